This is an optimization exercise on Yosys and OpenROAD, whose aim is small area, a short achievable clock period and few clock cycles, not a production implementation.
In this exercise RTL edits were held to simulation tests only and were not proved equivalent to the original.
Order is by start time. A run may have started before the one above it ended, and the first run may already hold edits.
The series may have gaps, and a smaller design here may also do less where the tests do not look.
Power is estimated from default activity; no workload was simulated.

## design/flow/design.v

```verilog
module dcache_top (
    input  logic                   clk,
    input  logic                   rst_n,
    input  logic                   cpu_req_valid_i,
    input  logic                   cpu_req_op_i,      
    input  logic [24-1:0]   cpu_req_tag_i,
    input  logic [4-1:0] cpu_req_index_i,
    input  logic [2-1:0]  cpu_req_wsel_i,
    input  logic [4-1:0]    cpu_req_be_i,
    input  logic [32-1:0]  cpu_req_wdata_i,
    output logic                   cpu_req_ready_o,
    output logic                   cpu_rsp_done_o,
    output logic [32-1:0]  cpu_rsp_rdata_o,
    output logic                   mem_wr_req_o,
    output logic [32-1:0]  mem_wr_addr_o,
    output logic [(4*32)-1:0]  mem_wr_line_o,
    input  logic                   mem_wr_rdy_i,
    output logic                   mem_rd_req_o,
    output logic [32-1:0]  mem_rd_addr_o,
    input  logic                   mem_rd_rdy_i,
    input  logic                   mem_rd_valid_i,
    input  logic [32-1:0]  mem_rd_data_i
);
    localparam int OFS_W  = 32 - 24 - 4;
    localparam int BYTE_W = 32 / 4;
    logic [24-1:0]  tag_mem   [2][16];
    logic [(4*32)-1:0] data_mem  [2][16];
    logic [16-1:0]   dirty_mem [2];
    logic [16-1:0]   valid_q   [2];
    logic [16-1:0]   lru_q;                
    logic [2:0]              state_q;
    logic [2:0]              state_d;
    logic                    req_op_q;
    logic [24-1:0]    req_tag_q;
    logic [4-1:0]  req_index_q;
    logic [2-1:0]   req_wsel_q;
    logic [4-1:0]     req_be_q;
    logic [32-1:0]   req_wdata_q;        
    logic [2-1:0]   cnt_q;              
    logic                    hit_q;
    logic                    hit_way_q;
    logic                    vway_q;             
    logic                    victim_q;           
    logic                    vdirty_q;           
    logic [24-1:0]    vtag_q;
    logic [(4*32)-1:0]   vline_q;
    logic [32-1:0]   word_q;
    logic s_idle, s_look, s_wb, s_rd, s_burst;
    assign s_idle  = (state_q == 3'd0);
    assign s_look  = (state_q == 3'd1);
    assign s_wb    = (state_q == 3'd2);
    assign s_rd    = (state_q == 3'd3);
    assign s_burst = (state_q == 3'd4);
    logic look_hit, look_miss, refill_wr, last_word, done, ready, accept;
    assign look_hit  = s_look && hit_q;
    assign look_miss = s_look && !hit_q;
    assign refill_wr = s_burst && mem_rd_valid_i;
    assign last_word = refill_wr && (cnt_q == 2'd3);
    assign done      = look_hit || last_word;
    assign ready     = s_idle || done;
    assign accept    = ready && cpu_req_valid_i;
    logic wr_req, rd_req, rd_hs;
    assign wr_req = s_wb || (look_miss && vdirty_q);
    assign rd_req = s_rd || (look_miss && !vdirty_q);
    assign rd_hs  = rd_req && mem_rd_rdy_i;
    always_comb begin
        state_d = state_q;
        case (state_q)
            3'd0:  if (cpu_req_valid_i) state_d = 3'd1;
            3'd1: begin
                if (hit_q)               state_d = cpu_req_valid_i ? 3'd1 : 3'd0;
                else if (vdirty_q)       state_d = mem_wr_rdy_i ? 3'd3 : 3'd2;
                else                     state_d = mem_rd_rdy_i ? 3'd4 : 3'd3;
            end
            3'd2:    if (mem_wr_rdy_i) state_d = 3'd3;
            3'd3:    if (mem_rd_rdy_i) state_d = 3'd4;
            3'd4: if (last_word)    state_d = cpu_req_valid_i ? 3'd1 : 3'd0;
            default:     state_d = 3'd0;
        endcase
    end
    always_ff @(posedge clk or negedge rst_n) begin
        if (!rst_n) begin
            state_q <= 3'd0;
        end else begin
            state_q <= state_d;
        end
    end
    always_ff @(posedge clk) begin
        if (accept) begin
            req_op_q    <= cpu_req_op_i;
            req_tag_q   <= cpu_req_tag_i;
            req_index_q <= cpu_req_index_i;
            req_wsel_q  <= cpu_req_wsel_i;
            req_be_q    <= cpu_req_be_i;
            req_wdata_q <= cpu_req_wdata_i;
        end else if (refill_wr && !req_op_q && cnt_q == req_wsel_q) begin
            req_wdata_q <= mem_rd_data_i;
        end
        if (s_look) begin
            victim_q <= vway_q;
        end
        if (rd_hs) begin
            cnt_q <= '0;
        end else if (refill_wr) begin
            cnt_q <= cnt_q + 2'd1;
        end
    end
    logic                  wr_data_en;
    logic                  wr_way;
    logic [2-1:0] wr_word;
    logic [4-1:0]   wr_be;
    logic [32-1:0] wr_data;
    logic                  used_way;
    logic                  cur_victim;
    assign wr_data_en = (look_hit && req_op_q) || refill_wr;
    assign used_way   = s_look ? hit_way_q : victim_q;
    assign wr_way     = used_way;
    assign cur_victim = s_look ? vway_q : victim_q;
    assign wr_word    = s_look ? req_wsel_q : cnt_q;
    always_comb begin
        for (int b = 0; b < 4; b++) begin
            wr_be[b] = s_burst || req_be_q[b];
            wr_data[b*BYTE_W +: BYTE_W] =
                (req_op_q && req_be_q[b] && wr_word == req_wsel_q) ?
                    req_wdata_q[b*BYTE_W +: BYTE_W] : mem_rd_data_i[b*BYTE_W +: BYTE_W];
        end
    end
    always_ff @(posedge clk) begin
        for (int w = 0; w < 2; w++) begin
            for (int b = 0; b < 4; b++) begin
                if (wr_data_en && wr_way == 1'(w) && wr_be[b]) begin
                    data_mem[w][req_index_q][wr_word*32 + b*BYTE_W +: BYTE_W] <=
                        wr_data[b*BYTE_W +: BYTE_W];
                end
            end
            if (rd_hs && cur_victim == 1'(w)) begin
                tag_mem[w][req_index_q]   <= req_tag_q;
                dirty_mem[w][req_index_q] <= req_op_q;
            end else if (look_hit && req_op_q && hit_way_q == 1'(w)) begin
                dirty_mem[w][req_index_q] <= 1'b1;
            end
        end
    end
    always_ff @(posedge clk or negedge rst_n) begin
        if (!rst_n) begin
            for (int w = 0; w < 2; w++) valid_q[w] <= '0;
            lru_q <= '0;
        end else begin
            for (int w = 0; w < 2; w++) begin
                if (rd_hs && cur_victim == 1'(w)) valid_q[w][req_index_q] <= 1'b1;
            end
            if (done) lru_q[req_index_q] <= ~used_way;    
        end
    end
    logic                   lk_new;
    logic [4-1:0] lk_index;
    logic [24-1:0]   lk_tag;
    logic [2-1:0]  lk_wsel;
    assign lk_new   = s_idle || s_burst || look_hit;
    assign lk_index = lk_new ? cpu_req_index_i : req_index_q;
    assign lk_tag   = lk_new ? cpu_req_tag_i   : req_tag_q;
    assign lk_wsel  = lk_new ? cpu_req_wsel_i  : req_wsel_q;
    logic [2-1:0]   rd_valid;
    logic [2-1:0]   rd_dirty;
    logic [2-1:0]   rd_hit;
    logic [24-1:0]  rd_tag  [2];
    logic [(4*32)-1:0] rd_line [2];
    logic [32-1:0] rd_word [2];
    always_comb begin
        for (int w = 0; w < 2; w++) begin
            rd_valid[w] = valid_q[w][lk_index];
            rd_dirty[w] = dirty_mem[w][lk_index];
            rd_tag[w]   = tag_mem[w][lk_index];
            rd_line[w]  = data_mem[w][lk_index];
            rd_word[w]  = rd_line[w][lk_wsel*32 +: 32];
            rd_hit[w]   = rd_valid[w] && (rd_tag[w] == lk_tag);
        end
    end
    logic rd_lru, victim_new;
    assign rd_lru     = (done && cpu_req_index_i == req_index_q) ? ~used_way : lru_q[lk_index];
    assign victim_new = !rd_valid[0] ? 1'b0 : !rd_valid[1] ? 1'b1 : rd_lru;
    logic                  fwd;
    logic [32-1:0] hit_word;
    assign fwd = wr_data_en && lk_new &&
                 (cpu_req_index_i == req_index_q) && (cpu_req_tag_i == req_tag_q) &&
                 (cpu_req_wsel_i == wr_word);
    always_comb begin
        hit_word = rd_hit[1] ? rd_word[1] : rd_word[0];
        for (int b = 0; b < 4; b++) begin
            if (fwd && wr_be[b]) hit_word[b*BYTE_W +: BYTE_W] = wr_data[b*BYTE_W +: BYTE_W];
        end
    end
    always_ff @(posedge clk) begin
        hit_q     <= rd_hit[0] || rd_hit[1];
        hit_way_q <= rd_hit[1];                      
        vdirty_q  <= victim_new ? (rd_valid[1] && rd_dirty[1]) : (rd_valid[0] && rd_dirty[0]);
        vtag_q    <= rd_tag[victim_new];
        vline_q   <= rd_line[victim_new];
        word_q    <= hit_word;
        vway_q    <= victim_new;
    end
    assign cpu_req_ready_o = ready;
    assign cpu_rsp_done_o  = done;
    assign cpu_rsp_rdata_o = !s_burst ? word_q :
                             (req_wsel_q == 2'd3) ? mem_rd_data_i : req_wdata_q;
    assign mem_wr_req_o  = wr_req;
    assign mem_wr_addr_o = {vtag_q, req_index_q, {OFS_W{1'b0}}};
    assign mem_wr_line_o = vline_q;
    assign mem_rd_req_o  = rd_req;
    assign mem_rd_addr_o = {req_tag_q, req_index_q, {OFS_W{1'b0}}};
endmodule
```

## design/flow/run.sh

```bash
#!/bin/bash
# synth_recipe.tcl (not shown) runs the flow's synth.tcl, then flattens the netlist and writes it again
# the make line also repeats each setting of config.mk as NAME=value (left out here)
make -C /OpenROAD-flow-scripts/flow DESIGN_CONFIG=/design/flow/config.mk WORK_HOME=/design/flow/orfs CLKGATE_MAP_FILE= SYNTH_SCRIPT=/design/flow/synth_recipe.tcl finish
```

## design/flow/config.mk

```make
export PLATFORM = sky130hd
export DESIGN_NAME = dcache_top
export DESIGN_NICKNAME = dcache_top
export VERILOG_FILES = /design/flow/design.v
export SDC_FILE = /design/flow/constraint.sdc
export NUM_CORES = 4
export LEC_CHECK = 0
export CAP_MARGIN = 20
export CORE_MARGIN = 2
export CORE_UTILIZATION = 40
export SETUP_SLACK_MARGIN = 5
export SLEW_MARGIN = 20
```

## design/flow/constraint.sdc

```tcl
create_clock -name core_clock -period 9.0 [get_ports {clk}]
set_input_delay 1.8000 -clock core_clock [delete_from_list [all_inputs] [get_ports {clk}]]
set_output_delay 1.8000 -clock core_clock [all_outputs]
set_load 0.01 [all_outputs]
```

==> results_dict.tcl, run 1 <==
set metrics [dict create \
    cts_tree "built" \
    floorplan.die_area_mm2 0.5373 \
    cp_slowest_cell "dfrtp_4" \
    ys.warnings.count 6 \
    critPathTopFamily "buffers and inverters" \
    crit_buf_inv 4 \
    slowest_delay_ns 0.54 \
    drive_gt1_share_pct 17.95 \
    synthFlopType "edfxtp_1" \
    num-nets-final 17510 \
    tightest_slew_ns 1.144 \
    rr_startpoint "state_q[1]" \
    ys_types 94 \
    cts.clk_slew.worst_paths_ns 0.06 \
    grt_pass1_wl_mm 1049 \
    period_share_pct 53.61 \
    wl_per_cell_um 30.75 \
    ys_ff_latch 5205 \
    hp-class "register to register" \
    htreeDepth 6 \
    worstPathRequired_ns 7.20 \
    synth_cells 16700 \
    pin_count 333 \
    finalClockSkew_ns 0.07253 \
    grt.overflow.total 0 \
    start_util_pct 40.17 \
    grt_antenna_before_repair 55 \
    num_vias 149500 \
    grt_pass1_vias 138100 \
    yosys-top-cells-area "edfxtp_1 (70%), nand2_1 (8.1%), nand3_1 (3.6%)" \
    numCtsBuffers 555 \
    min_period_ns 4.825 \
    finalSetupViolations 0 \
    slew_viol_final 0 \
    hpwl_mm 409.2 \
    cp_cell_sequence "nor3b_4 > buf_12 > buf_16 > buf_8 > nor2_4 > a21oi_4 > buf_6" \
    postSynthAreaPerCell_um2 12.73 \
    ant_nets 0 \
    yosysMostFrequentCell "edfxtp_1" \
    final.setup.tns_ns 0 \
    power_mw 97.17 \
    fillers 44820 \
    hold_viol_final 0 \
    die_w_um 733.0 \
    cp-startpoint "state_q[1]" \
    slew_headroom_pct 21.56 \
    worstPathMaxFanout 9 \
    utilization_pct 48.87 \
    end_kind "primary output" \
    drc 0 \
    clockBufferDepth 4 \
    fin_area_mm2 0.2586 \
    gp_congestion 0.8926 \
    p_per_area_mw_per_mm2 375.8 \
    drt-initial-drc-count 20700 \
    syn_to_final_growth_pct 21.64 \
    wirelength_mm 765.3 \
    netlist_area_mm2 0.2126 \
    synth_top_area_cell "edfxtp_1" \
    cts_root_buffer "clkbuf_16" \
    grt_max_degree 148 \
    stdcell_count 24890 \
    grtUsageTotal_pct 27.04 \
    die_h_um 733.0 \
    cts-hold-fix-buffers 0 \
    clock_sinks 5205 \
    core_area_mm2 0.5292 \
    insertion_delay_ns 1.10 \
    outcome "finished clean" \
    synthTopCellsByCount "edfxtp_1 (4963), nand2_1 (4598), nand3_1 (1533), nor2_1 (859), clkbuf_1 (792)" \
    num_rows 267 \
    ys_seq_area_share_pct 72.50 \
    power.leakage_nw 91.23 \
    place_area_mm2 0.2253 \
    fmax_mhz 207.3 \
    via_per_inst 6.006 \
    drt_pass1_iterations 14 \
    synth_edf_count 4963 \
    dp_cells 23190 \
    synth_top_area_share_pct 70.10 \
    cap_violations 0 \
    rsz0062_at_grt "yes" \
    worstPathArrival_ns 3.02 \
    io_buffer_count 324 \
    synthArstFlopShare_pct 0.9798 \
    worstHoldStart "valid_q[1][2]" \
    vdd_drop_max_mv 0.3053 \
    crit_type "register to primary output" \
    startpoint_type "register" \
]
-- registers in the layout, indices dropped and copies added (netlist names), 2 cells and up --
| signal | cells |
|---|---|
| data_mem | 4096 |
| tag_mem | 768 |
| vline_q | 128 |
| dirty_mem | 32 |
| req_wdata_q | 32 |
| valid_q | 32 |
| word_q | 32 |
| req_tag_q | 24 |
| vtag_q | 24 |
| lru_q | 16 |
| req_be_q | 4 |
| req_index_q | 4 |
| state_q | 3 |
| cnt_q | 2 |
| req_wsel_q | 2 |
-- area by class of cell --
| type | instances | area (µm²) | share of cell area [%] |
|---|---|---|---|
| repair buffers | 1363 | 17960 | 6.945 |
| diodes | 36 | 90.09 | 0.03484 |
| inverters | 8 | 32.53 | 0.01258 |
| clock buffers | 744 | 15060 | 5.823 |
| flip-flops and latches | 5205 | 154200 | 59.65 |
| well taps | 6994 | 8751 | 3.384 |
| multi-input cells | 10260 | 59800 | 23.13 |
| clock inverters | 275 | 2661 | 1.029 |
-- layout by cell type, fill, tap and decap left out, types with 125 or more instances in the layout --
cell / Yosys / layout
nor2_4: 0 / 211
buf_12: 0 / 182
edfxtp_1: 4963 / 4963
nand3_1: 1533 / 1497
buf_4: 27 / 546
a211oi_1: 256 / 242
a311oi_1: 706 / 680
dfxtp_1: 191 / 135
nor2_1: 859 / 239
clkdlybuf4s50_1: 0 / 231
mux2i_1: 369 / 254
clkbuf_16: 0 / 585
a21oi_1: 182 / 128
a21o_1: 160 / 157
and3_1: 620 / 615
a31oi_1: 223 / 211
a31o_2: 125 / 125
nand2_1: 4598 / 4557
nor2_2: 2 / 417
clkbuf_1: 792 / 152
-- cells by family (layout without fill, tap and decap cells) --
family	count (synthesis)	after routing	synth area share (%)
AO/OA/AOI/OAI	1974	1974	7.127
XOR/XNOR	79	79	0.3255
adder cells (fa/ha/maj)	7	7	0.04120
buffers and inverters	1268	2390	2.515
flip-flops	5205	5205	72.50
multiplexers	420	423	2.013
other	1	44	0.001764
AND/OR/NAND/NOR	7741	7771	15.47
-- through the flow --
step                      setup slack (ns)  hold WS [ns]
after global placement               1.431        0.4503
after global routing                 4.134        0.4870
after floorplan                      4.339        0.4343
after CTS                            4.232        0.4673
after detailed placement             1.377        0.4548
final                                4.175        0.4652
-- timing repair --
action / in CTS / in global routing
pin swaps: 102 / 99
gates resized for setup: 1269 / 487
setup buffers: 344 / 126
cloned: 141 / 28
setup endpoints to repair: 8687 / 3462
-- layer usage --
layer / track usage [%] / share of wire, % / wire, µm / vias to the layer above
met2: 39.80 / 43 / 330200 / 9308
met3: 8.015 / 13 / 97030 / 1799
met4: 14.46 / 6.4 / 48910 / 32
li1: - / - / - / 63280
met5: 0 / 0.11 / 844 / -
met1: 36.10 / 38 / 288300 / 75060
-- worst reg2reg max path: stages (launching register included) --
cell,delay [ns]
dfrtp_4,0.54
buf_6,0.15
buf_6,0.12
buf_6,0.13
nor3b_4,0.18
buf_6,0.15
buf_6,0.11
nor2_4,0.05
nor2_4,0.13
buf_12,0.17
buf_16,0.18
buf_16,0.19
buf_4,0.15
nand2_1,0.06
a311oi_1,0.32
a32o_2,0.26
xnor2_4,0.14
a2111oi_4,0.36
and4_4,0.31
buf_12,0.17
buf_12,0.14
and2_4,0.18
buf_12,0.15
mux2i_1,0.22
mux2i_1,0.10
-- final timing paths --
path	endpoint	slack, ns	cells after the start
setup / recovery	cpu_rsp_rdata_o[28]	4.18	7
hold / removal	valid_q[1][2]	0.47	1
setup reg to reg	word_q[12]	4.20	24
hold reg to reg	valid_q[1][2]	0.47	1
max in group asynchronous	state_q[0]	7.58	2
min in group asynchronous	state_q[1]	0.88	2
-- power by group --
group	switching [mW]	internal [mW]	total [mW]
combinational	29.8	16.0	45.8
sequential	0.853	28.0	28.8
clock	9.83	12.7	22.6
==> inputs of run 2 (changes only) <==
--- a/design/flow/design.v
+++ b/design/flow/design.v
@@ -1,3 +1,52 @@
+module dc_a222oi (
+    input  logic a1, a2, b1, b2, c1, c2,
+    output logic y
+);
+    assign y = ~((a1 & a2) | (b1 & b2) | (c1 & c2));
+endmodule
+module dc_nand2 (
+    input  logic a, b,
+    output logic y
+);
+    assign y = ~(a & b);
+endmodule
+module dc_nand3 (
+    input  logic a, b, c,
+    output logic y
+);
+    assign y = ~(a & b & c);
+endmodule
+module dc_or2 (
+    input  logic a, b,
+    output logic y
+);
+    assign y = a | b;
+endmodule
+module dc_mux16 (
+    input  logic [15:0] sel,
+    input  logic [15:0] d,
+    output logic        y
+);
+    logic [5:0] t;    
+    logic       n0, n1;
+    for (genvar g = 0; g < 5; g++) begin : g_t
+        dc_a222oi u_t (.a1(sel[3*g]),   .a2(d[3*g]),
+                       .b1(sel[3*g+1]), .b2(d[3*g+1]),
+                       .c1(sel[3*g+2]), .c2(d[3*g+2]), .y(t[g]));
+    end
+    dc_nand2 u_t5 (.a(sel[15]), .b(d[15]), .y(t[5]));
+    dc_nand3 u_n0 (.a(t[0]), .b(t[1]), .c(t[2]), .y(n0));
+    dc_nand3 u_n1 (.a(t[3]), .b(t[4]), .c(t[5]), .y(n1));
+    dc_or2   u_y  (.a(n0), .b(n1), .y(y));
+endmodule
+module dc_dec16 (
+    input  logic [3:0]  a,
+    output logic [15:0] y
+);
+    always_comb begin
+        for (int s = 0; s < 16; s++) y[s] = (a == 4'(s));
+    end
+endmodule
 module dcache_top (
     input  logic                   clk,
     input  logic                   rst_n,
@@ -35,7 +84,7 @@
     logic [4-1:0]  req_index_q;
     logic [2-1:0]   req_wsel_q;
     logic [4-1:0]     req_be_q;
-    logic [32-1:0]   req_wdata_q;        
+    logic [32-1:0]   req_wdata_q;
     logic [2-1:0]   cnt_q;              
     logic                    hit_q;
     logic                    hit_way_q;
@@ -44,7 +93,13 @@
     logic                    vdirty_q;           
     logic [24-1:0]    vtag_q;
     logic [(4*32)-1:0]   vline_q;
-    logic [32-1:0]   word_q;
+    logic [32-1:0]   word_q    [2];  
+    logic                    rdy_q;              
+    logic                    lh_q;               
+    logic                    b3_q;               
+    logic                    wrq_q;              
+    logic                    rdq_q;              
+    logic                    selm_q;             
     logic s_idle, s_look, s_wb, s_rd, s_burst;
     assign s_idle  = (state_q == 3'd0);
     assign s_look  = (state_q == 3'd1);
@@ -59,10 +114,8 @@
     assign done      = look_hit || last_word;
     assign ready     = s_idle || done;
     assign accept    = ready && cpu_req_valid_i;
-    logic wr_req, rd_req, rd_hs;
-    assign wr_req = s_wb || (look_miss && vdirty_q);
-    assign rd_req = s_rd || (look_miss && !vdirty_q);
-    assign rd_hs  = rd_req && mem_rd_rdy_i;
+    logic rd_hs;
+    assign rd_hs  = rdq_q && mem_rd_rdy_i;
     always_comb begin
         state_d = state_q;
         case (state_q)
@@ -78,11 +131,25 @@
             default:     state_d = 3'd0;
         endcase
     end
+    logic hit_new, vdirty_new;
+    logic [2-1:0] cnt_d;
     always_ff @(posedge clk or negedge rst_n) begin
         if (!rst_n) begin
             state_q <= 3'd0;
+            rdy_q   <= 1'b1;
+            lh_q    <= 1'b0;
+            b3_q    <= 1'b0;
+            wrq_q   <= 1'b0;
+            rdq_q   <= 1'b0;
+            selm_q  <= 1'b0;
         end else begin
             state_q <= state_d;
+            rdy_q   <= (state_d == 3'd0) || ((state_d == 3'd1) && hit_new);
+            lh_q    <= (state_d == 3'd1) && hit_new;
+            b3_q    <= (state_d == 3'd4) && (cnt_d == 2'd3);
+            wrq_q   <= (state_d == 3'd2) || ((state_d == 3'd1) && !hit_new && vdirty_new);
+            rdq_q   <= (state_d == 3'd3) || ((state_d == 3'd1) && !hit_new && !vdirty_new);
+            selm_q  <= (state_d == 3'd4) && (req_wsel_q == 2'd3);
         end
     end
     always_ff @(posedge clk) begin
@@ -93,18 +160,13 @@
             req_wsel_q  <= cpu_req_wsel_i;
             req_be_q    <= cpu_req_be_i;
             req_wdata_q <= cpu_req_wdata_i;
-        end else if (refill_wr && !req_op_q && cnt_q == req_wsel_q) begin
-            req_wdata_q <= mem_rd_data_i;
         end
         if (s_look) begin
             victim_q <= vway_q;
         end
-        if (rd_hs) begin
-            cnt_q <= '0;
-        end else if (refill_wr) begin
-            cnt_q <= cnt_q + 2'd1;
-        end
-    end
+        cnt_q <= cnt_d;
+    end
+    assign cnt_d = rd_hs ? 2'd0 : refill_wr ? cnt_q + 2'd1 : cnt_q;
     logic                  wr_data_en;
     logic                  wr_way;
     logic [2-1:0] wr_word;
@@ -160,52 +222,88 @@
     assign lk_index = lk_new ? cpu_req_index_i : req_index_q;
     assign lk_tag   = lk_new ? cpu_req_tag_i   : req_tag_q;
     assign lk_wsel  = lk_new ? cpu_req_wsel_i  : req_wsel_q;
+    logic [16-1:0] lk_sel;
+    logic [16-1:0] lk_tsel;
+    dc_dec16 u_dec_d (.a(lk_index), .y(lk_sel));
+    dc_dec16 u_dec_t (.a(lk_index), .y(lk_tsel));
     logic [2-1:0]   rd_valid;
     logic [2-1:0]   rd_dirty;
     logic [2-1:0]   rd_hit;
     logic [24-1:0]  rd_tag  [2];
     logic [(4*32)-1:0] rd_line [2];
     logic [32-1:0] rd_word [2];
+    for (genvar w = 0; w < 2; w++) begin : g_rd
+        logic [16-1:0] vcol, dcol;
+        always_comb begin
+            for (int s = 0; s < 16; s++) begin
+                vcol[s] = valid_q[w][s];
+                dcol[s] = dirty_mem[w][s];
+            end
+        end
+        dc_mux16 u_v (.sel(lk_tsel), .d(vcol), .y(rd_valid[w]));
+        dc_mux16 u_d (.sel(lk_tsel), .d(dcol), .y(rd_dirty[w]));
+        for (genvar i = 0; i < 24; i++) begin : g_tag
+            logic [16-1:0] col;
+            always_comb begin
+                for (int s = 0; s < 16; s++) col[s] = tag_mem[w][s][i];
+            end
+            dc_mux16 u_m (.sel(lk_tsel), .d(col), .y(rd_tag[w][i]));
+        end
+        for (genvar i = 0; i < (4*32); i++) begin : g_line
+            logic [16-1:0] col;
+            always_comb begin
+                for (int s = 0; s < 16; s++) col[s] = data_mem[w][s][i];
+            end
+            dc_mux16 u_m (.sel(lk_sel), .d(col), .y(rd_line[w][i]));
+        end
+    end
     always_comb begin
         for (int w = 0; w < 2; w++) begin
-            rd_valid[w] = valid_q[w][lk_index];
-            rd_dirty[w] = dirty_mem[w][lk_index];
-            rd_tag[w]   = tag_mem[w][lk_index];
-            rd_line[w]  = data_mem[w][lk_index];
-            rd_word[w]  = rd_line[w][lk_wsel*32 +: 32];
-            rd_hit[w]   = rd_valid[w] && (rd_tag[w] == lk_tag);
+            rd_word[w] = rd_line[w][lk_wsel*32 +: 32];
+            rd_hit[w]  = rd_valid[w] && (rd_tag[w] == lk_tag);
         end
     end
     logic rd_lru, victim_new;
     assign rd_lru     = (done && cpu_req_index_i == req_index_q) ? ~used_way : lru_q[lk_index];
     assign victim_new = !rd_valid[0] ? 1'b0 : !rd_valid[1] ? 1'b1 : rd_lru;
     logic                  fwd;
-    logic [32-1:0] hit_word;
+    logic [32-1:0] lk_word [2];
     assign fwd = wr_data_en && lk_new &&
                  (cpu_req_index_i == req_index_q) && (cpu_req_tag_i == req_tag_q) &&
                  (cpu_req_wsel_i == wr_word);
     always_comb begin
-        hit_word = rd_hit[1] ? rd_word[1] : rd_word[0];
-        for (int b = 0; b < 4; b++) begin
-            if (fwd && wr_be[b]) hit_word[b*BYTE_W +: BYTE_W] = wr_data[b*BYTE_W +: BYTE_W];
-        end
-    end
+        for (int w = 0; w < 2; w++) begin
+            lk_word[w] = rd_word[w];
+            for (int b = 0; b < 4; b++) begin
+                if (fwd && wr_way == 1'(w) && wr_be[b]) begin
+                    lk_word[w][b*BYTE_W +: BYTE_W] = wr_data[b*BYTE_W +: BYTE_W];
+                end
+            end
+        end
+    end
+    assign hit_new    = rd_hit[0] || rd_hit[1];
+    assign vdirty_new = victim_new ? (rd_valid[1] && rd_dirty[1]) : (rd_valid[0] && rd_dirty[0]);
     always_ff @(posedge clk) begin
-        hit_q     <= rd_hit[0] || rd_hit[1];
+        hit_q     <= hit_new;
         hit_way_q <= rd_hit[1];                      
-        vdirty_q  <= victim_new ? (rd_valid[1] && rd_dirty[1]) : (rd_valid[0] && rd_dirty[0]);
+        vdirty_q  <= vdirty_new;
         vtag_q    <= rd_tag[victim_new];
         vline_q   <= rd_line[victim_new];
-        word_q    <= hit_word;
+        for (int w = 0; w < 2; w++) begin
+            if (!s_burst || last_word) begin
+                word_q[w] <= lk_word[w];
+            end else if (refill_wr && cnt_q == req_wsel_q) begin
+                word_q[w] <= mem_rd_data_i;
+            end
+        end
         vway_q    <= victim_new;
     end
-    assign cpu_req_ready_o = ready;
-    assign cpu_rsp_done_o  = done;
-    assign cpu_rsp_rdata_o = !s_burst ? word_q :
-                             (req_wsel_q == 2'd3) ? mem_rd_data_i : req_wdata_q;
-    assign mem_wr_req_o  = wr_req;
+    assign cpu_req_ready_o = rdy_q || (b3_q && mem_rd_valid_i);
+    assign cpu_rsp_done_o  = lh_q  || (b3_q && mem_rd_valid_i);
+    assign cpu_rsp_rdata_o = selm_q ? mem_rd_data_i : word_q[hit_way_q];
+    assign mem_wr_req_o  = wrq_q;
     assign mem_wr_addr_o = {vtag_q, req_index_q, {OFS_W{1'b0}}};
     assign mem_wr_line_o = vline_q;
-    assign mem_rd_req_o  = rd_req;
+    assign mem_rd_req_o  = rdq_q;
     assign mem_rd_addr_o = {req_tag_q, req_index_q, {OFS_W{1'b0}}};
 endmodule
--- a/design/flow/config.mk
+++ b/design/flow/config.mk
@@ -7,6 +7,7 @@
 export LEC_CHECK = 0
 export CAP_MARGIN = 20
 export CORE_MARGIN = 2
-export CORE_UTILIZATION = 40
+export CORE_UTILIZATION = 50
 export SETUP_SLACK_MARGIN = 5
 export SLEW_MARGIN = 20
+export SYNTH_HIERARCHICAL = 1
==> run 2 against run 1 <==
Effect of this change: fmax grew 1.5%; final cell count is 32% lower; synthesized cell count is 40% lower; sequential power barely moved; non-clock buffer count down 254; register-to-register slack better by 0.05 ns; clock skew fell by 0.011 ns; critical path type is now primary input to register; largest cell class unchanged.
==> results_dict.tcl, run 2 <==
set metrics [dict create \
    floorplan.die_area_mm2 0.3849 \
    cap_violations 0 \
    worstPathArrival_ns 5.76 \
    postSynthAreaPerCell_um2 19.03 \
    ant_nets 0 \
    syn_to_final_growth_pct 22.00 \
    insertion_delay_ns 1.08 \
    synthArstFlopShare_pct 1.087 \
    clockBufferDepth 4 \
    outcome "finished clean" \
    gp_congestion 0.8947 \
    hp-class "register to register" \
    cts_root_buffer "clkbuf_16" \
    grt_max_degree 126 \
    fin_area_mm2 0.2318 \
    ys_types 58 \
    drive_gt1_share_pct 23.37 \
    die_h_um 620.4 \
    grt_antenna_before_repair 39 \
    startpoint_type "primary input" \
    fmax_mhz 210.3 \
    min_period_ns 4.756 \
    pin_count 333 \
    reg_top3 "data_mem x4096, tag_mem x768, vline_q x128" \
    synth_edf_count 5027 \
    clock_sinks 5243 \
    numCtsBuffers 539 \
    period_share_pct 52.84 \
    finalWorstSetupSlack_ns 4.244 \
    cts.clk_slew.worst_paths_ns 0.06 \
    final.setup.tns_ns 0 \
    hold_viol_final 0 \
    num-nets-final 11580 \
    cts_tree "built" \
    ys_seq_area_share_pct 81.89 \
    worstPathRequired_ns 10.00 \
    grtUsageTotal_pct 33.72 \
    drt_pass1_iterations 15 \
    largest_reg_flops 4096 \
    die_w_um 620.4 \
    grt_pass1_vias 111400 \
    netlist_area_mm2 0.1900 \
    ys.warnings.count 20 \
    synth_top_area_share_pct 79.46 \
    slew_viol_final 0 \
    wirelength_mm 667.1 \
    start_util_pct 50.17 \
    yosys-top-cells-area "edfxtp_1 (79%), a222oi_1 (8.1%), dfxtp_1 (1.7%)" \
    p_per_area_mw_per_mm2 307.8 \
    io_buffer_count 324 \
    core_area_mm2 0.3786 \
    power.leakage_nw 79.19 \
    tightest_slew_ns 1.351 \
    wl_per_cell_um 39.34 \
    synth_cells 9983 \
    crit_type "primary input to register" \
    met1_usage_pct 43.94 \
    slew_headroom_pct 9.964 \
    met2_usage_pct 52.33 \
    drt-initial-drc-count 24030 \
    drc 0 \
    num_rows 226 \
    synth_top_area_cell "edfxtp_1" \
    via_per_inst 6.946 \
    vdd_drop_max_mv 0.2758 \
    final_cell_mix "edfxtp_1 (5027), a222oi_1 (1540), nand3_1 (622)" \
    yosysMostFrequentCell "edfxtp_1" \
    fin_hold_ws_ns 0.4755 \
    hpwl_mm 347.0 \
    num_vias 117800 \
    busiest_layer "met2" \
    finalSetupViolations 0 \
    rsz0062_at_grt "yes" \
    mostFrequentLayoutCell "edfxtp_1" \
    worstPathMaxFanout 46 \
    end_kind "register" \
    htreeDepth 6 \
    grt.overflow.total 0 \
    met3_usage_pct 7.407 \
    synthTopCellsByCount "edfxtp_1 (5027), a222oi_1 (1540), nor2_1 (723), nand3_1 (634), nand2_1 (460)" \
    place_area_mm2 0.2024 \
    cts-hold-fix-buffers 0 \
    ys_ff_latch 5243 \
    grt_pass1_wl_mm 897.0 \
    synthFlopType "edfxtp_1" \
    pre_cts_slack_ns 1.383 \
    finalClockSkew_ns 0.06180 \
    regMostFlops "data_mem" \
]
## run 2: Yosys stat by module, one instance, submodules excluded, a selection
module / flops+latches / cell area (µm²)
dc_a222oi: 0 / 10.01
dcache_top: 5243 / 167800
dc_nand3: 0 / 5.005
dc_nand2: 0 / 3.754
dc_or2: 0 / 6.256
dc_dec16: 0 / 276.5
## run 2: per-layer routing
layer	wire length (µm)	vias up
li1	-	46590
met1	231400	60270
met2	306600	9202
met3	82240	1699
met4	46800	14
met5	84	-
## run 2: critical path, stage by stage
cell,delay (ns)
clkdlybuf4s15_2,0.41
mux2_8,0.40
and4bb_4,0.31
buf_12,0.19
a222oi_1,0.57
nand3_1,0.26
or2_1,0.29
xnor2_1,0.16
nor4_1,0.37
nand3_1,0.24
o22ai_4,0.26
buf_12,0.17
and2_4,0.15
or2_1,0.09
## run 2: layout make-up
| type | count | area (µm²) |
|---|---|---|
| multi-input cells | 4565 | 38090 |
| fillers | 26550 | 146900 |
| repair inverters | 2 | 25.02 |
| flip-flops and latches | 5243 | 155600 |
| diodes | 31 | 77.57 |
| repair buffers | 1109 | 14660 |
| well taps | 5016 | 6276 |
| clock inverters | 245 | 2167 |
| clock buffers | 734 | 14790 |
| inverters | 11 | 85.08 |
## run 2: report_power, final
part	internal (mW)	switching (mW)	leakage [nW]
Clock	12.4	9.32	8.26
Combinational	8.48	12.3	18.7
Sequential	28.2	0.736	52.2
## run 2: what timing repair did
action / in CTS / in global routing
pin swaps: 445 / 152
cloned: 165 / 8
setup buffers: 252 / 47
gates resized for setup: 1565 / 208
setup endpoints to repair: 7583 / 2099
## run 2: path summary, 6_finish.rpt
path / startpoint / end / slack, ns / cells past startpoint
min in group asynchronous: rst_n / lh_q / 0.90 / 2
max in group asynchronous: rst_n / selm_q / 7.51 / 2
hold reg to reg: valid_q[0][14] / valid_q[0][14] / 0.48 / 1
hold / removal: valid_q[0][14] / valid_q[0][14] / 0.48 / 1
setup reg to reg: state_q[2] / word_q[1][23] / 4.25 / 20
setup / recovery: cpu_req_index_i[3] / rdy_q / 4.24 / 14
## run 2: cell families (layout without fill, tap and decap cells)
| logic type | after synthesis | in the layout | synth area share (%) |
|---|---|---|---|
| multiplexers | 423 | 431 | 2.794 |
| AND/OR/NAND/NOR | 2255 | 2277 | 5.574 |
| buffers and inverters | 212 | 2101 | 0.5229 |
| adder cells (fa/ha/maj) | 7 | 7 | 0.04610 |
| AO/OA/AOI/OAI | 1757 | 1757 | 8.783 |
| other | 1 | 39 | 0.001974 |
| XOR/XNOR | 85 | 85 | 0.3919 |
| flip-flops | 5243 | 5243 | 81.89 |
## run 2: per-stage QoR
stage | util (%) | instances | total power [mW]
after floorplan | - | 9990 | 35.64
after global placement | 53.41 | 15470 | 43.03
after detailed placement | 53.44 | 15470 | 43.21
after CTS | 60.83 | 16870 | 70.13
after global routing | 61.20 | 16930 | 72.52
final | 61.21 | 16960 | 71.34
Testbench counts for the RTL of run 2, summed over its fixed seeds: cycles 70,153.
==> inputs of run 3 (changes only) <==
--- a/design/flow/design.v
+++ b/design/flow/design.v
@@ -47,6 +47,59 @@
         for (int s = 0; s < 16; s++) y[s] = (a == 4'(s));
     end
 endmodule
+module dc_xor2 (
+    input  logic a, b,
+    output logic y
+);
+    assign y = a ^ b;
+endmodule
+module dc_nor4 (
+    input  logic a, b, c, d,
+    output logic y
+);
+    assign y = ~(a | b | c | d);
+endmodule
+module dc_nor3b (
+    input  logic a, b, c_n,
+    output logic y
+);
+    assign y = ~(a | b | ~c_n);
+endmodule
+module dc_hit24 (
+    input  logic [23:0] a,
+    input  logic [23:0] b,
+    input  logic        v,
+    output logic        y
+);
+    logic [23:0] x;
+    logic [5:0]  g;
+    logic [1:0]  n;
+    for (genvar i = 0; i < 24; i++) begin : g_x
+        dc_xor2 u_x (.a(a[i]), .b(b[i]), .y(x[i]));
+    end
+    for (genvar j = 0; j < 6; j++) begin : g_g
+        dc_nor4 u_g (.a(x[4*j]), .b(x[4*j+1]), .c(x[4*j+2]), .d(x[4*j+3]), .y(g[j]));
+    end
+    dc_nand3 u_n0 (.a(g[0]), .b(g[1]), .c(g[2]), .y(n[0]));
+    dc_nand3 u_n1 (.a(g[3]), .b(g[4]), .c(g[5]), .y(n[1]));
+    dc_nor3b u_y  (.a(n[0]), .b(n[1]), .c_n(v), .y(y));
+endmodule
+module dc_a22oi (
+    input  logic a1, a2, b1, b2,
+    output logic y
+);
+    assign y = ~((a1 & a2) | (b1 & b2));
+endmodule
+module dc_mux4 (
+    input  logic [3:0] sel,
+    input  logic [3:0] d,
+    output logic       y
+);
+    logic [1:0] t;
+    dc_a22oi u_t0 (.a1(sel[0]), .a2(d[0]), .b1(sel[1]), .b2(d[1]), .y(t[0]));
+    dc_a22oi u_t1 (.a1(sel[2]), .a2(d[2]), .b1(sel[3]), .b2(d[3]), .y(t[1]));
+    dc_nand2 u_y  (.a(t[0]), .b(t[1]), .y(y));
+endmodule
 module dcache_top (
     input  logic                   clk,
     input  logic                   rst_n,
@@ -100,6 +153,8 @@
     logic                    wrq_q;              
     logic                    rdq_q;              
     logic                    selm_q;             
+    logic                    rsel_q;             
+    logic                    lknew_q;            
     logic s_idle, s_look, s_wb, s_rd, s_burst;
     assign s_idle  = (state_q == 3'd0);
     assign s_look  = (state_q == 3'd1);
@@ -142,6 +197,7 @@
             wrq_q   <= 1'b0;
             rdq_q   <= 1'b0;
             selm_q  <= 1'b0;
+            lknew_q <= 1'b1;
         end else begin
             state_q <= state_d;
             rdy_q   <= (state_d == 3'd0) || ((state_d == 3'd1) && hit_new);
@@ -150,6 +206,8 @@
             wrq_q   <= (state_d == 3'd2) || ((state_d == 3'd1) && !hit_new && vdirty_new);
             rdq_q   <= (state_d == 3'd3) || ((state_d == 3'd1) && !hit_new && !vdirty_new);
             selm_q  <= (state_d == 3'd4) && (req_wsel_q == 2'd3);
+            lknew_q <= (state_d == 3'd0) || (state_d == 3'd4) ||
+                       ((state_d == 3'd1) && hit_new);
         end
     end
     always_ff @(posedge clk) begin
@@ -218,13 +276,17 @@
     logic [4-1:0] lk_index;
     logic [24-1:0]   lk_tag;
     logic [2-1:0]  lk_wsel;
-    assign lk_new   = s_idle || s_burst || look_hit;
+    assign lk_new   = lknew_q;
     assign lk_index = lk_new ? cpu_req_index_i : req_index_q;
     assign lk_tag   = lk_new ? cpu_req_tag_i   : req_tag_q;
     assign lk_wsel  = lk_new ? cpu_req_wsel_i  : req_wsel_q;
-    logic [16-1:0] lk_sel;
+    logic [16-1:0] lk_sel [2][2];   
     logic [16-1:0] lk_tsel;
-    dc_dec16 u_dec_d (.a(lk_index), .y(lk_sel));
+    for (genvar w = 0; w < 2; w++) begin : g_dec
+        for (genvar h = 0; h < 2; h++) begin : g_h
+            dc_dec16 u_dec_d (.a(lk_index), .y(lk_sel[w][h]));
+        end
+    end
     dc_dec16 u_dec_t (.a(lk_index), .y(lk_tsel));
     logic [2-1:0]   rd_valid;
     logic [2-1:0]   rd_dirty;
@@ -254,15 +316,24 @@
             always_comb begin
                 for (int s = 0; s < 16; s++) col[s] = data_mem[w][s][i];
             end
-            dc_mux16 u_m (.sel(lk_sel), .d(col), .y(rd_line[w][i]));
+            dc_mux16 u_m (.sel(lk_sel[w][i / ((4*32) / 2)]), .d(col), .y(rd_line[w][i]));
         end
     end
+    logic [4-1:0] lk_wsel_oh;
     always_comb begin
-        for (int w = 0; w < 2; w++) begin
-            rd_word[w] = rd_line[w][lk_wsel*32 +: 32];
-            rd_hit[w]  = rd_valid[w] && (rd_tag[w] == lk_tag);
+        for (int k = 0; k < 4; k++) lk_wsel_oh[k] = (lk_wsel == 2'(k));
+    end
+    for (genvar w = 0; w < 2; w++) begin : g_word
+        for (genvar i = 0; i < 32; i++) begin : g_b
+            dc_mux4 u_m (.sel(lk_wsel_oh),
+                         .d({rd_line[w][3*32 + i], rd_line[w][2*32 + i],
+                             rd_line[w][32 + i],   rd_line[w][i]}),
+                         .y(rd_word[w][i]));
         end
     end
+    for (genvar w = 0; w < 2; w++) begin : g_hit
+        dc_hit24 u_hit (.a(rd_tag[w]), .b(lk_tag), .v(rd_valid[w]), .y(rd_hit[w]));
+    end
     logic rd_lru, victim_new;
     assign rd_lru     = (done && cpu_req_index_i == req_index_q) ? ~used_way : lru_q[lk_index];
     assign victim_new = !rd_valid[0] ? 1'b0 : !rd_valid[1] ? 1'b1 : rd_lru;
@@ -286,6 +357,7 @@
     always_ff @(posedge clk) begin
         hit_q     <= hit_new;
         hit_way_q <= rd_hit[1];                      
+        rsel_q    <= rd_hit[1] && lk_new;
         vdirty_q  <= vdirty_new;
         vtag_q    <= rd_tag[victim_new];
         vline_q   <= rd_line[victim_new];
@@ -300,7 +372,7 @@
     end
     assign cpu_req_ready_o = rdy_q || (b3_q && mem_rd_valid_i);
     assign cpu_rsp_done_o  = lh_q  || (b3_q && mem_rd_valid_i);
-    assign cpu_rsp_rdata_o = selm_q ? mem_rd_data_i : word_q[hit_way_q];
+    assign cpu_rsp_rdata_o = selm_q ? mem_rd_data_i : word_q[rsel_q];
     assign mem_wr_req_o  = wrq_q;
     assign mem_wr_addr_o = {vtag_q, req_index_q, {OFS_W{1'b0}}};
     assign mem_wr_line_o = vline_q;
--- a/design/flow/config.mk
+++ b/design/flow/config.mk
@@ -8,6 +8,8 @@
 export CAP_MARGIN = 20
 export CORE_MARGIN = 2
 export CORE_UTILIZATION = 50
+export CTS_CLUSTER_DIAMETER = 100
+export CTS_CLUSTER_SIZE = 20
 export SETUP_SLACK_MARGIN = 5
 export SLEW_MARGIN = 20
 export SYNTH_HIERARCHICAL = 1
==> run 3 against run 2 <==
Effect of this change: clock skew is 0.0073 ns higher; via count is 3.4% higher; final cell count hardly changed; fmax is 1.9% lower; critical path type unchanged; largest cell class unchanged; largest power group unchanged; highest routed layer unchanged.
==> results_dict.tcl, run 3 <==
set metrics [dict create \
    outcome "finished clean" \
    drt-initial-drc-count 27130 \
    ys_seq_area_share_pct 81.47 \
    grt_max_degree 68 \
    cts.clk_slew.worst_paths_ns 0.09 \
    ys_types 66 \
    final_cell_mix "edfxtp_1 (5027), a222oi_1 (1540), nand3_1 (627)" \
    wirelength_mm 727.6 \
    fin_hold_ws_ns 0.4883 \
    numCtsBuffers 301 \
    p_sw_share_pct 34.65 \
    period_share_pct 53.87 \
    cts-hold-fix-buffers 0 \
    worstPathRequired_ns 9.74 \
    grt_pass1_vias 112900 \
    synth_top_area_cell "edfxtp_1" \
    final.setup.tns_ns 0 \
    grt_antenna_before_repair 57 \
    floorplan.die_area_mm2 0.3870 \
    vdd_drop_max_mv 0.2091 \
    synthFlopType "edfxtp_1" \
    comb_power_share_pct 37.2 \
    syn_to_final_growth_pct 19.42 \
    power.leakage_nw 70.95 \
    crit_type "primary input to register" \
    worstPathMaxFanout 8 \
    cts_root_buffer "clkbuf_16" \
    io_buffer_count 324 \
    postSynthAreaPerCell_um2 18.84 \
    power.internal_mw 44.88 \
    ant_nets 0 \
    finalClockSkew_ns 0.06907 \
    stdcell_count 16940 \
    clockBufferDepth 4 \
    seqCellArea_mm2 0.1556 \
    die_w_um 622.1 \
    ys_ff_latch 5245 \
    clkPwrFrac_pct 20.9 \
    pre_cts_slack_ns 1.189 \
    synth_edf_count 5027 \
    tightest_slew_ns 1.264 \
    hp-class "register to register" \
    drive_gt1_share_pct 23.79 \
    power_mw 68.68 \
    num_rows 226 \
    yosys-top-cells-area "edfxtp_1 (79%), a222oi_1 (8.1%), nand3_1 (1.8%)" \
    num_vias 121800 \
    net-switching-power_mw 23.80 \
    num-nets-final 11770 \
    fmax_mhz 206.2 \
    drc 0 \
    hpwl_mm 397.0 \
    grtUsageTotal_pct 35.75 \
    core_area_mm2 0.3795 \
    p_per_area_mw_per_mm2 301.1 \
    dp_cells 15640 \
    grt.overflow.total 0 \
    drt_pass1_iterations 14 \
    largest_reg_flops 4096 \
    fillers 27210 \
    mostFrequentLayoutCell "edfxtp_1" \
    start_util_pct 50.33 \
    place_area_mm2 0.2041 \
    netlist_area_mm2 0.1910 \
    slew_viol_final 0 \
    via_per_inst 7.191 \
    slew_headroom_pct 15.41 \
    rsz0062_at_grt "yes" \
    synthTopCellsByCount "edfxtp_1 (5027), a222oi_1 (1540), nor2_1 (758), nand3_1 (671), nand2_1 (483)" \
    htreeDepth 5 \
    utilization_pct 60.11 \
    yosysMostFrequentCell "edfxtp_1" \
    die_h_um 622.1 \
    pin_count 333 \
    finalSetupViolations 0 \
    min_period_ns 4.849 \
    pwr-share-seq_pct 41.9 \
    insertion_delay_ns 0.99 \
    finalWorstSetupSlack_ns 4.151 \
    grt_pass1_wl_mm 948.8 \
    hold_viol_final 0 \
    gp_congestion 0.9246 \
    regMostFlops "data_mem" \
    clock_sinks 5245 \
    worstPathArrival_ns 5.59 \
    synth_cells 10140 \
    startpoint_type "primary input" \
    end_kind "register" \
    reg_top3 "data_mem x4096, tag_mem x768, vline_q x128" \
    fin_area_mm2 0.2281 \
    synthArstFlopShare_pct 1.106 \
    cts_tree "built" \
    multi_input_area_mm2 0.03948 \
    cap_violations 0 \
    synth_top_area_share_pct 79.03 \
    ys.warnings.count 20 \
    wl_per_cell_um 42.95 \
]
[run 3: changes by cell type in the layout (fill, tap and decap cells not counted), sizes merged, moves of 37 or more]
cell,before,now
nand3,634,673
mux4,66,2
a21oi,85,42
clkbuf,741,540
clkinv,184,19
and4bb,19,56
buf,789,1027
mux2i,169,75
a22oi,2,128
a221o,0,64
[run 3: power by group through the flow]
stage	sequential (mW)	combinational (mW)	clock, mW
global route	28.8	25.5	15.1
detailed placement	29.3	17.0	0
CTS	28.8	22.9	14.3
finish	28.8	25.5	14.3
floorplan	29.0	8.93	0
global placement	29.3	16.8	0
[run 3: what timing repair did]
| item | in CTS | in global routing |
|---|---|---|
| setup endpoints to repair | 7276 | 1876 |
| gates cloned | 170 | 33 |
| pin swaps | 748 | 426 |
| setup buffers | 413 | 118 |
| resized for setup | 1358 | 416 |
[run 3: final timing paths]
check                                    from            end  slack [ns]  depth (start not counted)
max                        cpu_req_index_i[1]  word_q[0][18]        4.15                         16
min                             valid_q[1][3]  valid_q[1][3]        0.49                          1
max reg2reg                           lknew_q  word_q[0][18]        4.33                         15
min reg2reg                     valid_q[1][3]  valid_q[1][3]        0.49                          1
max in group asynchronous               rst_n         selm_q        7.38                          2
min in group asynchronous               rst_n       lru_q[2]        1.00                          2
[run 3: cells by family after synthesis]
group | after synthesis | share of synthesized area (%)
AOI/OAI and AO/OA | 1910 | 9.796
buffers and inverters | 227 | 0.5994
xor gates and xnor gates | 85 | 0.3898
muxes | 257 | 1.480
other | 1 | 0.001963
adders and majority gates | 7 | 0.04585
and+or+nand+nor | 2408 | 6.217
DFF | 5245 | 81.47
[run 3: critical path, stage by stage]
cell	delay, ns
buf_8	0.10
mux2i_4	0.21
buf_12	0.17
buf_8	0.11
clkinvlp_4	0.12
buf_12	0.15
buf_12	0.13
nor4b_4	0.15
buf_12	0.18
buf_16	0.17
a222oi_1	0.55
nand3_1	0.27
or2_4	0.33
a22oi_2	0.68
nand2_1	0.12
a221o_1	0.31
[run 3: final cells by class]
| type | count | area share (%) |
|---|---|---|
| flip-flops and latches | 5245 | 68.23 |
| multi-input cells | 4720 | 17.31 |
| repair buffers | 1365 | 7.688 |
| clock buffers | 501 | 3.706 |
| well taps | 5016 | 2.751 |
| repair inverters | 12 | 0.1103 |
| clock inverters | 22 | 0.1037 |
| inverters | 16 | 0.05266 |
| diodes | 45 | 0.04937 |
[run 3: per-module statistics from Yosys, one instance, submodules excluded, a selection]
| module | times used | cells inside | area, µm² | flip-flops and latches |
|---|---|---|---|---|
| dc_a222oi | 1540 | 1 | 10.01 | 0 |
| dc_a22oi | 128 | 1 | 12.51 | 0 |
| dc_dec16 | 5 | 20 | 276.5 | 0 |
| dc_nand2 | 372 | 1 | 3.754 | 0 |
| dc_nand3 | 620 | 1 | 5.005 | 0 |
| dc_nor3b | 2 | 1 | 12.51 | 0 |
| dc_nor4 | 12 | 1 | 12.51 | 0 |
| dc_or2 | 308 | 1 | 6.256 | 0 |
| dc_xor2 | 48 | 1 | 8.758 | 0 |
| dcache_top | 1 | 7010 | 165600 | 5245 |
[run 3: metal layers]
metal | track usage, % | vias up | wire length (µm)
met4 | 21.21 | 22 | 52690
met3 | 10.64 | 1750 | 112300
met2 | 52.57 | 10640 | 315300
met1 | 47.32 | 62290 | 247100
li1 | - | 47140 | -
met5 | 0 | - | 207
Testbench counts for the RTL of run 3, summed over its fixed seeds: cycles 70,153.
==> inputs of run 4 (changes only) <==
--- a/design/flow/design.v
+++ b/design/flow/design.v
@@ -125,8 +125,8 @@
 );
     localparam int OFS_W  = 32 - 24 - 4;
     localparam int BYTE_W = 32 / 4;
-    logic [24-1:0]  tag_mem   [2][16];
-    logic [(4*32)-1:0] data_mem  [2][16];
+    logic [2*16*24-1:0]  tag_r;
+    logic [2*16*(4*32)-1:0] data_r;
     logic [16-1:0]   dirty_mem [2];
     logic [16-1:0]   valid_q   [2];
     logic [16-1:0]   lru_q;                
@@ -138,7 +138,9 @@
     logic [2-1:0]   req_wsel_q;
     logic [4-1:0]     req_be_q;
     logic [32-1:0]   req_wdata_q;
-    logic [2-1:0]   cnt_q;              
+    logic [16-1:0]     set_oh_q;           
+    logic [4-1:0]    wsel_oh_q;          
+    logic [4-1:0]    cnt_q;              
     logic                    hit_q;
     logic                    hit_way_q;
     logic                    vway_q;             
@@ -165,7 +167,7 @@
     assign look_hit  = s_look && hit_q;
     assign look_miss = s_look && !hit_q;
     assign refill_wr = s_burst && mem_rd_valid_i;
-    assign last_word = refill_wr && (cnt_q == 2'd3);
+    assign last_word = refill_wr && cnt_q[3];
     assign done      = look_hit || last_word;
     assign ready     = s_idle || done;
     assign accept    = ready && cpu_req_valid_i;
@@ -187,7 +189,7 @@
         endcase
     end
     logic hit_new, vdirty_new;
-    logic [2-1:0] cnt_d;
+    logic [4-1:0]  cnt_d;
     always_ff @(posedge clk or negedge rst_n) begin
         if (!rst_n) begin
             state_q <= 3'd0;
@@ -202,7 +204,7 @@
             state_q <= state_d;
             rdy_q   <= (state_d == 3'd0) || ((state_d == 3'd1) && hit_new);
             lh_q    <= (state_d == 3'd1) && hit_new;
-            b3_q    <= (state_d == 3'd4) && (cnt_d == 2'd3);
+            b3_q    <= (state_d == 3'd4) && cnt_d[3];
             wrq_q   <= (state_d == 3'd2) || ((state_d == 3'd1) && !hit_new && vdirty_new);
             rdq_q   <= (state_d == 3'd3) || ((state_d == 3'd1) && !hit_new && !vdirty_new);
             selm_q  <= (state_d == 3'd4) && (req_wsel_q == 2'd3);
@@ -218,46 +220,68 @@
             req_wsel_q  <= cpu_req_wsel_i;
             req_be_q    <= cpu_req_be_i;
             req_wdata_q <= cpu_req_wdata_i;
+            for (int k = 0; k < 16; k++)  set_oh_q[k]  <= (cpu_req_index_i == 4'(k));
+            for (int k = 0; k < 4; k++) wsel_oh_q[k] <= (cpu_req_wsel_i == 2'(k));
         end
         if (s_look) begin
             victim_q <= vway_q;
         end
         cnt_q <= cnt_d;
     end
-    assign cnt_d = rd_hs ? 2'd0 : refill_wr ? cnt_q + 2'd1 : cnt_q;
+    assign cnt_d = rd_hs ? 4'(1) : refill_wr ? {cnt_q[4-2:0], cnt_q[4-1]} : cnt_q;
     logic                  wr_data_en;
     logic                  wr_way;
-    logic [2-1:0] wr_word;
+    logic                  word_match;           
     logic [4-1:0]   wr_be;
     logic [32-1:0] wr_data;
     logic                  used_way;
     logic                  cur_victim;
-    assign wr_data_en = (look_hit && req_op_q) || refill_wr;
+    logic                  store_hit;
+    logic [2-1:0]   st_way, rf_way;
+    logic [4-1:0]   wk_en [2][4];   
+    assign store_hit  = look_hit && req_op_q;
+    assign wr_data_en = store_hit || refill_wr;
     assign used_way   = s_look ? hit_way_q : victim_q;
     assign wr_way     = used_way;
     assign cur_victim = s_look ? vway_q : victim_q;
-    assign wr_word    = s_look ? req_wsel_q : cnt_q;
+    assign word_match = s_look || |(cnt_q & wsel_oh_q);
+    logic [4-1:0] wr_word_oh;                   
+    assign wr_word_oh = s_look ? wsel_oh_q : cnt_q;
     always_comb begin
+        for (int w = 0; w < 2; w++) begin
+            st_way[w] = store_hit && (hit_way_q == 1'(w));
+            rf_way[w] = refill_wr && (victim_q == 1'(w));
+            for (int k = 0; k < 4; k++) begin
+                for (int b = 0; b < 4; b++) begin
+                    wk_en[w][k][b] = (st_way[w] && wsel_oh_q[k] && req_be_q[b]) ||
+                                     (rf_way[w] && cnt_q[k]);
+                end
+            end
+        end
         for (int b = 0; b < 4; b++) begin
             wr_be[b] = s_burst || req_be_q[b];
             wr_data[b*BYTE_W +: BYTE_W] =
-                (req_op_q && req_be_q[b] && wr_word == req_wsel_q) ?
+                (req_op_q && req_be_q[b] && word_match) ?
                     req_wdata_q[b*BYTE_W +: BYTE_W] : mem_rd_data_i[b*BYTE_W +: BYTE_W];
         end
     end
     always_ff @(posedge clk) begin
         for (int w = 0; w < 2; w++) begin
-            for (int b = 0; b < 4; b++) begin
-                if (wr_data_en && wr_way == 1'(w) && wr_be[b]) begin
-                    data_mem[w][req_index_q][wr_word*32 + b*BYTE_W +: BYTE_W] <=
-                        wr_data[b*BYTE_W +: BYTE_W];
+            for (int s = 0; s < 16; s++) begin
+                for (int k = 0; k < 4; k++) begin
+                    for (int b = 0; b < 4; b++) begin
+                        if (set_oh_q[s] && wk_en[w][k][b]) begin
+                            data_r[(w*16 + s)*(4*32) + k*32 + b*BYTE_W +: BYTE_W] <=
+                                wr_data[b*BYTE_W +: BYTE_W];
+                        end
+                    end
+                end
+                if (set_oh_q[s] && rd_hs && cur_victim == 1'(w)) begin
+                    tag_r[(w*16 + s)*24 +: 24] <= req_tag_q;
+                    dirty_mem[w][s] <= req_op_q;
+                end else if (set_oh_q[s] && st_way[w]) begin
+                    dirty_mem[w][s] <= 1'b1;
                 end
-            end
-            if (rd_hs && cur_victim == 1'(w)) begin
-                tag_mem[w][req_index_q]   <= req_tag_q;
-                dirty_mem[w][req_index_q] <= req_op_q;
-            end else if (look_hit && req_op_q && hit_way_q == 1'(w)) begin
-                dirty_mem[w][req_index_q] <= 1'b1;
             end
         end
     end
@@ -266,10 +290,12 @@
             for (int w = 0; w < 2; w++) valid_q[w] <= '0;
             lru_q <= '0;
         end else begin
-            for (int w = 0; w < 2; w++) begin
-                if (rd_hs && cur_victim == 1'(w)) valid_q[w][req_index_q] <= 1'b1;
+            for (int s = 0; s < 16; s++) begin
+                for (int w = 0; w < 2; w++) begin
+                    if (set_oh_q[s] && rd_hs && cur_victim == 1'(w)) valid_q[w][s] <= 1'b1;
+                end
+                if (set_oh_q[s] && done) lru_q[s] <= ~used_way;    
             end
-            if (done) lru_q[req_index_q] <= ~used_way;    
         end
     end
     logic                   lk_new;
@@ -307,14 +333,14 @@
         for (genvar i = 0; i < 24; i++) begin : g_tag
             logic [16-1:0] col;
             always_comb begin
-                for (int s = 0; s < 16; s++) col[s] = tag_mem[w][s][i];
+                for (int s = 0; s < 16; s++) col[s] = tag_r[(w*16 + s)*24 + i];
             end
             dc_mux16 u_m (.sel(lk_tsel), .d(col), .y(rd_tag[w][i]));
         end
         for (genvar i = 0; i < (4*32); i++) begin : g_line
             logic [16-1:0] col;
             always_comb begin
-                for (int s = 0; s < 16; s++) col[s] = data_mem[w][s][i];
+                for (int s = 0; s < 16; s++) col[s] = data_r[(w*16 + s)*(4*32) + i];
             end
             dc_mux16 u_m (.sel(lk_sel[w][i / ((4*32) / 2)]), .d(col), .y(rd_line[w][i]));
         end
@@ -341,7 +367,7 @@
     logic [32-1:0] lk_word [2];
     assign fwd = wr_data_en && lk_new &&
                  (cpu_req_index_i == req_index_q) && (cpu_req_tag_i == req_tag_q) &&
-                 (cpu_req_wsel_i == wr_word);
+                 wr_word_oh[cpu_req_wsel_i];
     always_comb begin
         for (int w = 0; w < 2; w++) begin
             lk_word[w] = rd_word[w];
@@ -364,7 +390,7 @@
         for (int w = 0; w < 2; w++) begin
             if (!s_burst || last_word) begin
                 word_q[w] <= lk_word[w];
-            end else if (refill_wr && cnt_q == req_wsel_q) begin
+            end else if (refill_wr && |(cnt_q & wsel_oh_q)) begin
                 word_q[w] <= mem_rd_data_i;
             end
         end
==> design/flow/flow/run.sh (new file) <==
#!/bin/bash
# Layout flow: the standard ORFS flow (standard.sh, all steps unchanged)
# with one extra ORFS setting: the port buffers that global placement adds
# are a plain buffer cell (buf_4) instead of the delay-buffer cell that
# buffer_ports picks by default, so timing repair can size them like any
# other buffer. Everything ORFS prints goes to standard_flow.log here; each
# step's own log stays under orfs/logs/.
set -euo pipefail
export BUFFER_PORTS_ARGS="-buffer_cell sky130_fd_sc_hd__buf_4"
bash ./standard.sh > standard_flow.log 2>&1
==> design/flow/standard.sh (new file) <==
#!/bin/bash
# synth_recipe.tcl (not shown) runs the flow's synth.tcl, then flattens the netlist and writes it again
# the make line also repeats each setting of config.mk as NAME=value (left out here)
make -C /OpenROAD-flow-scripts/flow DESIGN_CONFIG=/design/flow/config.mk WORK_HOME=/design/flow/orfs CLKGATE_MAP_FILE= SYNTH_SCRIPT=/design/flow/synth_recipe.tcl "${@:-finish}"
removed: design/flow/run.sh
==> run 4 against run 3 <==
Effect of this change: final area shrank 3.3%; global-route usage down 3.4 points; non-clock buffer count is 439 lower; sequential share of layout area up 2.6 points; combinational power down 2%; hold slack got worse by 0.0070 ns; register-to-register slack improved by 0.11 ns.
==> results_dict.tcl, run 4 <==
set metrics [dict create \
    outcome "finished clean" \
    synth_comb_area_leader "compound AO/OA/AOI/OAI gates" \
    cts-hold-fix-buffers 0 \
    grt_pass1_wl_mm 874.5 \
    slew_viol_final 0 \
    busiest_layer "met2" \
    gp_congestion 0.9162 \
    finalWorstSetupSlack_ns 4.366 \
    ant_nets 0 \
    drive_gt1_share_pct 18.64 \
    htreeDepth 5 \
    ys_seq_area_share_pct 81.05 \
    final.setup.tns_ns 0 \
    grt_antenna_before_repair 84 \
    drc 0 \
    io_buffer_count 324 \
    die_w_um 624.9 \
    period_share_pct 51.49 \
    clockBufferDepth 4 \
    insertion_delay_ns 0.98 \
    synthFlopType "edfxtp_1" \
    synthMuxAreaShare_pct 1.482 \
    stdcell_count 16430 \
    dp_cells 15440 \
    slew_headroom_pct 19.03 \
    final_cell_mix "edfxtp_1 (5047), a222oi_1 (1540), nand3_1 (623)" \
    syn_to_final_growth_pct 14.42 \
    grt_pass1_vias 108000 \
    synth_top_area_share_pct 78.62 \
    hpwl_mm 372.0 \
    cp-startpoint "cpu_req_index_i[0]" \
    fmax_mhz 215.8 \
    hold_viol_final 0 \
    clock_sinks 5267 \
    netlist_area_mm2 0.1928 \
    synth_simple_gate_area_share_pct 6.977 \
    worstPathArrival_ns 5.35 \
    synth-adder-area-share_pct 0 \
    critPathTopFamily "compound AO/OA/AOI/OAI gates" \
    synthArstFlopShare_pct 1.101 \
    cts_tree "built" \
    ys.warnings.count 22 \
    met3_usage_pct 7.254 \
    yosysMostFrequentCell "edfxtp_1" \
    power.leakage_nw 70.61 \
    cp_cell_sequence "buf_12 > mux2i_4 > bufinv_16 > and4bb_4 > buf_4 > bufbuf_16 > a222oi_1 > nand3_1 > or2_4 > a22oi_2 > nand2_1 > a221o_1" \
    numCtsBuffers 301 \
    regMostFlops "data_r" \
    core_area_mm2 0.3848 \
    vdd_drop_max_mv 0.2591 \
    worstPathRequired_ns 9.72 \
    grtUsageTotal_pct 32.32 \
    worstPathMaxFanout 28 \
    cts.clk_slew.worst_paths_ns 0.08 \
    min_period_ns 4.634 \
    pin_count 333 \
    wl_per_cell_um 41.02 \
    slowest_delay_ns 0.62 \
    ys_ff_latch 5267 \
    finalClockSkew_ns 0.05190 \
    crit_buf_inv 4 \
    cts_root_buffer "clkbuf_16" \
    hp-class "register to register" \
    num_vias 116100 \
    floorplan.die_area_mm2 0.3905 \
    grt_max_degree 87 \
    met1_usage_pct 42.20 \
    start_util_pct 50.09 \
    met2_usage_pct 49.47 \
    rr_startpoint "lknew_q" \
    num_rows 228 \
    largest_reg_flops 4096 \
    reg_top3 "data_r x4096, tag_r x768, vline_q x128" \
    pre_cts_slack_ns 2.096 \
    cp_slowest_cell "a22oi_2" \
    ys_types 76 \
    end_kind "register" \
    via_per_inst 7.064 \
    die_h_um 624.9 \
    finalSetupViolations 0 \
    num-nets-final 11210 \
    synth_cells 10030 \
    drt-initial-drc-count 24970 \
    cap_violations 0 \
    synth_top_area_cell "edfxtp_1" \
    drt_pass1_iterations 12 \
    synthTopCellsByCount "edfxtp_1 (5047), a222oi_1 (1540), nand3_1 (625), nand2_1 (465), and2_1 (343)" \
    synthXorXnorAreaFrac_pct 0.3407 \
    r2r_slack_ns 4.44 \
    synth_compound_area_share_pct 9.551 \
    yosys-top-cells-area "edfxtp_1 (79%), a222oi_1 (8.0%), dfxtp_1 (1.7%)" \
    mostFrequentLayoutCell "edfxtp_1" \
    worstHoldStart "valid_q[0][4]" \
    p_per_area_mw_per_mm2 316.7 \
    synth_edf_count 5047 \
    wirelength_mm 673.8 \
    rsz0062_at_grt "yes" \
    postSynthAreaPerCell_um2 19.23 \
    crit_type "primary input to register" \
    tightest_slew_ns 1.215 \
    startpoint_type "primary input" \
    grt.overflow.total 0 \
    fillers 28400 \
]
==> run 4: changes by cell type after synthesis, sizes merged, moves of 26 or more <==
cell    delta
clkbuf    +27
and2     +336
buf       -26
o21bai    -30
a21oi     -38
mux2      +31
nor2b    +271
o311ai    +28
nand2b    +31
nor2     -726
and3      +30
nand3     -46
mux2i     -34
==> run 4: path summary, 6_finish.rpt <==
check | endpoint | cells after the start
hold / removal | valid_q[0][4] | 1
min in group asynchronous | lru_q[9] | 1
setup / recovery | word_q[1][25] | 12
max in group asynchronous | selm_q | 1
hold reg to reg | valid_q[0][4] | 1
setup reg to reg | wrq_q | 17
==> run 4: layout make-up <==
class                      count  area [µm²]  share of cell area (%)
timing repair inverter        13       224.0                  0.1015
clock buffer                 458        8295                   3.761
sequential                  5267      156300                   70.84
clock inverter                15       163.9                 0.07431
inverter                      19       107.6                 0.04878
multi-input combinational   4574       38450                   17.43
tap                         5060        6331                   2.870
timing repair buffer         926       10510                   4.764
antenna                       96       240.2                  0.1089
==> run 4: metal layers <==
metal	share of wire, %	vias up
li1	-	45800
met3	13	1439
met5	0.0080	-
met4	7.5	8
met1	34	59700
met2	45	9103
==> run 4: cells by family (layout without fill, tap and decap cells) <==
| group | after synthesis | after routing |
|---|---|---|
| AO/OA/AOI/OAI | 1858 | 1858 |
| XOR/XNOR | 75 | 75 |
| buffers and inverters | 231 | 1431 |
| flip-flops | 5267 | 5267 |
| multiplexers | 255 | 269 |
| other | 1 | 104 |
| AND/OR/NAND/NOR | 2339 | 2364 |
==> run 4: stage by stage <==
stage | hold slack, ns | utilization (%) | instance area, µm² | power, mW
after floorplan | 0.4384 | - | 193100 | 40.35
after global routing | 0.4889 | 57.27 | 220400 | 70.89
after CTS | 0.4771 | 56.41 | 217100 | 67.65
final | 0.4813 | 57.32 | 220600 | 69.86
after global placement | 0.4509 | 52.72 | 202900 | 49.17
after detailed placement | 0.4516 | 52.74 | 202900 | 49.50
==> run 4: timing repair <==
item	4_1_cts	5_1_grt
setup buffers	150	139
resized for setup	646	317
pin swaps	170	397
gates cloned	78	47
setup endpoints to repair	771	1477
==> run 4: power by group <==
| part | switching [mW] | leakage, nW | internal (mW) |
|---|---|---|---|
| clock | 7.72 | 4.07 | 6.41 |
| combinational | 16.0 | 19.0 | 9.00 |
| sequential | 1.14 | 47.6 | 29.6 |
| total | 24.9 | 70.6 | 45.0 |
==> run 4: per-module statistics from Yosys, one instance, submodules excluded, excerpt <==
module | cell area (µm²) | times used | flip-flops and latches
dcache_top | 167400 | 1 | 5267
dc_a22oi | 12.51 | 128 | 0
dc_nand2 | 3.754 | 372 | 0
dc_or2 | 6.256 | 308 | 0
dc_nand3 | 5.005 | 620 | 0
dc_dec16 | 276.5 | 5 | 0
Testbench counts for the RTL of run 4, summed over its fixed seeds: cycles 70,153.
==> inputs of run 5 (changes only) <==
==> design/flow/run.sh (new file) <==
#!/bin/bash
# synth_recipe.tcl (not shown) runs the flow's synth.tcl, then flattens the netlist and writes it again
# the make line also repeats each setting of config.mk as NAME=value (left out here)
make -C /OpenROAD-flow-scripts/flow DESIGN_CONFIG=/design/flow/config.mk WORK_HOME=/design/flow/orfs CLKGATE_MAP_FILE= SYNTH_SCRIPT=/design/flow/synth_recipe.tcl finish
--- a/design/flow/config.mk
+++ b/design/flow/config.mk
@@ -10,6 +10,6 @@
 export CORE_UTILIZATION = 50
 export CTS_CLUSTER_DIAMETER = 100
 export CTS_CLUSTER_SIZE = 20
-export SETUP_SLACK_MARGIN = 5
+export SETUP_SLACK_MARGIN = 4.5
 export SLEW_MARGIN = 20
 export SYNTH_HIERARCHICAL = 1
removed: design/flow/flow/run.sh
removed: design/flow/standard.sh
==> run 5 against run 4 <==
Effect of this change: critical path type unchanged; sequential power about the same; highest routed layer unchanged; final area decreased by 0.85%; largest power group unchanged; critical endpoint is now word_q[0][1]; flip-flop and latch count unchanged.
==> results_dict.tcl, run 5 <==
set metrics [dict create \
    synthTopCellsByCount "edfxtp_1 (5047), a222oi_1 (1540), nand3_1 (625), nand2_1 (465), and2_1 (343)" \
    synth_top_area_cell "edfxtp_1" \
    cts_tree "built" \
    synthFlopType "edfxtp_1" \
    drc 0 \
    grt_pass1_vias 107500 \
    end_kind "register" \
    drt-initial-drc-count 23080 \
    hpwl_mm 375.5 \
    hp-class "register to register" \
    via_per_inst 7.000 \
    slew_viol_final 0 \
    cts_root_buffer "clkbuf_16" \
    drive_gt1_share_pct 13.67 \
    cts.clk_slew.worst_paths_ns 0.08 \
    critPathTopFamily "compound AO/OA/AOI/OAI gates" \
    ys_seq_area_share_pct 81.05 \
    grt_max_degree 88 \
    rsz0062_at_grt "yes" \
    power.leakage_nw 68.98 \
    synth_edf_count 5047 \
    floorplan.die_area_mm2 0.3905 \
    synthXorXnorAreaFrac_pct 0.3407 \
    outcome "finished clean" \
    ys_ff_latch 5267 \
    worstPathMaxFanout 17 \
    htreeDepth 5 \
    cp_slowest_cell "a22oi_2" \
    regMostFlops "data_r" \
    synth_top_area_share_pct 78.62 \
    cts-hold-fix-buffers 0 \
    io_buffer_count 324 \
    startpoint_type "primary input" \
    largest_reg_flops 4096 \
    postSynthAreaPerCell_um2 19.23 \
    die_h_um 624.9 \
    rr_startpoint "lknew_q" \
    clock_sinks 5267 \
    core_area_mm2 0.3848 \
    reg_top3 "data_r x4096, tag_r x768, vline_q x128" \
    ant_nets 0 \
    hold_viol_final 0 \
    drt_pass1_iterations 11 \
    start_util_pct 50.09 \
    synth-adder-area-share_pct 0 \
    hold_path_depth 1 \
    syn_to_final_growth_pct 13.45 \
    final.setup.tns_ns 0 \
    crit_type "primary input to register" \
    finalSetupViolations 0 \
    worstPathArrival_ns 5.46 \
    yosysMostFrequentCell "edfxtp_1" \
    grt.overflow.total 0 \
    met3_usage_pct 6.405 \
    final_cell_mix "edfxtp_1 (5047), a222oi_1 (1540), nand3_1 (621)" \
    gp_congestion 0.9324 \
    synthArstFlopShare_pct 1.101 \
    met1_usage_pct 41.53 \
    synth_comb_area_leader "compound AO/OA/AOI/OAI gates" \
    met2_usage_pct 50.02 \
    mostFrequentLayoutCell "edfxtp_1" \
    worstHoldStart "valid_q[1][6]" \
    p_per_area_mw_per_mm2 309.6 \
    num_rows 228 \
    busiest_layer "met2" \
    die_w_um 624.9 \
    cp_cell_sequence "buf_6 > buf_8 > mux2_8 > buf_16 > buf_4 > buf_12 > and4bb_4 > a222oi_1 > nand3_1 > or2_4 > a22oi_2 > nand2_1 > o311ai_1 > nand3b_1" \
    grt_antenna_before_repair 79 \
    synth_compound_area_share_pct 9.551 \
    wirelength_mm 663.7 \
    cp_num_cells 14 \
    crit_buf_inv 5 \
    finalClockSkew_ns 0.06630 \
    vdd_drop_max_mv 0.2405 \
    pin_count 333 \
    tightest_slew_ns 1.219 \
    ff2ff_path_depth 18 \
    numCtsBuffers 302 \
    wl_per_cell_um 40.48 \
    ys_types 76 \
    synthMuxAreaShare_pct 1.482 \
    clockBufferDepth 4 \
    fin_hold_ws_ns 0.4779 \
    period_share_pct 52.95 \
    num-nets-final 11110 \
    min_to "valid_q[1][6]" \
    cap_violations 0 \
    grtUsageTotal_pct 32.09 \
    slew_headroom_pct 18.72 \
    ys.warnings.count 22 \
    netlist_area_mm2 0.1928 \
    yosys-top-cells-area "edfxtp_1 (79%), a222oi_1 (8.0%), dfxtp_1 (1.7%)" \
    synth_simple_gate_area_share_pct 6.977 \
    slowest_delay_ns 0.81 \
    num_vias 114800 \
    worstPathRequired_ns 9.69 \
    synth_cells 10030 \
    r2r_slack_ns 4.38 \
    regToRegEndpoint "rdy_q" \
    grt_pass1_wl_mm 869.5 \
    min_period_ns 4.766 \
    fmax_mhz 209.8 \
    insertion_delay_ns 0.98 \
]
[run 5: cell counts after synthesis]
Identical to the previous run, type by type.
[run 5: cell type report]
type | instances | area (µm²)
Multi-Input combinational cell | 4559 | 37140
Sequential cell | 5267 | 156300
Tap cell | 5060 | 6331
Timing Repair inverter | 8 | 136.4
Fill cell | 28780 | 166100
Clock buffer | 469 | 8482
Timing Repair Buffer | 845 | 9693
Antenna cell | 153 | 382.9
Clock inverter | 14 | 165.2
Inverter | 19 | 107.6
[run 5: per-stage QoR]
stage / total power [mW] / setup WS (ns) / instance area (µm²) / cells / util [%]
6_report: 67.71 / 4.234 / 218700 / 16390 / 56.83
5_1_grt: 68.85 / 4.215 / 218400 / 16280 / 56.76
4_1_cts: 65.52 / 4.240 / 215800 / 16120 / 56.08
3_5_place_dp: 49.88 / 1.832 / 204100 / 15480 / 53.04
3_3_place_gp: 49.60 / 1.721 / 204000 / 15470 / 53.02
2_1_floorplan: 40.35 / 3.386 / 193000 / 10030 / -
[run 5: metal layers]
metal / share of wire (%) / routed length [µm] / vias to the layer above
met5: 0.083 / 548 / -
met4: 7.3 / 48470 / 20
met3: 12 / 78890 / 1354
met2: 47 / 308700 / 8459
met1: 34 / 227100 / 59260
li1: - / - / 45660
[run 5: how the worst max path moves through the flow]
stage,start,endpoint
after floorplan,cpu_req_index_i[2],vline_q[103]
after global placement,cpu_req_index_i[3],wrq_q
after detailed placement,cpu_req_index_i[0],vline_q[46]
after CTS,mem_rd_data_i[8],cpu_rsp_rdata_o[8]
after global routing,cpu_req_index_i[2],wrq_q
final,cpu_req_index_i[2],word_q[0][1]
[run 5: cells by family after synthesis]
logic type | count (synthesis)
AOI/OAI and AO/OA | 1858
xor gates and xnor gates | 75
buffers and inverters | 231
DFF | 5267
muxes | 255
other | 1
and+or+nand+nor | 2339
[run 5: repair_timing]
| item | in CTS | in global routing |
|---|---|---|
| gates cloned | 49 | 37 |
| pin swaps | 130 | 260 |
| gates resized for setup | 470 | 269 |
| endpoints found under the setup margin | 271 | 147 |
| hold endpoints to repair | 0 | 0 |
| setup buffers | 114 | 78 |
[run 5: modules after synthesis, one instance, submodules excluded, a selection]
module | cells inside | copies in the design | flops+latches | area, µm²
dc_nand2 | 1 | 372 | 0 | 3.754
dc_nor4 | 1 | 12 | 0 | 12.51
dcache_top | 6896 | 1 | 5267 | 167400
dc_xor2 | 1 | 48 | 0 | 8.758
dc_a222oi | 1 | 1540 | 0 | 10.01
dc_nand3 | 1 | 620 | 0 | 5.005
dc_dec16 | 20 | 5 | 0 | 276.5
[run 5: where the power goes]
part           total, mW  switching (mW)  leakage, nW  internal (mW)
Combinational       22.6            14.9         17.3           7.74
Sequential          30.7            1.16         47.6           29.6
Clock               14.3            7.80         4.15           6.54
Total               67.7            23.9         69.0           43.8

-- port drivers added, routing unchanged --
In the flow no input, the clock included, has a driving cell. The finished layouts below were timed again as built, in two steps.
Step 1 sets driving cells, clkbuf_16 on the clock port and buf_2 on the other inputs (assumed; they add their load-dependent delay and slew).
Step 2 also shifts input and output timing later by t, the mid clock arrival at the registers, as if the neighbouring blocks saw the same clock.
Three values: ideal, step 1, step 2; two values: the first two.
run | shift t [ns] | setup WS [ns] | worst setup path at the end | clock arrival spread, ns | cell pins on the clock port's net
run 1 | 1.197 | 4.175 / 4.048 / 3.139 | input to register | 0.080 / 0.080 | 1
run 2 | 1.157 | 4.244 / 4.221 / 3.163 | input to register | 0.063 / 0.063 | 1
run 3 | 1.081 | 4.151 / 4.191 / 3.111 | input to register | 0.071 / 0.071 | 1
run 4 | 1.078 | 4.366 / 4.362 / 3.284 | input to register | 0.053 / 0.053 | 1
run 5 | 1.070 | 4.234 / 4.320 / 3.251 | input to register | 0.067 / 0.067 | 1
After both steps setup and hold are still met in every run listed. The setup slack of run 4, which loses most, moves by -0.004 ns with the drivers and by -1.082 ns with both steps.
